From an optimization exercise on the open Yosys and OpenROAD flow, aimed at small area; shortcuts taken in it are not production practice.
At most, simulation tests tie the RTL to the original design; equivalence was not proved.
Runs are listed by start time; runs that overlapped did not see each other's results, and the first one shown may already differ from the original design.
The series may have gaps, and a smaller design here may also do less where the tests do not look.
Function not checked in runs 1 and 2: the RTL went through the layout flow alone.
The flow treats the clock pin as an ideal source, which a real chip does not have.
Power is estimated from default activity; no workload was simulated.

## flow/design.v

```verilog
`default_nettype none
`timescale 1ns/100ps
package rv_pkg;
    typedef logic [32-1:0] word_t;
    typedef logic [5-1:0] reg_addr_t;
    typedef enum logic [6:0] {
        OPC_OP_IMM = 7'b0010011,
        OPC_OP     = 7'b0110011
    } opcode_e;
    typedef enum logic [3:0] {
        ALU_ADD  = 4'd0,
        ALU_SLL  = 4'd1,
        ALU_XOR  = 4'd4,
        ALU_SRL  = 4'd5,
        ALU_OR   = 4'd6,
        ALU_AND  = 4'd7,
        ALU_NONE = 4'd8,
        ALU_SUB  = 4'd10,
        ALU_SRA  = 4'd11,
        ALU_SLT  = 4'd12,
        ALU_SLTU = 4'd14
    } alu_op_e;
endpackage
`default_nettype wire
`timescale 1ns/100ps
`default_nettype none
module alu_aoi22 (
    input  wire a1, a2, b1, b2,
    output wire y
);
    assign y = ~((a1 & a2) | (b1 & b2));
endmodule
module alu_oai22 (
    input  wire a1, a2, b1, b2,
    output wire y
);
    assign y = ~((a1 | a2) & (b1 | b2));
endmodule
module alu_ao221 (
    input  wire a1, a2, b1, b2, c,
    output wire y
);
    assign y = (a1 & a2) | (b1 & b2) | c;
endmodule
module alu_nand2 (
    input  wire a, b,
    output wire y
);
    assign y = ~(a & b);
endmodule
module alu_xor2 (
    input  wire a, b,
    output wire y
);
    assign y = a ^ b;
endmodule
module alu_y1 (
    input  wire p, g, c, kp, kc, kg,
    output wire y
);
    assign y = (p & kp) ^ ((c & kc) | (g & kg));
endmodule
module alu_pg (
    input  wire a, b, inv,
    output wire p, g
);
    wire x;
    assign x = b ^ inv;
    assign p = a ^ x;
    assign g = a & x;
endmodule
module alu_carry (
    input  wire [30:0] g,
    input  wire [30:0] p,
    input  wire        cin,
    output logic [31:0] c
);
    logic [31:0] gg [0:9];
    logic [31:0] pp [0:9];
    always_comb begin
        gg[0] = {1'b0, g};
        pp[0] = {1'b0, p};
        gg[0][0] = g[0] | (p[0] & cin);
        for (int l = 1; l <= 5; l++) begin
            gg[l] = gg[l-1];
            pp[l] = pp[l-1];
            for (int i = 0; i < 32; i++) begin
                if (((i + 1) % (1 << l)) == 0) begin
                    gg[l][i] = gg[l-1][i] | (pp[l-1][i] & gg[l-1][i - (1 << (l-1))]);
                    pp[l][i] = pp[l-1][i] & pp[l-1][i - (1 << (l-1))];
                end
            end
        end
        for (int l = 4; l >= 1; l--) begin
            gg[10-l] = gg[9-l];
            pp[10-l] = pp[9-l];
            for (int i = 0; i < 32; i++) begin
                if (i >= (1 << l) && ((i + 1) % (1 << l)) == (1 << (l-1))) begin
                    gg[10-l][i] = gg[9-l][i] | (pp[9-l][i] & gg[9-l][i - (1 << (l-1))]);
                    pp[10-l][i] = pp[9-l][i] & pp[9-l][i - (1 << (l-1))];
                end
            end
        end
        c = {gg[9][30:0], cin};
    end
endmodule
module alu_ctrl (
    input  wire [2:0] f3,
    input  wire       sub,
    output wire       do_sub,
    output wire       kp, kc, kg,
    output wire       ksr, ksl, klt
);
    assign do_sub = sub || (f3[2:1] == 2'b01);
    assign kp  = (f3 == 3'b000) || (f3 == 3'b100) || (f3 == 3'b110);
    assign kc  = (f3 == 3'b000);
    assign kg  = (f3 == 3'b110) || (f3 == 3'b111);
    assign ksr = (f3 == 3'b101);
    assign ksl = (f3 == 3'b001);
    assign klt = (f3[2:1] == 2'b01);
endmodule
module alu_bit0 (
    input  wire p31, c31, a31, uns,
    input  wire y1, sr0, sr31,
    input  wire ksr, ksl, klt,
    output wire y
);
    wire lt;
    assign lt = p31 ? !c31 : (a31 ^ uns);
    assign y  = y1 | (ksr & sr0) | (ksl & sr31) | (klt & lt);
endmodule
module alu_execute (
    input  wire  [2:0]  f3,
    input  wire         sub,
    input  wire         sra,
    input  wire  [31:0] a,
    input  wire  [31:0] b,
    output wire  [31:0] y
);
    wire        do_sub, kp, kc, kg, ksr, ksl, klt;
    wire [31:0] p;
    wire [31:0] g;
    wire [31:0] c;
    wire [31:0] y1;
    alu_ctrl u_ctrl (
        .f3 (f3), .sub (sub), .do_sub (do_sub),
        .kp (kp), .kc (kc), .kg (kg), .ksr (ksr), .ksl (ksl), .klt (klt)
    );
    for (genvar i = 0; i < 32; i++) begin : g_pg
        alu_pg u_pg (.a(a[i]), .b(b[i]), .inv(do_sub), .p(p[i]), .g(g[i]));
    end
    alu_carry u_carry (.g(g[30:0]), .p(p[30:0]), .cin(do_sub), .c(c));
    for (genvar i = 0; i < 32; i++) begin : g_al
        alu_y1 u_y1 (.p(p[i]), .g(g[i]), .c(c[i]), .kp(kp), .kc(kc), .kg(kg), .y(y1[i]));
    end
    wire [31:0] st [0:6];
    wire [5:0]  s;
    wire [5:0]  sn;
    wire        fill_t, fill_n;
    assign st[0]  = a;
    assign s      = {b[4:0], f3[2]};
    assign sn     = ~s;
    assign fill_t = sra && f3[2] && a[31];
    assign fill_n = !fill_t;
    for (genvar i = 0; i < 32; i++) begin : g_rev
        alu_oai22 u_r (.a1(sn[0]), .a2(st[0][i]), .b1(s[0]), .b2(st[0][31-i]), .y(st[1][i]));
    end
    for (genvar k = 0; k < 5; k++) begin : g_stage
        wire fill_k;
        assign fill_k = (k % 2 == 0) ? fill_n : fill_t;
        for (genvar i = 0; i < 32; i++) begin : g_b
            if (i + (1 << k) < 32) begin : g_in
                alu_oai22 u_m (.a1(sn[k+1]), .a2(st[k+1][i + (1 << k)]), .b1(s[k+1]), .b2(st[k+1][i]), .y(st[k+2][i]));
            end else begin : g_fill
                alu_oai22 u_m (.a1(sn[k+1]), .a2(fill_k), .b1(s[k+1]), .b2(st[k+1][i]), .y(st[k+2][i]));
            end
        end
    end
    alu_bit0 u_b0 (
        .p31 (p[31]), .c31 (c[31]), .a31 (a[31]), .uns (f3[0]),
        .y1 (y1[0]), .sr0 (st[6][0]), .sr31 (st[6][31]),
        .ksr (ksr), .ksl (ksl), .klt (klt), .y (y[0])
    );
    for (genvar i = 1; i < 32; i++) begin : g_y
        alu_ao221 u_y (.a1(ksr), .a2(st[6][i]), .b1(ksl), .b2(st[6][31-i]), .c(y1[i]), .y(y[i]));
    end
endmodule
`default_nettype wire
`timescale 1ns/100ps
`default_nettype none
module rf_aoi222 (
    input  wire a1, a2, b1, b2, c1, c2,
    output wire y
);
    assign y = ~((a1 & a2) | (b1 & b2) | (c1 & c2));
endmodule
module rf_nand4 (
    input  wire a, b, c, d,
    output wire y
);
    assign y = ~(a & b & c & d);
endmodule
module rf_nand2 (
    input  wire a, b,
    output wire y
);
    assign y = ~(a & b);
endmodule
module rf_or3 (
    input  wire a, b, c,
    output wire y
);
    assign y = a | b | c;
endmodule
module rf_rbit (
    input  wire [31:1] sel,
    input  wire [31:1] d,
    input  wire        xn,
    output wire        y
);
    wire [11:0] t;
    for (genvar k = 0; k < 10; k++) begin : g_t
        rf_aoi222 u_t (
            .a1 (sel[3*k+1]), .a2 (d[3*k+1]),
            .b1 (sel[3*k+2]), .b2 (d[3*k+2]),
            .c1 (sel[3*k+3]), .c2 (d[3*k+3]),
            .y  (t[k])
        );
    end
    rf_nand2 u_t10 (.a(sel[31]), .b(d[31]), .y(t[10]));
    assign t[11] = xn;
    wire [2:0] o;
    rf_nand4 u_o0 (.a(t[0]), .b(t[1]), .c(t[2]),  .d(t[3]),  .y(o[0]));
    rf_nand4 u_o1 (.a(t[4]), .b(t[5]), .c(t[6]),  .d(t[7]),  .y(o[1]));
    rf_nand4 u_o2 (.a(t[8]), .b(t[9]), .c(t[10]), .d(t[11]), .y(o[2]));
    rf_or3   u_y  (.a(o[0]), .b(o[1]), .c(o[2]), .y(y));
endmodule
module rf_sel (
    input  wire [4:0]  addr,
    input  wire        en,
    input  wire [31:1] valid,
    output wire [31:1] sel
);
    for (genvar i = 1; i < 32; i++) begin : g_s
        assign sel[i] = en && valid[i] && (addr == 5'(i));
    end
endmodule
module reg_file (
    input  wire [4:0]      addr,
    input  wire            en,
    input  wire [31:1]     valid,
    input  wire [32*32-1:0] regs,    
    input  wire [31:0]     xn,
    output wire [31:0]     y
);
    wire [31:1] sel;
    rf_sel u_sel (.addr(addr), .en(en), .valid(valid), .sel(sel));
    for (genvar b = 0; b < 32; b++) begin : g_b
        wire [31:1] d;
        for (genvar i = 1; i < 32; i++) begin : g_d
            assign d[i] = regs[32*i + b];
        end
        rf_rbit u_bit (.sel(sel), .d(d), .xn(xn[b]), .y(y[b]));
    end
endmodule
`default_nettype wire
`timescale 1ns/100ps
`default_nettype none
module rv_core_top (
    input  wire                clk,
    input  wire                reset,
    input  wire rv_pkg::word_t instr,
    input  wire                instr_req,
    output logic               instr_ack,
    output logic               wb_valid,
    output rv_pkg::reg_addr_t  wb_rd,
    output rv_pkg::word_t      wb_data
);
    logic        accept;
    logic        supported;
    logic        exec1;
    logic        exec;
    logic [4:0]  ir_rs1;
    logic [11:0] ir_hi;
    logic [2:0]  ir_f3;
    logic [4:0]  ir_rd;
    logic        ir_op;
    logic [31:0] op_a;
    logic [31:0] regs [1:31];
    logic [31:1] valid;
    logic [32*32-1:0] regs_flat;
    logic [31:1] we;
    logic [4:0]  raddr;
    logic        use_imm;
    logic [31:0] imm_n;
    logic [31:0] bus;
    logic [31:0] result;
    assign accept    = instr_req && !instr_ack;
    assign supported = (instr[6:0] == 7'b0110011) || (instr[6:0] == 7'b0010011);
    always_ff @(posedge clk) begin
        if (reset) begin
            instr_ack <= 1'b0;
            exec1     <= 1'b0;
            exec      <= 1'b0;
        end else begin
            instr_ack <= instr_req;
            exec1     <= accept && supported;
            exec      <= exec1;
        end
    end
    always_ff @(posedge clk) begin
        ir_rs1 <= instr[19:15];
        op_a   <= bus;
    end
    always_ff @(posedge clk) begin
        if (accept) begin
            ir_hi <= instr[31:20];
            ir_f3 <= instr[14:12];
            ir_rd <= instr[11:7];
            ir_op <= instr[5];
        end
    end
    always_comb begin
        for (int i = 1; i < 32; i++) begin
            we[i] = exec && (ir_rd == 5'(i));
        end
    end
    always_ff @(posedge clk) begin
        if (reset) begin
            valid <= '0;
        end else begin
            valid <= valid | we;
        end
    end
    for (genvar i = 1; i < 32; i++) begin : g_reg
        always_ff @(posedge clk) begin
            if (we[i]) begin
                regs[i] <= result;
            end
        end
    end
    always_comb begin
        regs_flat[31:0] = '0;
        for (int i = 1; i < 32; i++) begin
            regs_flat[32*i +: 32] = regs[i];
        end
    end
    assign raddr   = exec ? ir_hi[4:0] : ir_rs1;
    assign use_imm = exec && !ir_op;
    assign imm_n   = ~({{20{ir_hi[11]}}, ir_hi} & {32{use_imm}});
    reg_file u_read (
        .addr  (raddr),
        .en    (!use_imm),
        .valid (valid),
        .regs  (regs_flat),
        .xn    (imm_n),
        .y     (bus)
    );
    alu_execute u_alu (
        .f3  (ir_f3),
        .sub (ir_op && ir_hi[10] && (ir_f3 == 3'b000)),
        .sra (ir_hi[10]),
        .a   (op_a),
        .b   (bus),
        .y   (result)
    );
    assign wb_valid = exec && (ir_rd != 5'd0);
    assign wb_rd    = ir_rd;
    assign wb_data  = result;
endmodule
`default_nettype wire
```

## flow/run.sh

```bash
#!/bin/bash
# synth_recipe.tcl (not shown) runs the flow's synth.tcl, then flattens the netlist and writes it again
# the make line also repeats each setting of config.mk as NAME=value (left out here)
make -C /OpenROAD-flow-scripts/flow DESIGN_CONFIG=/design/flow/config.mk WORK_HOME=/design/flow/orfs CLKGATE_MAP_FILE= SYNTH_SCRIPT=/design/flow/synth_recipe.tcl finish
```

## flow/config.mk

```make
export PLATFORM = sky130hd
export DESIGN_NAME = rv_core_top
export DESIGN_NICKNAME = rv_core_top
export VERILOG_FILES = /design/flow/design.v
export SDC_FILE = /design/flow/constraint.sdc
export NUM_CORES = 4
export LEC_CHECK = 0
export CAP_MARGIN = 20
export CORE_MARGIN = 2
export CORE_UTILIZATION = 40
export CTS_BUF_LIST = sky130_fd_sc_hd__clkbuf_4 sky130_fd_sc_hd__clkbuf_8
export SLEW_MARGIN = 20
export SYNTH_HIERARCHICAL = 1
```

## flow/constraint.sdc

```tcl
create_clock -name core_clock -period 8.0 [get_ports {clk}]
set_input_delay 1.6000 -clock core_clock [delete_from_list [all_inputs] [get_ports {clk}]]
set_output_delay 1.6000 -clock core_clock [all_outputs]
set_load 0.01 [all_outputs]
```

==> results.sh, run 1 <==
export IMPL_maxSlewViolCount=0
export IMPL_port_buffers=73
export IMPL_grt_pass1_wl_microns=184000
export IMPL_clock_tree_buffer_depth=3
export IMPL_whs_endpoint="valid[17]"
export IMPL_min_path_cells=2
export IMPL_critical_path_top_delay_family="compound AO/OA/AOI/OAI gates"
export IMPL_multi_input_comb_area_sq_um=9710
export IMPL_grt_pass1_vias=25600
export IMPL_cts_buf_count=168
export IMPL_first_iter_violations=5002
export IMPL_hold_path_startpoint="valid[17]"
export IMPL_setup_violations=4
export IMPL_clkSinkCount=1084
export IMPL_worstSetupPathType="reg2out"
export IMPL_overall_routed_net_length_microns=132000
export IMPL_critical_path_slowest_cell="edfxtp_1"
export IMPL_dpl_worst_slack_ns=-0.0111
export IMPL_die_h_microns=324
export IMPL_synth_cells=2270
export IMPL_dp_cells=3855
export IMPL_power_leakage_nw=16.4
export IMPL_floorplan_initialDensity=0.403
export IMPL_grt_remaining_overflow=0
export IMPL_critical_path_endpoint_type="primary output"
export IMPL_drc=0
export IMPL_status="failed layout checks"
export IMPL_average_wire_per_cell_in_the_routed_design_microns=31.3
export IMPL_max_cap_violations=0
export IMPL_die_w_microns=324
export IMPL_initial_antenna_violation_count=5
export IMPL_mean_cell_area_of_the_mapped_netlist_sq_um=18.0
export IMPL_cts_root_buf="clkbuf_8"
export IMPL_r2r_start="ir_hi[4]"
export IMPL_clk_transition_reported_paths_ns=0.06
export IMPL_reg2reg_depth=27
export IMPL_post_route_design_area_sq_um=50000
export IMPL_setup_ws_ns=-0.110
export IMPL_max_freq_mhz=123
export IMPL_synth_fp_nets=2337
export IMPL_cp_max_fo=7
export IMPL_post_route_min_period_ns=8.11
export IMPL_timing_hold_worst_class="reg2reg"
export IMPL_postRouteAntennaNets=0
export IMPL_reg_area_sq_um=31800
export IMPL_check_failures="negative setup slack"
export IMPL_number_of_buffer_and_inverter_stages_on_the_critical_path=8
export IMPL_slew_limit_headroom=0.228
export IMPL_layout_area_overhead_vs_synth_pct=22.2
export IMPL_cts_tree="done"
export IMPL_clock_skew_final_ns=0.0294
export IMPL_filler_cell_count=8439
export IMPL_design_portCount=74
export IMPL_crit_required_ns=6.40
export IMPL_layout_worst_path_cycle_share=1.01
export IMPL_clock_insertion_delay_worst_skew_ns=0.84
export IMPL_design_die_area_sq_um=105000
export IMPL_dp_final_hpwl_microns=82300
export IMPL_drt_pre_antenna_iters=9
export IMPL_grt_max_degree=40
export IMPL_critical_r2r_capture="regs[8][25]"
export IMPL_syn_area_sq_um=40900
export IMPL_placedInstanceArea_sq_um=45400
export IMPL_critical_path_max_stage_delay_ns=0.54
export IMPL_cts_hold_buffers_added=0
export IMPL_peakVddDrop_mv=0.127
export IMPL_vias=26600
export IMPL_vias_per_cell=6.34
export IMPL_final_hold_violation_count=0
export IMPL_yosysWarnings=12
export IMPL_worstSetupStartpointType="flop"
export IMPL_place_gp_congestion=0.935
export IMPL_final_cell_count_no_fill=4205
export IMPL_worst_slew_pin_slew_ns=1.15
export IMPL_htree_num_levels=4
export IMPL_grt_util_all_layers=0.247
export IMPL_finish_net_count=2777
export IMPL_fraction_of_layout_cells_with_a_size_suffix_above_1=0.257
export IMPL_row_count=117
export IMPL_power_density_cell_area_nw_per_um2=227
export IMPL_design_core_area_sq_um=102000
export IMPL_timing_reg2reg_setup_slack_ns=1.64
export IMPL_timing_critical_path_arrival_ns=6.51
export IMPL_unrepaired_setup_endpoints_after_global_routing="yes"
through the flow:
step           hold WS [ns]  TNS [ns]  power (mW)  utilization
3_5_place_dp          0.462   -0.0111        6.78        0.447
4_1_cts               0.463    -0.542        11.4        0.487
5_1_grt               0.485     -1.32        11.7        0.492
2_1_floorplan         0.414         0        6.54            -
3_3_place_gp          0.458         0        6.77        0.445
6_report              0.469    -0.187        11.3        0.492
layer usage:
metal  GRT usage  wire length, microns  vias up
li1            -                     -    11200
met1       0.324                 51200    13700
met2       0.402                 63100     1532
met3      0.0501                 12000      212
met4       0.104                  5220        0
met5           0                     0        -
flip-flops by register name, indices dropped and copies added (netlist names), 3 cells and up:
register / flops
ir_rd: 5
regs: 992
ir_rs1: 5
valid: 31
op_a: 32
ir_f3: 3
ir_hi: 12
layout make-up:
cell class                      instances  share of cell area
Antenna cell                            2            0.000100
Clock buffer                          227              0.0556
Clock inverter                         68              0.0115
Inverter                               47             0.00360
Multi-Input combinational cell       1118               0.194
Sequential cell                      1084               0.637
Tap cell                             1368              0.0342
Timing Repair Buffer                  291              0.0638
worst reg2reg max path: stages, from the launching register on:
cell      delay (ns)
edfxtp_1        0.54
mux2_4          0.35
and4bb_2        0.27
and4_4          0.23
buf_12          0.16
buf_4           0.15
a222oi_1        0.31
nand4_1         0.34
or3_4           0.46
xor2_1          0.15
ha_1            0.37
nand4_1         0.19
buf_4           0.15
nor2_4          0.03
a221oi_4        0.28
o41ai_4         0.14
buf_4           0.16
a31oi_4         0.17
buf_6           0.12
inv_2           0.03
a21o_1          0.18
a22oi_2         0.17
xor2_1          0.10
a221o_1         0.34
buf_6           0.16
buf_4           0.13
buf_4           0.16
buf_4           0.22
repair_timing:
action | in CTS | in global routing
pin swaps | 71 | 89
cloned | 4 | 1
setup buffers | 29 | 17
setup endpoints to repair | 31 | 31
resized for setup | 188 | 82
layout by cell type (no fill, tap or decap), types with 14 or more instances in the layout:
| master | count |
|---|---|
| a21o_1 | 14 |
| a221o_1 | 24 |
| a222oi_1 | 320 |
| a22oi_2 | 32 |
| and3_4 | 18 |
| buf_12 | 48 |
| buf_4 | 151 |
| buf_6 | 15 |
| clkbuf_4 | 55 |
| clkbuf_8 | 172 |
| clkdlybuf4s50_1 | 47 |
| clkinv_1 | 26 |
| clkinv_2 | 18 |
| dfxtp_1 | 70 |
| edfxtp_1 | 1013 |
| ha_1 | 30 |
| inv_1 | 42 |
| nand2_1 | 89 |
| nand4_1 | 100 |
| nor2_4 | 32 |
| o22ai_1 | 197 |
| o22ai_2 | 25 |
| or3_4 | 24 |
| xor2_1 | 61 |
where the power goes:
group          switching [mW]  internal (mW)
registers              0.0130           6.23
clock network            2.13           2.52
logic                   0.297          0.137
worst max path at each step:
stage                         from          end  slack [ns]  cells past startpoint
after floorplan               exec  wb_data[31]        0.63                     19
after global placement        exec  wb_data[31]        0.03                     21
after detailed placement      exec  wb_data[31]       -0.01                     20
after CTS                 ir_hi[4]  wb_data[31]       -0.17                     21
after global routing      ir_hi[4]  wb_data[25]       -0.22                     25
final                     ir_hi[4]  wb_data[25]       -0.11                     25
==> run 2: changes to the inputs <==
--- a/flow/design.v
+++ b/flow/design.v
@@ -238,4 +238,4 @@
 module rf_sel (
-    input  wire [4:0]  addr,
-    input  wire        en,
+    input  wire [3:0]  hi,
+    input  wire [7:0]  lo,
     input  wire [31:1] valid,
@@ -244,3 +244,3 @@
     for (genvar i = 1; i < 32; i++) begin : g_s
-        assign sel[i] = en && valid[i] && (addr == 5'(i));
+        assign sel[i] = hi[i/8] && lo[i%8] && valid[i];
     end
@@ -248,4 +248,4 @@
 module reg_file (
-    input  wire [4:0]      addr,
-    input  wire            en,
+    input  wire [3:0]      hi,
+    input  wire [7:0]      lo,
     input  wire [31:1]     valid,
@@ -256,3 +256,3 @@
     wire [31:1] sel;
-    rf_sel u_sel (.addr(addr), .en(en), .valid(valid), .sel(sel));
+    rf_sel u_sel (.hi(hi), .lo(lo), .valid(valid), .sel(sel));
     for (genvar b = 0; b < 32; b++) begin : g_b
@@ -282,3 +282,6 @@
     logic        exec;
-    logic [4:0]  ir_rs1;
+    logic [3:0]  ra_hi;
+    logic [7:0]  ra_lo;
+    logic [4:0]  ra_next;
+    logic        ra_en;
     logic [11:0] ir_hi;
@@ -292,3 +295,2 @@
     logic [31:1] we;
-    logic [4:0]  raddr;
     logic        use_imm;
@@ -310,5 +312,14 @@
     end
+    assign ra_next = accept ? instr[19:15] : ir_hi[4:0];
+    assign ra_en   = accept || ir_op;
     always_ff @(posedge clk) begin
-        ir_rs1 <= instr[19:15];
-        op_a   <= bus;
+        for (int j = 0; j < 4; j++) begin
+            ra_hi[j] <= ra_en && (ra_next[4:3] == 2'(j));
+        end
+        for (int j = 0; j < 8; j++) begin
+            ra_lo[j] <= (ra_next[2:0] == 3'(j));
+        end
+    end
+    always_ff @(posedge clk) begin
+        op_a <= bus;
     end
@@ -347,3 +358,2 @@
     end
-    assign raddr   = exec ? ir_hi[4:0] : ir_rs1;
     assign use_imm = exec && !ir_op;
@@ -351,4 +361,4 @@
     reg_file u_read (
-        .addr  (raddr),
-        .en    (!use_imm),
+        .hi    (ra_hi),
+        .lo    (ra_lo),
         .valid (valid),
--- a/flow/config.mk
+++ b/flow/config.mk
@@ -10,3 +10,3 @@
 export CORE_UTILIZATION = 40
-export CTS_BUF_LIST = sky130_fd_sc_hd__clkbuf_4 sky130_fd_sc_hd__clkbuf_8
+export CTS_BUF_LIST = sky130_fd_sc_hd__clkbuf_4 sky130_fd_sc_hd__clkbuf_8 sky130_fd_sc_hd__clkbuf_16
 export SLEW_MARGIN = 20
==> run 2 against run 1 <==
Compared with the run above:
- the run now finishes clean
- clock skew up 0.011 ns
- synthesized cell count up 1.1%
- synthesized area increased by 0.32%
- largest power group unchanged
- highest routed layer is now met5
==> results.sh, run 2 <==
export IMPL_status="timing/DRC/antenna clean"
export IMPL_switchingPower_mw=2.46
export IMPL_design_die_area_sq_um=105000
export IMPL_final_cell_count_no_fill=4069
export IMPL_clock_tree_buffer_depth=3
export IMPL_timing_hold_worst_class="reg2reg"
export IMPL_critical_path_slowest_cell="a222oi_1"
export IMPL_dpl_worst_slack_ns=0.498
export IMPL_overall_routed_net_length_microns=128000
export IMPL_max_cap_violations=0
export IMPL_design_core_area_sq_um=102000
export IMPL_first_iter_violations=4611
export IMPL_max_freq_mhz=127
export IMPL_final_setup_tns_ns=0
export IMPL_finish_net_count=2669
export IMPL_largest_register_ff_count=992
export IMPL_postRouteAntennaNets=0
export IMPL_grt_max_degree=40
export IMPL_design_portCount=74
export IMPL_number_of_buffer_and_inverter_stages_on_the_critical_path=3
export IMPL_swShare=0.208
export IMPL_slew_limit_headroom=0.230
export IMPL_setup_violations=0
export IMPL_place_gp_congestion=0.962
export IMPL_cts_tree="done"
export IMPL_layout_top_registers="regs x992, op_a x32, valid x31"
export IMPL_maxSlewViolCount=0
export IMPL_critical_path_top_delay_family="compound AO/OA/AOI/OAI gates"
export IMPL_grt_pass1_wl_microns=181000
export IMPL_power_leakage_nw=16.0
export IMPL_worstSetupPathType="reg2out"
export IMPL_max_flop_register="regs"
export IMPL_power_share_sequential=0.533
export IMPL_drc=0
export IMPL_worstSetupStartpointType="flop"
export IMPL_setup_ws_ns=0.108
export IMPL_syn_area_sq_um=41000
export IMPL_power_density_cell_area_nw_per_um2=242
export IMPL_layout_worst_path_cycle_share=0.987
export IMPL_finish_utilization=0.479
export IMPL_fraction_of_layout_cells_with_a_size_suffix_above_1=0.167
export IMPL_dp_cells=3848
export IMPL_cts_buf_count=108
export IMPL_yosysWarnings=12
export IMPL_port_buffers=73
export IMPL_drt_pre_antenna_iters=10
export IMPL_cts_root_buf="clkbuf_16"
export IMPL_grt_util_all_layers=0.241
export IMPL_peakVddDrop_mv=0.184
export IMPL_final_common_cell="edfxtp_1"
export IMPL_average_wire_per_cell_in_the_routed_design_microns=31.4
export IMPL_grt_remaining_overflow=0
export IMPL_path_cells="and3_2, buf_4, a222oi_1, nand4_1, or3_4, xor2_1, ha_1, a21oi_1, o21ai_2, a21oi_2, o21ai_0, a21o_1, a31o_2, a22oi_2, xor2_1, a221o_1, buf_4, clkdlybuf4s50_1"
export IMPL_pwr_share_comb=0.035
export IMPL_dp_final_hpwl_microns=83800
export IMPL_final_hold_violation_count=0
export IMPL_unrepaired_setup_endpoints_after_global_routing="yes"
export IMPL_critical_path_endpoint_type="primary output"
export IMPL_die_w_microns=324
export IMPL_mean_cell_area_of_the_mapped_netlist_sq_um=17.9
export IMPL_die_h_microns=324
export IMPL_synth_fp_nets=2363
export IMPL_vias_per_cell=6.47
export IMPL_post_route_min_period_ns=7.89
export IMPL_initial_antenna_violation_count=11
export IMPL_synth_cells=2296
export IMPL_crit_required_ns=6.40
export IMPL_layout_area_overhead_vs_synth_pct=18.8
export IMPL_worst_slew_pin_slew_ns=1.15
export IMPL_clkPwrFrac=0.432
export IMPL_critical_path_max_stage_delay_ns=0.61
export IMPL_cp_max_fo=13
export IMPL_filler_cell_count=8477
export IMPL_clock_skew_final_ns=0.0403
export IMPL_row_count=117
export IMPL_clk_transition_reported_paths_ns=0.06
export IMPL_grt_pass1_vias=24700
export IMPL_timing_critical_path_arrival_ns=6.29
export IMPL_floorplan_initialDensity=0.403
export IMPL_htree_num_levels=3
export IMPL_clkSinkCount=1091
export IMPL_vias=26300
export IMPL_clock_insertion_delay_worst_skew_ns=0.71
export IMPL_p_int_mw=9.34
export IMPL_final_cell_mix="edfxtp_1 (1013), a222oi_1 (320), o22ai_1 (192)"
==> run 2: final timing paths <==
path,start,to,slack [ns],cells after the start
max,ra_hi[1],wb_data[11],0.11,18
min,valid[3],valid[3],0.46,2
max reg2reg,ra_hi[1],regs[15][31],2.24,17
min reg2reg,valid[3],valid[3],0.46,2
==> run 2: final cells by class <==
cell class | instances | area (sq um) | share of cell area
Timing Repair Buffer | 212 | 2090 | 0.0428
Timing Repair inverter | 1 | 7.51 | 0.000154
Multi-Input combinational cell | 1167 | 9220 | 0.189
Clock buffer | 145 | 3050 | 0.0626
Clock inverter | 57 | 596 | 0.0122
Sequential cell | 1091 | 32000 | 0.656
Antenna cell | 7 | 17.5 | 0.000359
Inverter | 21 | 82.6 | 0.00169
Tap cell | 1368 | 1710 | 0.0351
==> run 2: repair_timing <==
item	CTS	global route
hold buffers	0	0
setup endpoints to repair	21	29
gates cloned	0	1
resized for setup	21	32
pin swaps	6	20
setup buffers	0	7
==> run 2: worst min-delay path, cell delays in order (launching register included) <==
cell and delay (ns):
dfxtp_1 0.32, a21oi_1 0.04, nor2_1 0.07
==> run 2: power by group through the flow <==
stage	sequential (mW)	clock, mW	combinational, mW
after global routing	6.29	5.38	0.434
after CTS	6.29	5.16	0.402
final	6.29	5.10	0.411
after floorplan	6.40	0	0.179
after global placement	6.41	0	0.392
after detailed placement	6.41	0	0.399
==> run 2: per-stage QoR <==
step / cell area, sq um / hold WS, ns / power, mW
floorplan: 41000 / 0.414 / 6.58
global placement: 44500 / 0.441 / 6.80
detailed placement: 44800 / 0.451 / 6.81
CTS: 48500 / 0.468 / 11.9
global route: 48700 / 0.492 / 12.1
finish: 48800 / 0.463 / 11.8
==> run 2: per-layer routing <==
metal  vias up  wire [microns]  GRT usage
met2      1652           59600      0.380
met1     13500           49800      0.335
met4         4            4180     0.0819
met5         -              17          0
met3       209           14300     0.0456
li1      11000               -          -
==> run 3: changes to the inputs <==
--- a/flow/design.v
+++ b/flow/design.v
@@ -286,7 +286,9 @@
     logic        ra_en;
-    logic [11:0] ir_hi;
+    logic [11:0] ir_imm;
+    logic [4:0]  ir_rs1;
     logic [2:0]  ir_f3;
+    logic        ir_b30;
     logic [4:0]  ir_rd;
     logic        ir_op;
-    logic [31:0] op_a;
+    logic [31:0] op_b;
     logic [31:0] regs [1:31];
@@ -312,4 +314,4 @@
     end
-    assign ra_next = accept ? instr[19:15] : ir_hi[4:0];
-    assign ra_en   = accept || ir_op;
+    assign ra_next = accept ? instr[24:20] : ir_rs1;
+    assign ra_en   = accept ? instr[5] : 1'b1;
     always_ff @(posedge clk) begin
@@ -323,3 +325,5 @@
     always_ff @(posedge clk) begin
-        op_a <= bus;
+        ir_imm <= instr[31:20];
+        ir_rs1 <= instr[19:15];
+        op_b   <= bus;
     end
@@ -327,6 +331,6 @@
         if (accept) begin
-            ir_hi <= instr[31:20];
-            ir_f3 <= instr[14:12];
-            ir_rd <= instr[11:7];
-            ir_op <= instr[5];
+            ir_f3  <= instr[14:12];
+            ir_b30 <= instr[30];
+            ir_rd  <= instr[11:7];
+            ir_op  <= instr[5];
         end
@@ -358,4 +362,4 @@
     end
-    assign use_imm = exec && !ir_op;
-    assign imm_n   = ~({{20{ir_hi[11]}}, ir_hi} & {32{use_imm}});
+    assign use_imm = exec1 && !ir_op;
+    assign imm_n   = ~({{20{ir_imm[11]}}, ir_imm} & {32{use_imm}});
     reg_file u_read (
@@ -370,6 +374,6 @@
         .f3  (ir_f3),
-        .sub (ir_op && ir_hi[10] && (ir_f3 == 3'b000)),
-        .sra (ir_hi[10]),
-        .a   (op_a),
-        .b   (bus),
+        .sub (ir_op && ir_b30 && (ir_f3 == 3'b000)),
+        .sra (ir_b30),
+        .a   (bus),
+        .b   (op_b),
         .y   (result)
--- a/flow/config.mk
+++ b/flow/config.mk
@@ -11,2 +11,4 @@
 export CTS_BUF_LIST = sky130_fd_sc_hd__clkbuf_4 sky130_fd_sc_hd__clkbuf_8 sky130_fd_sc_hd__clkbuf_16
+export CTS_CLUSTER_DIAMETER = 100
+export CTS_CLUSTER_SIZE = 30
 export SLEW_MARGIN = 20
==> run 3 against run 2 <==
Compared with the run above:
- still clean
- maximum frequency is 0.14% lower
- via count is 0.97% lower
- wire length is 3.9% higher
- clock skew is 0.0060 ns higher
- first-iteration DRC count is 2.2% higher
- largest cell class unchanged
==> results.sh, run 3 <==
export IMPL_die_w_microns=324
export IMPL_power_density_cell_area_nw_per_um2=206
export IMPL_dp_final_hpwl_microns=84000
export IMPL_port_buffers=73
export IMPL_final_common_cell="edfxtp_1"
export IMPL_synth_fp_nets=2369
export IMPL_maxSlewViolCount=0
export IMPL_grt_remaining_overflow=0
export IMPL_design_die_area_sq_um=105000
export IMPL_row_count=117
export IMPL_peakVddDrop_mv=0.142
export IMPL_worstSetupStartpointType="flop"
export IMPL_grt_max_degree=40
export IMPL_cts_root_buf="clkbuf_16"
export IMPL_clock_insertion_delay_worst_skew_ns=0.65
export IMPL_design_portCount=74
export IMPL_die_h_microns=324
export IMPL_max_freq_mhz=127
export IMPL_final_hold_violation_count=0
export IMPL_layout_top_registers="regs x992, op_b x32, valid x31"
export IMPL_post_route_min_period_ns=7.90
export IMPL_setup_violations=0
export IMPL_vias_per_cell=6.60
export IMPL_crit_required_ns=6.40
export IMPL_grt_pass1_vias=24800
export IMPL_clkSinkCount=1097
export IMPL_drc=0
export IMPL_overall_routed_net_length_microns=133000
export IMPL_htree_num_levels=2
export IMPL_unrepaired_setup_endpoints_after_global_routing="yes"
export IMPL_postRouteAntennaNets=0
export IMPL_yosysWarnings=12
export IMPL_final_cell_count_no_fill=3954
export IMPL_fraction_of_layout_cells_with_a_size_suffix_above_1=0.139
export IMPL_critical_path_max_stage_delay_ns=0.63
export IMPL_final_cell_mix="edfxtp_1 (1002), a222oi_1 (320), o22ai_1 (192)"
export IMPL_slew_limit_headroom=0.264
export IMPL_average_wire_per_cell_in_the_routed_design_microns=33.6
export IMPL_critical_path_slowest_cell="or3_1"
export IMPL_place_gp_congestion=1.01
export IMPL_syn_area_sq_um=41000
export IMPL_vias=26100
export IMPL_timing_hold_worst_class="reg2reg"
export IMPL_initial_antenna_violation_count=9
export IMPL_dp_cells=3876
export IMPL_largest_register_ff_count=992
export IMPL_timing_critical_path_arrival_ns=6.30
export IMPL_grt_util_all_layers=0.244
export IMPL_critical_path_endpoint_type="primary output"
export IMPL_floorplan_initialDensity=0.403
export IMPL_clock_skew_final_ns=0.0463
export IMPL_worstSetupPathType="reg2out"
export IMPL_post_layout_total_power_mw=9.58
export IMPL_max_flop_register="regs"
export IMPL_drt_pre_antenna_iters=7
export IMPL_mean_cell_area_of_the_mapped_netlist_sq_um=17.8
export IMPL_synth_cells=2302
export IMPL_clock_tree_buffer_depth=3
export IMPL_cts_tree="done"
export IMPL_worst_slew_pin_slew_ns=1.10
export IMPL_max_cap_violations=0
export IMPL_first_iter_violations=4711
export IMPL_layout_worst_path_cycle_share=0.988
export IMPL_status="timing/DRC/antenna clean"
export IMPL_layout_area_overhead_vs_synth_pct=13.2
export IMPL_cts_buf_count=44
export IMPL_clk_transition_reported_paths_ns=0.11
export IMPL_cts_hold_buffers_added=0
export IMPL_finish_net_count=2622
export IMPL_crit_path_top_cell_by_count="o21ai_0"
export IMPL_power_leakage_nw=15.0
export IMPL_grt_pass1_wl_microns=185000
export IMPL_path_cells="and3_2, buf_4, a222oi_1, nand4_1, or3_1, ha_1, nand2_1, o21ai_0, a31oi_1, o21ai_0, a41o_1, a31o_1, a22oi_2, xor2_1, a221o_2, clkdlybuf4s50_1"
export IMPL_final_setup_tns_ns=0
export IMPL_design_core_area_sq_um=102000
export IMPL_cp_max_fo=20
-- run 3: area by class of cell --
class / instances / area (sq um)
fill: 8677 / 55300
sequential: 1097 / 32000
multi-input combinational: 1169 / 9260
timing repair buffer: 224 / 2010
tap: 1368 / 1710
clock buffer: 66 / 1280
clock inverter: 9 / 130
inverter: 19 / 78.8
antenna: 2 / 5.00
-- run 3: through the flow --
| stage | setup WS, ns | utilization | hold WS [ns] | area [sq um] |
|---|---|---|---|---|
| floorplan | 1.56 | - | 0.430 | 41000 |
| global placement | 0.574 | 0.441 | 0.442 | 44800 |
| detailed placement | 0.531 | 0.442 | 0.447 | 44900 |
| CTS | 0.00381 | 0.456 | 0.472 | 46400 |
| global route | -0.0366 | 0.457 | 0.483 | 46500 |
| finish | 0.0962 | 0.457 | 0.471 | 46500 |
-- run 3: critical path: cells and delay by family, from the launching register on --
kind / cells / cell delay [ns]
AOI/OAI and AO/OA: 8 / 2.20
and+or+nand+nor: 4 / 1.63
buffers and inverters: 2 / 0.83
DFF: 1 / 0.42
adders and majority gates: 1 / 0.37
xor gates and xnor gates: 1 / 0.17
-- run 3: final timing paths --
kind             from           to  slack (ns)  depth (start not counted)
min             exec1         exec        0.47                          1
max          ra_hi[1]  wb_data[31]         0.1                         16
max reg2reg  ra_hi[1]  regs[3][31]        2.25                         16
min reg2reg     exec1         exec        0.47                          1
-- run 3: power by group --
| part | total, mW | internal (mW) | switching (mW) |
|---|---|---|---|
| combinational | 0.393 | 0.109 | 0.284 |
| clock | 2.88 | 1.17 | 1.71 |
| sequential | 6.30 | 6.28 | 0.0182 |
-- run 3: timing repair --
| item | 4_1_cts | 5_1_grt |
|---|---|---|
| endpoints found under the setup margin | 10 | 14 |
| pin swaps | 6 | 11 |
| gates cloned | 0 | 0 |
| setup buffers | 0 | 1 |
| resized for setup | 10 | 25 |
-- run 3: metal layers --
metal / GRT usage / part of all wire / vias up
met4: 0.0943 / 0.042 / 2
met3: 0.0556 / 0.11 / 192
met1: 0.328 / 0.38 / 13500
li1: - / - / 10800
met5: 0 / 0.000098 / -
met2: 0.386 / 0.46 / 1634
==> run 4: changes to the inputs <==
--- a/flow/config.mk
+++ b/flow/config.mk
@@ -9,3 +9,3 @@
 export CORE_MARGIN = 2
-export CORE_UTILIZATION = 40
+export CORE_UTILIZATION = 60
 export CTS_BUF_LIST = sky130_fd_sc_hd__clkbuf_4 sky130_fd_sc_hd__clkbuf_8 sky130_fd_sc_hd__clkbuf_16
@@ -13,2 +13,3 @@
 export CTS_CLUSTER_SIZE = 30
+export PLACE_DENSITY = 0.75
 export SLEW_MARGIN = 20
==> run 4 against run 3 <==
Compared with the run above:
- still clean on timing, DRC and antenna
- synthesized area stayed put
- final cell count is 13% lower
- clock power hardly changed
- sequential power hardly changed
- maximum frequency is 0.40% lower
- die area is 33% lower
- wire length is 8.7% lower
- setup slack worse by 0.031 ns
- core utilization is 22 points higher
- critical path type unchanged
==> results.sh, run 4 <==
export IMPL_status="timing/DRC/antenna clean"
export IMPL_design_portCount=74
export IMPL_first_iter_violations=5759
export IMPL_unrepaired_setup_endpoints_after_global_routing="no"
export IMPL_layout_worst_path_cycle_share=0.992
export IMPL_final_hold_violation_count=0
export IMPL_row_count=95
export IMPL_clk_transition_reported_paths_ns=0.11
export IMPL_final_common_cell="edfxtp_1"
export IMPL_slew_limit_headroom=0.292
export IMPL_cts_tree="done"
export IMPL_timing_critical_path_arrival_ns=6.34
export IMPL_post_route_min_period_ns=7.94
export IMPL_max_cap_violations=0
export IMPL_synth_fp_nets=2369
export IMPL_pwr_share_comb=0.041
export IMPL_switchingPower_mw=1.97
export IMPL_power_share_sequential=0.660
export IMPL_dpl_worst_slack_ns=0.471
export IMPL_final_setup_tns_ns=0
export IMPL_clkSinkCount=1097
export IMPL_crit_required_ns=6.40
export IMPL_peakVddDrop_mv=0.184
export IMPL_grt_util_all_layers=0.341
export IMPL_reg_area_sq_um=32000
export IMPL_vias_per_cell=7.67
export IMPL_syn_area_sq_um=41000
export IMPL_worstSetupPathType="reg2out"
export IMPL_synth_cells=2302
export IMPL_clkPwrFrac=0.299
export IMPL_fin_worst_hold_slack_ns=0.471
export IMPL_finish_net_count=2601
export IMPL_largest_register_ff_count=992
export IMPL_vias=26400
export IMPL_critical_path_endpoint_type="primary output"
export IMPL_design_core_area_sq_um=67400
export IMPL_drt_pre_antenna_iters=9
export IMPL_layout_top_registers="regs x992, op_b x32, valid x31"
export IMPL_max_freq_mhz=126
export IMPL_place_gp_congestion=1.02
export IMPL_max_flop_register="regs"
export IMPL_initial_antenna_violation_count=4
export IMPL_final_cell_mix="edfxtp_1 (1002), a222oi_1 (320), o22ai_1 (192)"
export IMPL_grt_pass1_vias=24700
export IMPL_clock_insertion_delay_worst_skew_ns=0.64
export IMPL_worstSetupStartpointType="flop"
export IMPL_layout_area_overhead_vs_synth_pct=11.7
export IMPL_power_density_cell_area_nw_per_um2=208
export IMPL_grt_pass1_wl_microns=173000
export IMPL_timing_reg2reg_setup_slack_ns=2.24
export IMPL_swShare=0.207
export IMPL_cp_max_fo=13
export IMPL_overall_routed_net_length_microns=121000
export IMPL_power_leakage_nw=14.9
export IMPL_htree_num_levels=2
export IMPL_setup_ws_ns=0.0648
export IMPL_die_w_microns=266
export IMPL_yosysWarnings=12
export IMPL_filler_cell_count=4288
export IMPL_grt_remaining_overflow=0
export IMPL_floorplan_initialDensity=0.609
export IMPL_multi_input_comb_area_sq_um=9180
export IMPL_drc=0
export IMPL_design_die_area_sq_um=70500
export IMPL_p_int_mw=7.58
export IMPL_worst_slew_pin_slew_ns=1.06
export IMPL_fraction_of_layout_cells_with_a_size_suffix_above_1=0.125
export IMPL_grt_max_degree=40
export IMPL_cts_root_buf="clkbuf_16"
export IMPL_port_buffers=73
export IMPL_clock_skew_final_ns=0.0362
export IMPL_maxSlewViolCount=0
export IMPL_dp_final_hpwl_microns=79800
export IMPL_timing_hold_worst_class="reg2reg"
export IMPL_die_h_microns=266
export IMPL_cts_buf_count=44
export IMPL_clock_tree_buffer_depth=3
export IMPL_setup_violations=0
export IMPL_mean_cell_area_of_the_mapped_netlist_sq_um=17.8
export IMPL_average_wire_per_cell_in_the_routed_design_microns=35.3
export IMPL_postRouteAntennaNets=0
## run 4: repair_timing
action                     in CTS  in global routing
gates resized for setup         3                 19
pin swaps                       0                  9
hold buffers                    0                  0
setup endpoints to repair       2                 19
setup buffers                   0                  4
hold endpoints to repair        0                  0
## run 4: worst paths after layout
| kind | start | end | cells after the start |
|---|---|---|---|
| min | exec1 | exec | 1 |
| max | ra_lo[3] | wb_data[31] | 16 |
| max reg2reg | ra_lo[3] | regs[24][31] | 16 |
| min reg2reg | exec1 | exec | 1 |
## run 4: power by group through the flow
stage / Sequential, mW / Combinational [mW] / Clock (mW)
3_3_place_gp: 6.43 / 0.377 / 0
3_5_place_dp: 6.43 / 0.386 / 0
5_1_grt: 6.30 / 0.414 / 3.04
6_report: 6.30 / 0.395 / 2.86
4_1_cts: 6.30 / 0.387 / 2.86
2_1_floorplan: 6.43 / 0.181 / 0
## run 4: per-layer routing
metal	vias up	wire, microns	global-route usage
met1	13100	42900	0.478
li1	10700	-	-
met5	-	48	0
met4	6	7160	0.166
met2	2200	55500	0.524
met3	295	15700	0.0620
## run 4: critical path, cell delays in order (launching register included)
cell and delay [ns]:
dfxtp_1 0.38, and3_2 0.33, buf_4 0.24, buf_4 0.21
a222oi_1 0.43, nand4_1 0.37, or3_1 0.53, ha_1 0.37
nand4_1 0.20, buf_4 0.21, o41ai_4 0.58, a41o_2 0.38
a31o_1 0.20, a22oi_2 0.07, xor2_1 0.19, a221o_2 0.44
clkdlybuf4s50_1 0.53
## run 4: area by class of cell
| type | count | share of cell area |
|---|---|---|
| diodes | 1 | 0.0000546 |
| clock buffers | 69 | 0.0289 |
| clock inverters | 7 | 0.00243 |
| inverters | 19 | 0.00172 |
| multi-input cells | 1169 | 0.200 |
| flip-flops and latches | 1097 | 0.698 |
| well taps | 873 | 0.0238 |
| repair buffers | 203 | 0.0451 |
## run 4: per-stage QoR
step	power (mW)	std cells	util	area, sq um
2_1_floorplan	6.61	2302	-	41000
5_1_grt	9.76	3437	0.680	45800
3_5_place_dp	6.82	3354	0.657	44300
3_3_place_gp	6.81	3337	0.651	43900
6_report	9.55	3438	0.680	45800
4_1_cts	9.54	3430	0.678	45700
==> run 5: changes to the inputs <==
--- a/flow/design.v
+++ b/flow/design.v
@@ -67,5 +67,11 @@
     wire x;
-    assign x = b ^ inv;
-    assign p = a ^ x;
-    assign g = a & x;
+    alu_xor2 u_x (.a(b), .b(inv), .y(x));
+    alu_xor2 u_p (.a(a), .b(x), .y(p));
+    alu_and2 u_g (.a(a), .b(x), .y(g));
+endmodule
+module alu_and2 (
+    input  wire a, b,
+    output wire y
+);
+    assign y = a & b;
 endmodule
==> flow/flow/run.sh (new file) <==
#!/bin/bash
set -euo pipefail
cd "$(dirname "$0")/.."
export BUFFER_PORTS_ARGS="-buffer_cell sky130_fd_sc_hd__buf_2"
bash standard.sh > standard.log 2>&1
==> flow/standard.sh (new file) <==
#!/bin/bash
# synth_recipe.tcl (not shown) runs the flow's synth.tcl, then flattens the netlist and writes it again
# the make line also repeats each setting of config.mk as NAME=value (left out here)
make -C /OpenROAD-flow-scripts/flow DESIGN_CONFIG=/design/flow/config.mk WORK_HOME=/design/flow/orfs CLKGATE_MAP_FILE= SYNTH_SCRIPT=/design/flow/synth_recipe.tcl "${@:-finish}"
--- a/flow/config.mk
+++ b/flow/config.mk
@@ -14,2 +14,3 @@
 export PLACE_DENSITY = 0.75
+export SETUP_SLACK_MARGIN = 0.05
 export SLEW_MARGIN = 20
removed: flow/run.sh
==> run 5 against run 4 <==
Compared with the run above:
- final cell count rose by 0.76%
- via count fell by 0.44%
- highest routed layer is now met4
- register-to-register slack got worse by 0.06 ns
- clock-buffer cell count decreased by 1
- combinational power is about 10% lower
- core utilization shrank 1.2 points
- non-clock buffer count is 4 lower
- global-route usage down 1.2 points
- power shrank 1.6%
- first-iteration DRC count shrank 16%
- setup slack improved by 0.17 ns
- still clean
- die area up 0.20%
==> results.sh, run 5 <==
export IMPL_initial_antenna_violation_count=1
export IMPL_design_die_area_sq_um=70700
export IMPL_cts_resized_gates=1
export IMPL_power_density_cell_area_nw_per_um2=208
export IMPL_grt_remaining_overflow=0
export IMPL_r2r_start="ra_hi[1]"
export IMPL_grt_max_degree=41
export IMPL_crit_required_ns=6.40
export IMPL_status="timing/DRC/antenna clean"
export IMPL_largest_register_ff_count=992
export IMPL_peakVddDrop_mv=0.220
export IMPL_max_cap_violations=0
export IMPL_max_freq_mhz=129
export IMPL_timing_hold_worst_class="reg2reg"
export IMPL_mean_cell_area_of_the_mapped_netlist_sq_um=17.6
export IMPL_slew_limit_headroom=0.216
export IMPL_design_portCount=74
export IMPL_port_buffers=73
export IMPL_post_route_design_area_sq_um=45100
export IMPL_clk_transition_reported_paths_ns=0.11
export IMPL_grt_pass1_vias=24800
export IMPL_yosysWarnings=12
export IMPL_synth_cells=2335
export IMPL_post_layout_total_power_mw=9.40
export IMPL_average_wire_per_cell_in_the_routed_design_microns=33.8
export IMPL_worst_slew_pin_slew_ns=1.18
export IMPL_synth_fp_nets=2370
export IMPL_reg2reg_depth=16
export IMPL_timing_critical_path_arrival_ns=6.17
export IMPL_layout_area_overhead_vs_synth_pct=9.70
export IMPL_row_count=95
export IMPL_clock_insertion_delay_worst_skew_ns=0.63
export IMPL_whs_endpoint="exec"
export IMPL_drc=0
export IMPL_cts_root_buf="clkbuf_16"
export IMPL_cts_hold_buffers_added=0
export IMPL_grt_pass1_wl_microns=168000
export IMPL_power_leakage_nw=14.8
export IMPL_dp_final_hpwl_microns=73800
export IMPL_layout_top_registers="regs x992, op_b x32, valid x31"
export IMPL_timing_reg2reg_setup_slack_ns=2.18
export IMPL_critical_path_max_stage_delay_ns=0.69
export IMPL_fin_worst_hold_slack_ns=0.478
export IMPL_crit_path_top_cell_by_count="xor2_1"
export IMPL_hold_path_startpoint="exec1"
export IMPL_floorplan_initialDensity=0.609
export IMPL_postRouteAntennaNets=0
export IMPL_final_setup_tns_ns=0
export IMPL_min_path_cells=1
export IMPL_drt_pre_antenna_iters=7
export IMPL_setup_ws_ns=0.232
export IMPL_clock_skew_final_ns=0.0240
export IMPL_cts_buf_count=42
export IMPL_final_common_cell="edfxtp_1"
export IMPL_worstSetupStartpointType="flop"
export IMPL_die_h_microns=266
export IMPL_cts_tree="done"
export IMPL_place_gp_congestion=0.931
export IMPL_final_cell_mix="edfxtp_1 (1002), a222oi_1 (320), o22ai_1 (192)"
export IMPL_layout_worst_path_cycle_share=0.971
export IMPL_syn_area_sq_um=41100
export IMPL_setup_violations=0
export IMPL_finish_net_count=2596
export IMPL_max_flop_register="regs"
export IMPL_die_w_microns=266
export IMPL_maxSlewViolCount=0
export IMPL_clkSinkCount=1097
export IMPL_cp_max_fo=32
export IMPL_path_cells="and3_1, a222oi_1, nand4_1, or3_1, xor2_1, and2_1, a221oi_2, a211oi_1, or2_2, a21o_1, a31o_2, a22oi_2, xor2_1, a221o_1, buf_4, buf_2"
export IMPL_vias_per_cell=7.58
export IMPL_overall_routed_net_length_microns=117000
export IMPL_design_core_area_sq_um=67500
export IMPL_vias=26300
export IMPL_critical_path_slowest_cell="or3_1"
export IMPL_placedInstanceArea_sq_um=43700
export IMPL_cts_setup_buffers=0
export IMPL_unrepaired_setup_endpoints_after_global_routing="no"
export IMPL_fraction_of_layout_cells_with_a_size_suffix_above_1=0.141
export IMPL_worstSetupPathType="reg2out"
export IMPL_post_route_min_period_ns=7.77
export IMPL_dpl_worst_slack_ns=0.784
export IMPL_final_hold_violation_count=0
export IMPL_first_iter_violations=4850
export IMPL_grt_util_all_layers=0.329
export IMPL_critical_r2r_capture="regs[20][27]"
export IMPL_clock_tree_buffer_depth=3
export IMPL_critical_path_endpoint_type="primary output"
export IMPL_htree_num_levels=2
-- run 5: power breakdown --
group          total, mW  switching (mW)  internal, mW  leakage, nW
clock               2.75            1.61          1.14        0.672
combinational      0.354           0.269        0.0854         4.17
sequential          6.30          0.0159          6.28         10.0
total               9.40            1.89          7.51         14.8
-- run 5: per-stage QoR --
step,util,instances
5_1_grt,0.668,3462
3_3_place_gp,0.646,3383
4_1_cts,0.667,3458
3_5_place_dp,0.648,3388
6_report,0.668,3464
2_1_floorplan,-,2335
-- run 5: final cells by class --
cell class,count,area [sq um]
Antenna cell,4,10.0
Timing Repair Buffer,199,1400
Sequential cell,1097,32000
Multi-Input combinational cell,1205,9240
Clock buffer,68,1300
Fill cell,4454,22400
Tap cell,873,1090
Inverter,16,67.6
Clock inverter,2,20.0
-- run 5: per-layer routing --
metal,up-vias,track usage,wire [microns]
met3,295,0.0550,14600
met4,0,0.166,7230
met2,2166,0.527,55000
met5,-,0,0
met1,13000,0.443,40400
li1,10800,-,-
-- run 5: worst max path at each step --
stage / startpoint / to / slack (ns) / cells past startpoint
2_1_floorplan: ir_f3[2] / wb_data[31] / 1.49 / 13
3_3_place_gp: ra_hi[1] / wb_data[25] / 0.88 / 17
3_5_place_dp: ra_hi[1] / wb_data[25] / 0.78 / 17
4_1_cts: ra_hi[1] / wb_data[28] / 0.18 / 16
5_1_grt: ra_hi[1] / wb_data[11] / 0.06 / 16
6_report: ra_hi[1] / wb_data[11] / 0.23 / 16
-- run 5: worst max-delay path, delay by kind of cell, from the launching register on --
family          cells  cell delay, ns
compound gates      7            1.97
xor+xnor            2            0.53
buf+inv             2            0.52
flops               1            0.39
simple gates        5            2.12
==> run 6: changes to the inputs <==
--- a/flow/design.v
+++ b/flow/design.v
@@ -60,3 +60,14 @@
 );
-    assign y = (p & kp) ^ ((c & kc) | (g & kg));
+    wire pn, cn, gn, m;
+    alu_nand2 u_pn (.a(p), .b(kp), .y(pn));
+    alu_nand2 u_cn (.a(c), .b(kc), .y(cn));
+    alu_nand2 u_gn (.a(g), .b(kg), .y(gn));
+    alu_nand2 u_m  (.a(cn), .b(gn), .y(m));
+    alu_xnor2 u_y  (.a(pn), .b(m), .y(y));
+endmodule
+module alu_xnor2 (
+    input  wire a, b,
+    output wire y
+);
+    assign y = ~(a ^ b);
 endmodule
==> flow/flow/run.sh (replaced) <==
#!/bin/bash
set -euo pipefail
cd "$(dirname "$0")/.."
export BUFFER_PORTS_ARGS="-buffer_cell sky130_fd_sc_hd__buf_2"
export CTS_ARGS="-sink_clustering_enable -repair_clock_nets -sink_clustering_size 30 -sink_clustering_max_diameter 100 -buf_list {sky130_fd_sc_hd__clkbuf_4 sky130_fd_sc_hd__clkbuf_8 sky130_fd_sc_hd__clkbuf_16} -dont_use_dummy_load"
bash standard.sh > standard.log 2>&1
==> run 6 against run 5 <==
Compared with the run above:
- wire length rose by 1.9%
- design area fell by 0.21%
- sequential cell count did not move
- register-to-register slack got worse by 0.19 ns
- first-iteration DRC count rose by 11%
- die area fell by 0.10%
- core utilization fell by 0.14 points
- via count rose by 1.1%
- combinational power rose by 4%
- power fell by 2.1%
- maximum frequency fell by 0.87%
- global-route usage rose by 0.46 points
- critical endpoint is now wb_data[15]
==> results.sh, run 6 <==
export IMPL_status="timing/DRC/antenna clean"
export IMPL_vias_per_cell=7.60
export IMPL_final_cell_mix="edfxtp_1 (1002), a222oi_1 (320), o22ai_1 (192)"
export IMPL_cts_root_buf="clkbuf_16"
export IMPL_overall_routed_net_length_microns=119000
export IMPL_finish_net_count=2655
export IMPL_power_share_sequential=0.685
export IMPL_initial_antenna_violation_count=4
export IMPL_drt_pre_antenna_iters=8
export IMPL_switchingPower_mw=1.86
export IMPL_place_gp_congestion=1.01
export IMPL_layout_worst_path_cycle_share=0.980
export IMPL_critical_path_slowest_cell="or3_1"
export IMPL_critical_path_endpoint_type="primary output"
export IMPL_swShare=0.202
export IMPL_setup_ws_ns=0.164
export IMPL_port_buffers=73
export IMPL_grt_pass1_wl_microns=169000
export IMPL_clkSinkCount=1097
export IMPL_cp_max_fo=32
export IMPL_largest_register_ff_count=992
export IMPL_reg2reg_depth=17
export IMPL_multi_input_comb_area_sq_um=9190
export IMPL_mean_cell_area_of_the_mapped_netlist_sq_um=17.1
export IMPL_fraction_of_layout_cells_with_a_size_suffix_above_1=0.115
export IMPL_peakVddDrop_mv=0.170
export IMPL_die_w_microns=266
export IMPL_clock_skew_final_ns=0.0844
export IMPL_cts_setup_buffers=0
export IMPL_grt_max_degree=41
export IMPL_grt_pass1_vias=24600
export IMPL_design_core_area_sq_um=67500
export IMPL_max_flop_register="regs"
export IMPL_yosysWarnings=12
export IMPL_post_route_min_period_ns=7.84
export IMPL_power_density_cell_area_nw_per_um2=204
export IMPL_p_int_mw=7.34
export IMPL_dpl_worst_slack_ns=0.951
export IMPL_finish_utilization=0.667
export IMPL_floorplan_initialDensity=0.609
export IMPL_htree_num_levels=2
export IMPL_critPathCapture="wb_data[15]"
export IMPL_worstSetupStartpointType="flop"
export IMPL_worst_slew_pin_slew_ns=1.14
export IMPL_cts_hold_buffers_added=0
export IMPL_final_setup_tns_ns=0
export IMPL_clkPwrFrac=0.275
export IMPL_timing_hold_worst_class="reg2reg"
export IMPL_filler_cell_count=4454
export IMPL_row_count=95
export IMPL_design_die_area_sq_um=70600
export IMPL_max_freq_mhz=128
export IMPL_r2r_start="ra_hi[2]"
export IMPL_die_h_microns=266
export IMPL_cts_buf_count=43
export IMPL_timing_critical_path_depth=19
export IMPL_vias=26600
export IMPL_timing_reg2reg_setup_slack_ns=1.99
export IMPL_dp_final_hpwl_microns=76100
export IMPL_fin_worst_hold_slack_ns=0.474
export IMPL_crit_required_ns=6.40
export IMPL_power_leakage_nw=15.0
export IMPL_average_wire_per_cell_in_the_routed_design_microns=34.2
export IMPL_cts_tree="done"
export IMPL_design_portCount=74
export IMPL_reg_area_sq_um=32000
export IMPL_worstSetupPathType="reg2out"
export IMPL_final_hold_violation_count=0
export IMPL_critical_path_max_stage_delay_ns=0.66
export IMPL_unrepaired_setup_endpoints_after_global_routing="no"
export IMPL_number_of_buffer_and_inverter_stages_on_the_critical_path=4
export IMPL_maxSlewViolCount=0
export IMPL_timing_critical_path_arrival_ns=6.24
export IMPL_clk_transition_reported_paths_ns=0.11
export IMPL_grt_remaining_overflow=0
export IMPL_clock_tree_buffer_depth=3
export IMPL_layout_top_registers="regs x992, op_b x32, valid x31"
export IMPL_postRouteAntennaNets=0
export IMPL_first_iter_violations=5366
export IMPL_clock_insertion_delay_worst_skew_ns=0.64
export IMPL_pwr_share_comb=0.040
export IMPL_critical_path_startpoint="ra_hi[1]"
export IMPL_layout_area_overhead_vs_synth_pct=9.59
export IMPL_critical_path_top_delay_family="compound AO/OA/AOI/OAI gates"
export IMPL_drc=0
export IMPL_setup_violations=0
export IMPL_hold_path_startpoint="valid[13]"
export IMPL_synth_cells=2398
export IMPL_synth_fp_nets=2433
export IMPL_path_cells="and3_1, buf_4, a222oi_1, nand4_1, or3_1, xor2_1, a21oi_1, inv_1, nand3_1, a31oi_1, a211o_2, a31o_2, a21o_1, nand2_1, nand2_1, xnor2_1, a221o_1, buf_4, buf_2"
export IMPL_syn_area_sq_um=41100
export IMPL_final_common_cell="edfxtp_1"
export IMPL_max_cap_violations=0
export IMPL_slew_limit_headroom=0.240
export IMPL_critical_r2r_capture="regs[22][23]"
export IMPL_grt_util_all_layers=0.334
[run 6: per-stage QoR]
stage / std cells / power [mW] / cell area [sq um]
4_1_cts: 3483 / 9.20 / 44800
6_report: 3495 / 9.20 / 45000
2_1_floorplan: 2398 / 6.61 / 41100
3_3_place_gp: 3429 / 6.78 / 43500
5_1_grt: 3491 / 9.40 / 45000
3_5_place_dp: 3440 / 6.79 / 43800
[run 6: repair_timing]
item                                    4_1_cts  5_1_grt
endpoints found under the setup margin        0        2
gates resized for setup                       0        3
hold endpoints to repair                      0        0
[run 6: per-layer routing]
layer,part of all wire,wire length [microns],GRT usage
met3,0.14,17100,0.0712
met1,0.35,41600,0.467
met2,0.46,54700,0.517
met4,0.050,5910,0.138
met5,0.00041,49,0
[run 6: power groups by stage]
stage,Clock (mW),Sequential (mW),Combinational [mW]
6_report,2.53,6.30,0.367
5_1_grt,2.71,6.30,0.387
4_1_cts,2.54,6.30,0.357
3_5_place_dp,0,6.43,0.356
3_3_place_gp,0,6.43,0.348
2_1_floorplan,0,6.43,0.181
[run 6: how the worst min path moves through the flow]
stage / endpoint / depth (start not counted)
6_report: valid[13] / 2
5_1_grt: exec / 1
4_1_cts: valid[13] / 2
3_5_place_dp: valid[13] / 2
3_3_place_gp: valid[18] / 2
2_1_floorplan: exec / 1
[run 6: cell type report]
cell class | instances | share of cell area
antenna | 4 | 0.000222
clock buffer | 43 | 0.0239
inverter | 19 | 0.00175
multi-input combinational | 1265 | 0.204
sequential | 1097 | 0.711
tap | 873 | 0.0243
timing repair buffer | 194 | 0.0353
[run 6: tightest hold or removal path: cells and delay by family, from the launching register on]
family | cells | cell delay [ns]
DFF | 1 | 0.34
AOI/OAI and AO/OA | 1 | 0.04
and+or+nand+nor | 1 | 0.07
==> run 7: changes to the inputs <==
==> flow/flow/run.sh (replaced) <==
#!/bin/bash
set -euo pipefail
cd "$(dirname "$0")/.."
export BUFFER_PORTS_ARGS="-buffer_cell sky130_fd_sc_hd__buf_1"
export CTS_ARGS="-sink_clustering_enable -repair_clock_nets -sink_clustering_size 30 -sink_clustering_max_diameter 100 -buf_list {sky130_fd_sc_hd__clkbuf_4 sky130_fd_sc_hd__clkbuf_8 sky130_fd_sc_hd__clkbuf_16} -dont_use_dummy_load"
bash standard.sh > standard.log 2>&1
==> run 7 against run 6 <==
Compared with the run above:
- via count grew 0.26%
- synthesized cell count is the same
- power shrank 0.15%
- die area is the same
- worst hold slack gained 0.0043 ns
- clock skew grew 0.024 ns
- largest power group unchanged
- sequential share of layout area grew 0.089 points
- global-route usage shrank 0.22 points
==> results.sh, run 7 <==
export IMPL_status="timing/DRC/antenna clean"
export IMPL_critical_path_startpoint="ra_hi[0]"
export IMPL_average_wire_per_cell_in_the_routed_design_microns=33.9
export IMPL_crit_required_ns=6.40
export IMPL_path_cells="and3_1, buf_4, a222oi_1, nand4_1, or3_1, xor2_1, nand2_1, o21ai_0, a221oi_2, o41ai_4, a41o_1, a21o_1, nand2_1, nand2_1, xnor2_1, a221o_1, buf_4, buf_1"
export IMPL_slew_limit_headroom=0.248
export IMPL_fin_worst_hold_slack_ns=0.478
export IMPL_power_leakage_nw=14.7
export IMPL_vias_per_cell=7.64
export IMPL_cts_buf_count=43
export IMPL_layout_worst_path_cycle_share=0.965
export IMPL_design_die_area_sq_um=70600
export IMPL_max_freq_mhz=130
export IMPL_die_h_microns=266
export IMPL_clock_skew_final_ns=0.108
export IMPL_timing_critical_path_depth=18
export IMPL_largest_register_ff_count=992
export IMPL_critical_r2r_capture="regs[16][31]"
export IMPL_post_route_design_area_sq_um=45000
export IMPL_critical_path_top_delay_family="compound AO/OA/AOI/OAI gates"
export IMPL_layout_area_overhead_vs_synth_pct=9.45
export IMPL_worstSetupPathType="reg2out"
export IMPL_grt_util_all_layers=0.332
export IMPL_cts_root_buf="clkbuf_16"
export IMPL_grt_pass1_wl_microns=169000
export IMPL_number_of_buffer_and_inverter_stages_on_the_critical_path=3
export IMPL_row_count=95
export IMPL_final_setup_tns_ns=0
export IMPL_design_core_area_sq_um=67500
export IMPL_drc=0
export IMPL_place_gp_congestion=1.00
export IMPL_port_buffers=73
export IMPL_fraction_of_layout_cells_with_a_size_suffix_above_1=0.0835
export IMPL_final_common_cell="edfxtp_1"
export IMPL_timing_critical_path_arrival_ns=6.12
export IMPL_floorplan_initialDensity=0.609
export IMPL_syn_area_sq_um=41100
export IMPL_htree_num_levels=2
export IMPL_critPathCapture="wb_data[30]"
export IMPL_dp_cells=3432
export IMPL_cts_setup_buffers=0
export IMPL_drt_pre_antenna_iters=10
export IMPL_clock_tree_buffer_depth=3
export IMPL_final_hold_violation_count=0
export IMPL_critical_path_slowest_cell="or3_1"
export IMPL_swShare=0.202
export IMPL_clock_insertion_delay_worst_skew_ns=0.63
export IMPL_dp_final_hpwl_microns=75700
export IMPL_layout_top_registers="regs x992, op_b x32, valid x31"
export IMPL_cts_hold_buffers_added=0
export IMPL_clkSinkCount=1097
export IMPL_p_int_mw=7.33
export IMPL_maxSlewViolCount=0
export IMPL_cts_resized_gates=0
export IMPL_timing_hold_worst_class="reg2reg"
export IMPL_die_w_microns=266
export IMPL_pwr_share_comb=0.039
export IMPL_grt_max_degree=35
export IMPL_yosysWarnings=12
export IMPL_min_path_cells=2
export IMPL_clk_transition_reported_paths_ns=0.11
export IMPL_synth_cells=2398
export IMPL_power_density_cell_area_nw_per_um2=204
export IMPL_reg2reg_depth=17
export IMPL_critical_path_max_stage_delay_ns=0.55
export IMPL_filler_cell_count=4449
export IMPL_switchingPower_mw=1.85
export IMPL_worstSetupStartpointType="flop"
export IMPL_synth_fp_nets=2433
export IMPL_overall_routed_net_length_microns=118000
export IMPL_timing_reg2reg_setup_slack_ns=2.10
export IMPL_post_route_min_period_ns=7.72
export IMPL_first_iter_violations=5674
export IMPL_final_cell_count_no_fill=3486
export IMPL_worst_slew_pin_slew_ns=1.13
export IMPL_critical_path_endpoint_type="primary output"
export IMPL_postRouteAntennaNets=0
export IMPL_crit_path_top_cell_by_count="nand2_1"
export IMPL_power_share_sequential=0.686
export IMPL_mean_cell_area_of_the_mapped_netlist_sq_um=17.1
export IMPL_clkPwrFrac=0.276
export IMPL_placedInstanceArea_sq_um=43700
export IMPL_grt_remaining_overflow=0
export IMPL_max_flop_register="regs"
export IMPL_vias=26600
export IMPL_grt_pass1_vias=24700
export IMPL_max_cap_violations=0
export IMPL_design_portCount=74
export IMPL_cts_tree="done"
export IMPL_peakVddDrop_mv=0.211
export IMPL_r2r_start="ra_hi[0]"
export IMPL_setup_violations=0
export IMPL_cp_max_fo=32
export IMPL_finish_net_count=2647
export IMPL_initial_antenna_violation_count=8
export IMPL_unrepaired_setup_endpoints_after_global_routing="no"
export IMPL_final_cell_mix="edfxtp_1 (1002), a222oi_1 (320), o22ai_1 (192)"
run 7: how the worst min path moves through the flow:
stage                     startpoint         to  slack, ns
after CTS                  valid[31]  valid[31]       0.48
final                      valid[31]  valid[31]       0.48
after global placement      valid[9]   valid[9]       0.44
after detailed placement   valid[31]  valid[31]       0.45
after floorplan                exec1       exec       0.43
after global routing        valid[1]   valid[1]       0.51
run 7: routing by layer:
metal,vias up,wire [microns],part of all wire,track usage
met5,-,46,0.00039,0
met4,6,6130,0.052,0.141
met3,287,16000,0.14,0.0574
met2,2345,55000,0.47,0.521
met1,13100,40800,0.35,0.465
li1,10900,-,-,-
run 7: power by group through the flow:
stage | logic [mW] | clock network [mW] | registers [mW]
5_1_grt | 0.374 | 2.72 | 6.30
2_1_floorplan | 0.181 | 0 | 6.43
4_1_cts | 0.347 | 2.54 | 6.30
3_3_place_gp | 0.336 | 0 | 6.43
3_5_place_dp | 0.347 | 0 | 6.43
6_report | 0.355 | 2.53 | 6.30
run 7: area by class of cell:
class | instances | area (sq um) | share of cell area
diodes | 3 | 7.51 | 0.000167
repair buffers | 186 | 1550 | 0.0344
well taps | 873 | 1090 | 0.0243
inverters | 19 | 78.8 | 0.00175
clock buffers | 43 | 1080 | 0.0239
flip-flops and latches | 1097 | 32000 | 0.711
multi-input cells | 1265 | 9180 | 0.204
run 7: worst register-to-register path, delay by kind of cell (launching register included):
kind,cells,cell delay (ns)
xor gates and xnor gates,2,0.42
buffers and inverters,2,0.79
DFF,1,0.39
and+or+nand+nor,5,1.56
AOI/OAI and AO/OA,8,2.51
run 7: metrics by stage:
step / setup slack [ns] / total power, mW / utilization
after floorplan: 1.68 / 6.61 / -
after global placement: 1.11 / 6.77 / 0.641
after detailed placement: 1.14 / 6.78 / 0.647
after CTS: 0.440 / 9.19 / 0.663
after global routing: 0.103 / 9.39 / 0.666
final: 0.279 / 9.19 / 0.666
==> run 8: changes to the inputs <==
--- a/flow/design.v
+++ b/flow/design.v
@@ -94,15 +94,32 @@
 );
-    logic [31:0] gg [0:9];
-    logic [31:0] pp [0:9];
+    logic [31:0] gi;
+    logic [31:0] pi;
+    logic [7:0]  bg [0:5];
+    logic [7:0]  bp [0:5];
+    logic [7:0]  cb;
     always_comb begin
-        gg[0] = {1'b0, g};
-        pp[0] = {1'b0, p};
-        gg[0][0] = g[0] | (p[0] & cin);
-        for (int l = 1; l <= 5; l++) begin
-            gg[l] = gg[l-1];
-            pp[l] = pp[l-1];
-            for (int i = 0; i < 32; i++) begin
-                if (((i + 1) % (1 << l)) == 0) begin
-                    gg[l][i] = gg[l-1][i] | (pp[l-1][i] & gg[l-1][i - (1 << (l-1))]);
-                    pp[l][i] = pp[l-1][i] & pp[l-1][i - (1 << (l-1))];
+        gi = {1'b0, g};
+        pi = {1'b0, p};
+        gi[0] = g[0] | (p[0] & cin);
+        for (int j = 0; j < 8; j++) begin
+            bg[0][j] = gi[4*j+3] | (pi[4*j+3] & (gi[4*j+2] | (pi[4*j+2] & (gi[4*j+1] | (pi[4*j+1] & gi[4*j])))));
+            bp[0][j] = pi[4*j+3] & pi[4*j+2] & pi[4*j+1] & pi[4*j];
+        end
+        for (int l = 1; l <= 3; l++) begin
+            bg[l] = bg[l-1];
+            bp[l] = bp[l-1];
+            for (int j = 0; j < 8; j++) begin
+                if (((j + 1) % (1 << l)) == 0) begin
+                    bg[l][j] = bg[l-1][j] | (bp[l-1][j] & bg[l-1][j - (1 << (l-1))]);
+                    bp[l][j] = bp[l-1][j] & bp[l-1][j - (1 << (l-1))];
+                end
+            end
+        end
+        for (int l = 2; l >= 1; l--) begin
+            bg[6-l] = bg[5-l];
+            bp[6-l] = bp[5-l];
+            for (int j = 0; j < 8; j++) begin
+                if (j >= (1 << l) && ((j + 1) % (1 << l)) == (1 << (l-1))) begin
+                    bg[6-l][j] = bg[5-l][j] | (bp[5-l][j] & bg[5-l][j - (1 << (l-1))]);
+                    bp[6-l][j] = bp[5-l][j] & bp[5-l][j - (1 << (l-1))];
                 end
@@ -110,9 +127,10 @@
         end
-        for (int l = 4; l >= 1; l--) begin
-            gg[10-l] = gg[9-l];
-            pp[10-l] = pp[9-l];
-            for (int i = 0; i < 32; i++) begin
-                if (i >= (1 << l) && ((i + 1) % (1 << l)) == (1 << (l-1))) begin
-                    gg[10-l][i] = gg[9-l][i] | (pp[9-l][i] & gg[9-l][i - (1 << (l-1))]);
-                    pp[10-l][i] = pp[9-l][i] & pp[9-l][i - (1 << (l-1))];
+        cb = {bg[5][6:0], cin};
+        for (int j = 0; j < 8; j++) begin
+            c[4*j] = cb[j];
+            for (int k = 0; k < 3; k++) begin
+                if (j == 0 && k == 0) begin
+                    c[1] = gi[0];
+                end else begin
+                    c[4*j+k+1] = gi[4*j+k] | (pi[4*j+k] & c[4*j+k]);
                 end
@@ -120,3 +138,2 @@
         end
-        c = {gg[9][30:0], cin};
     end
==> run 8 against run 7 <==
Compared with the run above:
- non-clock buffer count rose by 3
- via count fell by 2.5%
- design area fell by 0.99%
- wire length fell by 3.8%
- first-iteration DRC count fell by 12%
- synthesized cell count fell by 0.63%
- sequential cell count did not move
- global-route usage fell by 1.1 points
- synthesized area fell by 0.18%
- combinational power fell by 5.9%
- clock-buffer cell count fell by 1
- critical path type unchanged
- largest power group unchanged
==> results.sh, run 8 <==
export IMPL_status="timing/DRC/antenna clean"
export IMPL_mean_cell_area_of_the_mapped_netlist_sq_um=17.2
export IMPL_layout_area_overhead_vs_synth_pct=8.57
export IMPL_layout_worst_path_cycle_share=0.945
export IMPL_overall_routed_net_length_microns=114000
export IMPL_cts_buf_count=42
export IMPL_cts_root_buf="clkbuf_16"
export IMPL_grt_max_degree=41
export IMPL_synth_cells=2383
export IMPL_post_route_min_period_ns=7.56
export IMPL_grt_pass1_vias=24700
export IMPL_vias_per_cell=7.47
export IMPL_syn_area_sq_um=41000
export IMPL_design_core_area_sq_um=67400
export IMPL_design_portCount=74
export IMPL_slew_limit_headroom=0.283
export IMPL_maxSlewViolCount=0
export IMPL_post_layout_total_power_mw=9.14
export IMPL_cts_setup_buffers=0
export IMPL_final_hold_violation_count=0
export IMPL_r2r_start="ra_hi[2]"
export IMPL_worstSetupStartpointType="flop"
export IMPL_design_die_area_sq_um=70500
export IMPL_worstSetupPathType="reg2out"
export IMPL_power_leakage_nw=14.7
export IMPL_clock_insertion_delay_worst_skew_ns=0.63
export IMPL_final_cell_mix="edfxtp_1 (1002), a222oi_1 (320), o22ai_1 (192)"
export IMPL_largest_register_ff_count=992
export IMPL_timing_hold_worst_class="reg2reg"
export IMPL_clkSinkCount=1097
export IMPL_finish_net_count=2634
export IMPL_first_iter_violations=4984
export IMPL_final_setup_tns_ns=0
export IMPL_average_wire_per_cell_in_the_routed_design_microns=32.7
export IMPL_timing_critical_path_arrival_ns=5.96
export IMPL_cp_max_fo=32
export IMPL_critical_path_endpoint_type="primary output"
export IMPL_synth_fp_nets=2418
export IMPL_grt_remaining_overflow=0
export IMPL_cts_hold_buffers_added=0
export IMPL_grt_util_all_layers=0.320
export IMPL_critical_path_startpoint="ra_hi[2]"
export IMPL_final_common_cell="edfxtp_1"
export IMPL_die_w_microns=265
export IMPL_grt_pass1_wl_microns=165000
export IMPL_power_density_cell_area_nw_per_um2=205
export IMPL_hold_path_startpoint="exec1"
export IMPL_max_freq_mhz=132
export IMPL_crit_required_ns=6.40
export IMPL_unrepaired_setup_endpoints_after_global_routing="no"
export IMPL_yosysWarnings=12
export IMPL_layout_top_registers="regs x992, op_b x32, valid x31"
export IMPL_post_route_design_area_sq_um=44500
export IMPL_htree_num_levels=2
export IMPL_max_flop_register="regs"
export IMPL_place_gp_congestion=0.931
export IMPL_row_count=95
export IMPL_die_h_microns=265
export IMPL_fraction_of_layout_cells_with_a_size_suffix_above_1=0.0828
export IMPL_clk_transition_reported_paths_ns=0.11
export IMPL_postRouteAntennaNets=0
export IMPL_cts_tree="done"
export IMPL_vias=26000
export IMPL_max_cap_violations=0
export IMPL_initial_antenna_violation_count=3
export IMPL_floorplan_initialDensity=0.608
export IMPL_clock_tree_buffer_depth=3
export IMPL_port_buffers=73
export IMPL_placedInstanceArea_sq_um=43400
export IMPL_dp_final_hpwl_microns=71600
export IMPL_drc=0
export IMPL_peakVddDrop_mv=0.224
export IMPL_worst_slew_pin_slew_ns=1.08
export IMPL_setup_violations=0
export IMPL_clock_skew_final_ns=0.0448
export IMPL_cts_resized_gates=0
export IMPL_drt_pre_antenna_iters=7
run 8: per-stage QoR:
step / hold slack, ns / utilization / std cells / worst slack [ns]
floorplan: 0.430 / - / 2383 / 1.46
global placement: 0.441 / 0.644 / 3424 / 1.14
detailed placement: 0.449 / 0.644 / 3425 / 0.997
CTS: 0.478 / 0.660 / 3467 / 0.296
global route: 0.492 / 0.660 / 3470 / 0.291
finish: 0.479 / 0.661 / 3475 / 0.444
run 8: area by class of cell:
type	count	area (sq um)
inverter	14	60.1
multi-input combinational	1255	9120
fill	4476	22900
clock buffer	42	1050
timing repair buffer	189	1190
tap	873	1090
sequential	1097	32000
antenna	5	12.5
run 8: worst max-delay path, cell delays in order (launching register included):
cell and delay [ns]:
dfxtp_1 0.38, and3_1 0.51, a222oi_1 0.51, nand4_1 0.45
or3_1 0.62, and2_1 0.26, a211oi_2 0.25, nor4_1 0.09
nor2_1 0.32, and2_1 0.22, inv_1 0.06, a21o_1 0.19
a21o_1 0.20, a21o_1 0.18, nand2_1 0.06, nand2_1 0.08
xnor2_1 0.17, a221o_2 0.55, buf_1 0.22
run 8: path summary, 6_finish.rpt:
check / to / slack [ns] / cells after the start
max: wb_data[11] / 0.44 / 18
min: exec / 0.48 / 1
max reg2reg: regs[19][28] / 2.28 / 18
min reg2reg: exec / 0.48 / 1
run 8: routing by layer:
metal / track usage / part of all wire / vias up
met5: 0 / 0.00020 / -
met4: 0.135 / 0.051 / 4
met3: 0.0483 / 0.12 / 261
met2: 0.518 / 0.48 / 1969
met1: 0.441 / 0.36 / 12900
li1: - / - / 10800
run 8: report_power, final:
part | internal (mW) | total [mW] | switching (mW)
Sequential | 6.28 | 6.30 | 0.0171
Clock | 0.951 | 2.50 | 1.55
Combinational | 0.0790 | 0.334 | 0.255

[separate check: timing with driven ports]
In the flow no input, the clock included, has a driving cell. The finished layouts below were timed again as built, in two steps.
Step 1, drivers: a clkbuf_16 drives clk and a buf_2 each remaining input, both assumed.
Step 2, shift: input delay + t, output delay - t, t = (earliest + latest rising clock arrival at the registers) / 2. This alone moves slack from input paths to output paths.
a / b / c = no drivers / after step 1 / after step 2; a / b = the first two.
run	t, ns	slack for setup (ns)	latest minus earliest clock arrival (ns)
run 1	0.891	-0.110 / -0.175 / 0.716	0.029 / 0.030
run 2	0.750	0.108 / 0.043 / 0.793	0.040 / 0.040
run 3	0.690	0.096 / 0.029 / 0.719	0.047 / 0.046
run 4	0.687	0.065 / 0.003 / 0.690	0.036 / 0.036
run 5	0.680	0.232 / 0.168 / 0.848	0.024 / 0.024
run 6	0.667	0.164 / 0.099 / 0.766	0.084 / 0.085
run 7	0.649	0.279 / 0.210 / 0.859	0.108 / 0.108
run 8	0.673	0.444 / 0.378 / 1.051	0.045 / 0.045
